Source: an optimization exercise on an open RTL-to-GDS flow (aim: small area). Production flows keep margins and buffers that such runs may drop.
RTL that was checked went through simulation tests only; none was proved equivalent to the original.
The runs stand in the order in which they began. Some may have run side by side, so a run need not build on the results above it, and the first need not be the original design.
The series may have gaps, and a smaller design here may also do less where the tests do not look.
The RTL of runs 4 to 7 was laid out without a check of its function.
Power and IR drop assume default switching activity.

<file path="flow/config.mk">
export PLATFORM = sky130hd
export DESIGN_NAME = fpu_ss
export DESIGN_NICKNAME = fpu_ss
export VERILOG_FILES = /design/flow/design.v
export SDC_FILE = /design/flow/constraint.sdc
export NUM_CORES = 4
export LEC_CHECK = 0
export CAP_MARGIN = 20
export CORE_MARGIN = 2
export CORE_UTILIZATION = 40
export PLACE_DENSITY = 0.6
export SLEW_MARGIN = 20
</file>
<file path="flow/constraint.sdc">
create_clock -name core_clock -period 5.0 [get_ports {clk_i}]
set_input_delay 1.0000 -clock core_clock [delete_from_list [all_inputs] [get_ports {clk_i}]]
set_output_delay 1.0000 -clock core_clock [all_outputs]
set_load 0.01 [all_outputs]
</file>
<file path="flow/design.v">
`default_nettype none
package fpu_ss_instr_pkg;
  typedef enum logic [2:0] {
    OP_NONE   = 3'd0,
    OP_SGNJ   = 3'd1,
    OP_SGNJN  = 3'd2,
    OP_SGNJX  = 3'd3,
    OP_MV_X_W = 3'd4,
    OP_MV_W_X = 3'd5,
    OP_CSRRW  = 3'd6
  } fpu_op_e;
  localparam logic [6:0] FUNCT7_SGNJ   = 7'b0010000;
  localparam logic [6:0] FUNCT7_MV_X_W = 7'b1110000;
  localparam logic [6:0] FUNCT7_MV_W_X = 7'b1111000;
  localparam logic [2:0] FUNCT3_CSRRW  = 3'b001;
endpackage
`default_nettype wire
`default_nettype none
package fpu_ss_csr_pkg;
  typedef enum logic [11:0] {
    CSR_FRM = 12'h002
  } csr_addr_e;
  typedef enum logic [3-1:0] {
    RNE = 3'b000,
    RTZ = 3'b001,
    RDN = 3'b010,
    RUP = 3'b011,
    RMM = 3'b100,
    DYN = 3'b111
  } roundmode_e;
endpackage
`default_nettype wire
`default_nettype none
module fpu_ss (
  input  logic                       clk_i,
  input  logic                       arst_n_i,
  input  logic                       issue_valid_i,
  input  logic [32-1:0]    issue_instr_i,
  input  logic [32-1:0]    issue_rs1_i,
  input  logic [4-1:0]    issue_id_i,
  output logic                       issue_ready_o,
  output logic                       issue_accept_o,
  input  logic                       result_ready_i,
  output logic                       result_valid_o,
  output logic [32-1:0]    result_data_o,
  output logic [5-1:0] result_rd_o,
  output logic [4-1:0]    result_id_o,
  output logic                       result_we_o
);
  localparam int N = 32;
  logic [6:0] opcode, funct7;
  logic [2:0] funct3;
  logic [4:0] rs1, rs2, rd;
  logic       is_sgnj, is_mvxw, is_mvwx, is_csr;
  assign opcode = issue_instr_i[6:0];
  assign funct3 = issue_instr_i[14:12];
  assign funct7 = issue_instr_i[31:25];
  assign rs1    = issue_instr_i[19:15];
  assign rs2    = issue_instr_i[24:20];
  assign rd     = issue_instr_i[11:7];
  assign is_sgnj = (opcode == 7'b1010011) && (funct7 == 7'b0010000) &&
                   (funct3[2] == 1'b0) && (funct3[1:0] != 2'b11);
  assign is_mvxw = (opcode == 7'b1010011) && (funct7 == 7'b1110000) &&
                   (rs2 == 5'd0) && (funct3 == 3'b000);
  assign is_mvwx = (opcode == 7'b1010011) && (funct7 == 7'b1111000) &&
                   (rs2 == 5'd0) && (funct3 == 3'b000);
  assign is_csr  = (opcode == 7'b1110011) && (funct3 == 3'b001) &&
                   (issue_instr_i[31:20] == 12'h002);
  assign issue_accept_o = is_sgnj | is_mvxw | is_mvwx | is_csr;
  logic [31:0]  regs_q [N];
  logic [N-1:0] vld_q;
  logic [N-1:0] wsel;
  logic [N-1:0] sel_a, sel_b;
  logic [31:0]  fa;
  logic         fb_s;
  logic         fpr_we;
  assign fpr_we = result_valid_o & result_ready_i & ~result_we_o;
  always_comb begin
    fa   = '0;
    fb_s = 1'b0;
    for (int i = 0; i < N; i++) begin
      wsel[i]  = fpr_we & (result_rd_o == i[4:0]);
      sel_a[i] = vld_q[i] & (rs1 == i[4:0]);
      sel_b[i] = vld_q[i] & (rs2 == i[4:0]);
      fa       = fa | ({32{sel_a[i]}} & regs_q[i]);
      fb_s     = fb_s | (sel_b[i] & regs_q[i][31]);
    end
  end
  always_ff @(posedge clk_i or negedge arst_n_i) begin
    if (!arst_n_i) begin
      vld_q <= '0;
    end else begin
      vld_q <= vld_q | wsel;
    end
  end
  always_ff @(posedge clk_i) begin
    for (int i = 0; i < N; i++) begin
      if (wsel[i]) regs_q[i] <= result_data_o;
    end
  end
  logic [2:0] frm_q;
  logic hazard, load;
  assign hazard = result_valid_o & ~result_we_o &
                  ((((is_sgnj | is_mvxw) & (rs1 == result_rd_o))) |
                   (is_sgnj & (rs2 == result_rd_o)));
  assign issue_ready_o = (~result_valid_o | result_ready_i) & ~hazard;
  assign load          = issue_valid_i & issue_ready_o & issue_accept_o;
  always_ff @(posedge clk_i or negedge arst_n_i) begin
    if (!arst_n_i) begin
      frm_q <= 3'b000;
    end else if (load & is_csr) begin
      frm_q <= issue_rs1_i[2:0];
    end
  end
  logic [31:0] res;
  logic        sgn;
  always_comb begin
    case (funct3[1:0])
      2'b00:   sgn = fb_s;
      2'b01:   sgn = ~fb_s;
      default: sgn = fa[31] ^ fb_s;
    endcase
    if (is_csr)       res = {29'd0, frm_q};
    else if (is_mvwx) res = issue_rs1_i;
    else if (is_mvxw) res = fa;
    else              res = {sgn, fa[30:0]};
  end
  always_ff @(posedge clk_i or negedge arst_n_i) begin
    if (!arst_n_i) begin
      result_valid_o <= 1'b0;
      result_we_o    <= 1'b0;
    end else if (load) begin
      result_valid_o <= 1'b1;
      result_we_o    <= is_mvxw | is_csr;
    end else if (result_ready_i) begin
      result_valid_o <= 1'b0;
    end
  end
  always_ff @(posedge clk_i) begin
    if (load) begin
      result_data_o <= res;
      result_rd_o   <= rd;
      result_id_o   <= issue_id_i;
    end
  end
endmodule
`default_nettype wire
</file>
<file path="flow/run.sh">
#!/bin/bash
# synth_recipe.tcl (not shown) runs the flow's synth.tcl, then flattens the netlist and writes it again
# the make line also repeats each setting of config.mk as NAME=value (left out here)
make -C /OpenROAD-flow-scripts/flow DESIGN_CONFIG=/design/flow/config.mk WORK_HOME=/design/flow/orfs CLKGATE_MAP_FILE= SYNTH_SCRIPT=/design/flow/synth_recipe.tcl finish
</file>
==> impl_results.md, run 1 <==
* DP HPWL at 76.2 mm
* Initial Utilization at 40.2%
* Antenna Nets Post-Route at 0
* RSZ-0062 raised after global routing: no
* EDFF count, synth at 1065
* Crit Path Class: in2out
* # setup viols final at 0
* Clock slew at reported path FFs at 0.06 ns
* Num rows at 117
* Most frequent cells in the layout: 1065 x edfxtp_1, 437 x a22oi_1, 130 x buf_4
* Hold crit path type: in2async
* Antenna violations before repair at 1
* Clock skew at 0.0358 ns
* TNS Setup at 0 ns
* Routed vias at 25500
* Max Clk Rate at 218 MHz
* Arrival time at the worst endpoint at about 3.6 ns
* #FFs+latches synth at 1102
* Vias in the first global route at 24600
* Global-route wire length before repair at 194 mm
* Critical Path Start Type: input pin
* Root buf cell: clkbuf_16
* Ys Warns at 2
* Setup Fix Bufs, Post-CTS at 0
* Worst Tran Pin Value at 1.14 ns
* Number of port buffers at about 120
* CTS Sinks at between 1000 and 1500
* 1st-iter DRT viols at ~4100
* WL/cell at roughly 35 um
* Syn nets at between 2000 and 2500
* Top Ports at 117
* Slew margin rel. at 24.2%
* Max-slew violation count at 0
* Critical Path Fanout Max at 8
* Vias per inst at roughly 6.3
* Syn_area_per_cell at about 18 um2
* WL final at 142 mm
* Crit share post-route at 91.8%
* Commonest non-fill, non-tap cell in the layout: edfxtp_1
* Ratio of cells with drive above 1 in the final layout at between 15 and 20%
* Synth unique cells at 60
* Die Wd at approximately 320 um
* Drt pass-1 iters at 6
* Die H at 323 um
* Area of the core at about 100000 um2
* Worst skew pair latency at 0.71 ns
* GR Util All Layers at 26.8%
* CP Data Required Time at around 4 ns
* Sequential-to-total area share from yosys stat at between 80% and 90%
* Max Cap Viol at 0
* Main synth FF type: edfxtp_1
* Die area at roughly 100000 um2
* H-tree depth at 3
* Status: finished clean
* Fillcell total at ~8400
* Residual DRC at 0
* CP endpoint kind: output pin
* FFs w/ async S/R, synth at 3.36%
* CTS Hold Bufs at 0
* Cells after Synth at 2323
* Cts repair resizes at 0
* GP Congestion at between 0.8 and 0.9
* Max Buffers Root-to-Sink at 3
* Post-synthesis instance area at 40800 um2
* Area Overhead vs Synth at 18.1%
* GRT overflow at 0
* Min Tclk post-route at 4.59 ns
* CTS buffer count at approximately 110
* Final Hold Viols at 0
* Pin count of the biggest net entering global routing at 57
* Fin nets at between 2000 and 3000
* CTS tree: done
==> cells in the mapped netlist (5+ instances only) <==
master / number / area [um2]
buf_1: 20 / 75.1
or2_2: 36 / 225
nand2_1: 99 / 372
nor3b_1: 6 / 45.0
o21ai_0: 28 / 140
buf_4: 5 / 37.5
xnor2_1: 5 / 43.8
nand3_1: 35 / 175
nor2_1: 70 / 263
a22o_1: 5 / 43.8
nand2b_1: 7 / 43.8
a2111oi_0: 8 / 70.1
xor2_1: 7 / 61.3
a222oi_1: 26 / 260
nor2b_1: 7 / 43.8
inv_1: 7 / 26.3
a22oi_1: 437 / 3280
and3_1: 41 / 257
buf_6: 5 / 56.3
and4_1: 32 / 280
or3_1: 7 / 43.8
nand4b_1: 5 / 43.8
buf_2: 53 / 265
nand4_1: 87 / 544
clkbuf_1: 46 / 173
edfxtp_1: 1065 / 32000
nor4_1: 17 / 106
a21oi_1: 7 / 35.0
nor3_2: 9 / 90.1
dfrtp_1: 37 / 926
o21ai_1: 12 / 60.1
nor3_1: 36 / 180
==> worst max-delay path: stages <==
cell and delay [ns]:
clkdlybuf4s50_1 0.62, nor4_4 0.28, nand3_2 0.16, or4_4 0.59, nor2_1 0.17, nor3_1 0.15, inv_1 0.09, clkdlybuf4s50_1 0.53
==> path summary, 6_finish.rpt <==
kind	start	to	slack (ns)	depth (start not counted)
max in group asynchronous	arst_n_i	vld_q[5]	3.92	1
setup reg to reg	vld_q[19]	result_data_o[25]	1.88	9
hold / removal	arst_n_i	frm_q[1]	0.43	1
min in group core_clock	vld_q[11]	vld_q[11]	0.49	1
hold reg to reg	vld_q[11]	vld_q[11]	0.49	1
setup / recovery	issue_instr_i[24]	issue_accept_o	0.41	8
==> layer usage <==
layer	routed length [um]	share of wire [%]	global-route usage, %	up-vias
li1	-	-	-	10100
met1	53200	37	35.9	13100
met2	65500	46	42.8	1925
met3	17500	12	6.08	301
met4	5730	4.0	10.3	0
met5	0	0	0	-
==> cells by family (layout without fill, tap and decap cells) <==
group / count (synthesis) / after routing / share of synthesized area, %
mux: 4 / 4 / 0.147
compound gates: 548 / 548 / 10.0
buf+inv: 136 / 468 / 1.55
other cells: 0 / 1 / 0
xor+xnor: 12 / 12 / 0.258
flops: 1102 / 1102 / 80.7
simple gates: 521 / 521 / 7.29
==> final cells by class <==
| class | instances | area (um2) | share of cell area [%] |
|---|---|---|---|
| diodes | 1 | 2.50 | 0.00520 |
| clock buffers | 138 | 2910 | 6.03 |
| clock inverters | 59 | 607 | 1.26 |
| inverters | 7 | 26.3 | 0.0546 |
| multi-input cells | 1085 | 7520 | 15.6 |
| flip-flops and latches | 1102 | 32900 | 68.3 |
| well taps | 1368 | 1710 | 3.55 |
| repair buffers | 264 | 2480 | 5.15 |
==> state kept, by name, summed over array words and instances, names as in the netlist <==
signal and count:
frm_q 3, vld_q 32, result_we_o 1, result_rd_o 5
result_id_o 4, regs_q 1024, result_data_o 32, result_valid_o 1
==> per-stage QoR <==
step	cells	hold slack [ns]	area (um2)	setup WS (ns)	utilization (%)
floorplan	2323	0.454	40800	0.561	-
global placement	3824	0.471	44600	0.201	44.0
detailed placement	3824	0.474	44600	0.192	44.0
CTS	4021	0.469	48100	0.427	47.4
global route	4023	0.493	48200	0.270	47.5
finish	4024	0.430	48200	0.409	47.5
Power of run 1 is not shown: the default activity estimate is doubtful for this run.
==> inputs of run 2 (changes only) <==
==> flow/config.mk (replaced) <==
export PLATFORM = sky130hd
export DESIGN_NAME = fpu_ss
export DESIGN_NICKNAME = fpu_ss
export VERILOG_FILES = /design/flow/design.v
export SDC_FILE = /design/flow/constraint.sdc
export NUM_CORES = 4
export LEC_CHECK = 0
export CAP_MARGIN = 0
export CORE_MARGIN = 2
export CORE_UTILIZATION = 65
export CTS_BUF_LIST = sky130_fd_sc_hd__clkbuf_4 sky130_fd_sc_hd__clkbuf_8
export PLACE_DENSITY = 0.75
export SLEW_MARGIN = 0
==> impl_results.md, run 2 <==
* Status: finished clean
* Vias per inst at 7.46
* Crit share post-route at 91.9%
* EDFF count, synth at 1065
* Cells after Synth at 2323
* Cts repair resizes at 0
* Sequential-to-total area share from yosys stat at 80.7%
* CTS Hold Bufs at 0
* Biggest register: regs_q
* Post-synthesis instance area at 40800 um2
* Synth top area cells: edfxtp_1 78%, a22oi_1 8.0%, dfrtp_1 2.3%
* Clock slew at reported path FFs at 0.06 ns
* Residual DRC at 0
* Routed vias at 26600
* Largest family of logic cells by synthesized area: compound AO/OA/AOI/OAI gates
* CTS tree: done
* R2R Setup Slk at around 1.7 ns
* DP HPWL at a little over 70 mm
* Antenna violations before repair at 3
* Top Registers: regs_q (1024), result_data_o (32), vld_q (32)
* Max Buffers Root-to-Sink at 3
* Crit Path Class: in2out
* Die H at 254 um
* Area share of and/or/nand/nor cells after synthesis at 7.29%
* R2r endpoint: regs_q[14][23]
* 1st-iter DRT viols at approximately 5200
* Fin nets at approximately 2700
* GR Util All Layers at 41.6%
* TNS Setup at 0 ns
* Most frequent cell after synthesis: edfxtp_1
* Max Cap Viol at 0
* Yosys top cell area share at 78.4%
* Synth area leader: edfxtp_1
* Area of the core at 61800 um2
* Compound-Gate Fraction of Synth Area at 10.0%
* Setup Fix Bufs, Post-CTS at 0
* Hold crit path type: in2async
* WL/cell at 37.4 um
* Drt pass-1 iters at 7
* Multiplexer area fraction after synthesis at 0.147%
* Final Hold Viols at 0
* FFs w/ async S/R, synth at 3.36%
* Commonest non-fill, non-tap cell in the layout: edfxtp_1
* Worst Tran Pin Value at between 1 and 1.5 ns
* Min Tclk post-route at 4.59 ns
* Main synth FF type: edfxtp_1
* Synth unique cells at 60
* Num rows at 91
* Most frequent cells in the layout: 1065 x edfxtp_1, 437 x a22oi_1, 169 x clkbuf_8
* Pre-CTS WS at approximately 0.45 ns
* CP Data Required Time at 4.00 ns
* Initial Utilization at 65.9%
* Number of port buffers at 116
* Worst Slack Setup Final at about 0.4 ns
* #FFs+latches synth at 1102
* RSZ-0062 raised after global routing: no
* Die Wd at 254 um
* R2R depth at 4
* CTS buffer count at 164
* Pin count of the biggest net entering global routing at 57
* Max-slew violation count at 0
* Slew margin rel. at 8.26%
* Post-synthesis adder-cell area fraction at 0%
* H-tree depth at 4
* Clock skew at 0.0396 ns
* Syn_area_per_cell at 17.6 um2
* Root buf cell: clkbuf_8
* Die area at 64700 um2
* Final instance area at 47000 um2
* GRT overflow at 0
* Arrival time at the worst endpoint at between 3 and 4 ns
* Critical Path Start Type: input pin
* Max reg flops at 1024
* # setup viols final at 0
* Crit. Startpoint: issue_instr_i[13]
* Ys Warns at 2
* DP Area at 43800 um2
* Top Ports at about 120
* Post-synthesis xor/xnor area fraction at less than 1%
* Area Overhead vs Synth at 15.2%
* Max Clk Rate at 218 MHz
* Ratio of cells with drive above 1 in the final layout at 18.1%
* Vias in the first global route at 25600
* Finished Layout Cells at about 3600
* Syn nets at approximately 2400
* Top cells by count, synth: 1065 x edfxtp_1, 437 x a22oi_1, 99 x nand2_1, 87 x nand4_1, 70 x nor2_1
* GP Congestion at between 0.9 and 1
* Fillcell total at roughly 3400
* CTS Sinks at 1102
* Placed Cells at 3269
* Global-route wire length before repair at 183 mm
* Worst skew pair latency at 0.85 ns
* Antenna Nets Post-Route at 0
* RR Startpoint: result_rd_o[1]
* Critical Path Fanout Max at 4
* CP endpoint kind: output pin
* WL final at about 130 mm
==> run 2: metrics by stage <==
step                      utilization, %  hold WS (ns)
final                               76.0         0.350
after global routing                75.9         0.405
after CTS                           75.9         0.367
after detailed placement            70.8         0.474
after global placement              70.8         0.469
after floorplan                        -         0.454
==> run 2: worst max path at each step <==
stage	end	slack (ns)	cells after the start
after CTS	issue_accept_o	0.44	8
after global placement	issue_accept_o	0.54	8
after global routing	issue_accept_o	0.30	8
after detailed placement	issue_accept_o	0.45	8
final	issue_accept_o	0.41	8
after floorplan	result_data_o[0]	0.56	7
==> run 2: routing by layer <==
layer / vias up / routed length, um / GRT usage (%)
li1: 10200 / - / -
met1: 12900 / 43700 / 56.7
met2: 2898 / 58600 / 61.4
met3: 548 / 22900 / 12.7
met4: 8 / 7850 / 21.9
met5: - / 185 / 0
==> run 2: cell type report <==
type	instances	area, um2	share of cell area (%)
flip-flops and latches	1102	32900	70.1
multi-input cells	1085	7520	16.0
clock buffers	224	2740	5.83
repair buffers	238	2270	4.84
well taps	837	1050	2.23
clock inverters	67	445	0.949
inverters	7	26.3	0.0560
diodes	3	7.51	0.0160
==> run 2: cells by family (layout without fill, tap and decap cells) <==
kind of cell	Yosys count	after routing
AO/OA/AOI/OAI	548	548
buffers and inverters	136	536
other	0	3
multiplexers	4	4
AND/OR/NAND/NOR	521	521
flip-flops	1102	1102
XOR/XNOR	12	12
==> run 2: critical path, stage by stage <==
cell and delay [ns]:
clkdlybuf4s50_1 0.52, nor4_4 0.36, nand3_2 0.16, or4_4 0.58, nor2_1 0.19, nor3_1 0.16, inv_1 0.09, clkdlybuf4s50_1 0.53
Power of run 2 is not shown: the default activity estimate is doubtful for this run.
==> inputs of run 3 (changes only) <==
==> flow/flow/run.sh (new file) <==
#!/bin/bash
# Standard ORFS layout with two changes: the port buffers are the smallest
# buffer, and clock tree synthesis uses larger sink clusters and no dummy loads.
set -euo pipefail
bash standard.sh finish \
  "BUFFER_PORTS_ARGS=-buffer_cell sky130_fd_sc_hd__buf_1" \
  "CTS_ARGS=-sink_clustering_enable -repair_clock_nets -dont_use_dummy_load -sink_clustering_size 30 -sink_clustering_max_diameter 80 -buf_list sky130_fd_sc_hd__clkbuf_16" \
  > standard_flow.log 2>&1
==> flow/standard.sh (new file) <==
#!/bin/bash
# synth_recipe.tcl (not shown) runs the flow's synth.tcl, then flattens the netlist and writes it again
# the make line also repeats each setting of config.mk as NAME=value (left out here)
make -C /OpenROAD-flow-scripts/flow DESIGN_CONFIG=/design/flow/config.mk WORK_HOME=/design/flow/orfs CLKGATE_MAP_FILE= SYNTH_SCRIPT=/design/flow/synth_recipe.tcl "${@:-finish}"
--- a/flow/config.mk
+++ b/flow/config.mk
@@ -7,7 +7,6 @@
 export LEC_CHECK = 0
 export CAP_MARGIN = 0
 export CORE_MARGIN = 2
-export CORE_UTILIZATION = 65
-export CTS_BUF_LIST = sky130_fd_sc_hd__clkbuf_4 sky130_fd_sc_hd__clkbuf_8
-export PLACE_DENSITY = 0.75
+export CORE_UTILIZATION = 55
+export PLACE_DENSITY = 0.7
 export SLEW_MARGIN = 0
removed: flow/run.sh
==> impl_results.md, run 3 <==
* Worst Hold Slack at 0.497 ns
* R2R depth at 4
* Vias per inst at ~7.3
* CP top delay family: simple AND/OR/NAND/NOR gates
* Crit Path Class: in2out
* GRT overflow at 0
* 1st-iter DRT viols at 5219
* Crit. Startpoint: issue_instr_i[20]
* Area of the core at 73200 um2
* CTS buffer count at 46
* Pre-CTS WS at 0.350 ns
* Top cells by count, synth: 1065 x edfxtp_1, 437 x a22oi_1, 99 x nand2_1, 87 x nand4_1, 70 x nor2_1
* Crit share post-route at 80.9%
* CP peak stage delay at 0.75 ns
* Cts repair resizes at 0
* Max Clk Rate at 247 MHz
* Slew margin rel. at 14.7%
* Antenna Nets Post-Route at 0
* EDFF count, synth at around 1100
* Cell Chain, Critical Path: buf_1, nand2b_1, or3_1, nor3_1, nor3_1, inv_1, buf_1
* Ratio of cells with drive above 1 in the final layout at 11.8%
* RR Startpoint: result_rd_o[1]
* Die H at 276 um
* WL/cell at 38.2 um
* Root buf cell: clkbuf_16
* CTS Hold Bufs at 0
* Worst Slack Setup Final at about 0.96 ns
* Residual DRC at 0
* Max reg flops at a little over 1000
* CTS tree: done
* Synth area leader: edfxtp_1
* WL final at 131 mm
* Arrival time at the worst endpoint at 3.04 ns
* Sequential-to-total area share from yosys stat at 80.7%
* Max-slew violation count at 0
* GR Util All Layers at between 30% and 40%
* TNS Setup at 0 ns
* Max Cap Viol at 0
* Worst skew pair latency at 0.67 ns
* R2r endpoint: regs_q[9][20]
* Min Tclk post-route at just over 4 ns
* Antenna violations before repair at 0
* Max Buffers Root-to-Sink at 3
* Biggest register: regs_q
* Cells after Synth at about 2300
* Global-route wire length before repair at 184 mm
* Clock slew at reported path FFs at about 0.060 ns
* Top Registers: regs_q (1024), result_data_o (32), vld_q (32)
* Critical Path Fanout Max at 22
* CP Data Required Time at 4.00 ns
* DP Area at 43200 um2
* CP bufs+invs at 3
* Initial Utilization at 55.7%
* WHS Endpoint: vld_q[15]
* Vias in the first global route at 24100
* Hold crit path type: reg2reg
* RSZ-0062 raised after global routing: no
* Num rows at 99
* Die Wd at 276 um
* CP endpoint kind: output pin
* Slowest-stage cell, CP: buf_1
* Die area at 76300 um2
* Commonest non-fill, non-tap cell in the layout: edfxtp_1
* R2R Setup Slk at 1.54 ns
* Final instance area at 44300 um2
* Syn nets at 2395
* Pin count of the biggest net entering global routing at 42
* Most frequent cells in the layout: 1065 x edfxtp_1, 437 x a22oi_1, 115 x buf_1
* Setup Fix Bufs, Post-CTS at 0
* Top Ports at ~120
* Synth top area cells: edfxtp_1 78%, a22oi_1 8.0%, dfrtp_1 2.3%
* Area Overhead vs Synth at 8.73%
* Drt pass-1 iters at 6
* Number of port buffers at 116
* Most frequent cell after synthesis: edfxtp_1
* Main synth FF type: edfxtp_1
* Synth unique cells at 60
* Ys Warns at 2
* Routed vias at 25200
* FFs w/ async S/R, synth at 3.36%
* Syn_area_per_cell at 17.6 um2
* Clock skew at around 0.091 ns
* DP HPWL at 74.1 mm
* Worst Tran Pin Value at 1.28 ns
* GP Congestion at 0.929
* Fin nets at 2556
* Yosys top cell area share at 78.4%
* Critical Path Start Type: input pin
* Status: finished clean
* Hold Path Depth at 1
* H-tree depth at 2
* Post-synthesis instance area at 40800 um2
* # setup viols final at 0
* CTS Sinks at approximately 1100
* Final Hold Viols at 0
* #FFs+latches synth at about 1100
* Hold Startpoint: vld_q[15]
-- run 3: cell counts after synthesis --
Identical to the previous run, type by type.
-- run 3: layer usage --
layer | GRT usage (%) | up-vias | routed length [um]
met5 | 0 | - | 0
met2 | 53.3 | 2337 | 60100
met4 | 13.6 | 0 | 6080
met3 | 7.18 | 369 | 19100
met1 | 47.7 | 12600 | 46200
li1 | - | 9851 | -
-- run 3: cell families (layout without fill, tap and decap cells) --
family	after synthesis	after routing	synth area share, %
flip-flops	1102	1102	80.7
AO/OA/AOI/OAI	548	548	10.0
AND/OR/NAND/NOR	521	521	7.29
other	0	1	0
buffers and inverters	136	295	1.55
XOR/XNOR	12	12	0.258
multiplexers	4	4	0.147
-- run 3: area by class of cell --
cell class / instances / area (um2)
flip-flops and latches: 1102 / 32900
inverters: 7 / 26.3
well taps: 959 / 1200
diodes: 1 / 2.50
multi-input cells: 1085 / 7520
fillers: 5187 / 28900
clock buffers: 46 / 1150
repair buffers: 242 / 1530
-- run 3: how the worst max path moves through the flow --
stage                   endpoint  slack (ns)  cells after the start
2_1_floorplan   result_data_o[0]        0.56                      7
3_3_place_gp   result_data_o[22]        0.45                      9
3_5_place_dp   result_data_o[22]        0.35                      9
4_1_cts           issue_accept_o        0.97                      7
5_1_grt            issue_ready_o        0.81                      8
6_report          issue_accept_o        0.96                      7
-- run 3: per-stage QoR --
stage | util, % | cells
floorplan | - | 2323
global placement | 59.0 | 3394
detailed placement | 59.0 | 3394
CTS | 60.5 | 3440
global route | 60.6 | 3441
finish | 60.6 | 3442
-- run 3: worst register-to-register path, delay by kind of cell (launching register included) --
kind          cells  cell delay (ns)
buf+inv           1             0.41
simple gates      3             2.07
flops             1             0.65
Power of run 3 is not shown: the default activity estimate is doubtful for this run.
==> inputs of run 4 (changes only) <==
--- a/flow/design.v
+++ b/flow/design.v
@@ -67,19 +67,21 @@
   assign is_csr  = (opcode == 7'b1110011) && (funct3 == 3'b001) &&
                    (issue_instr_i[31:20] == 12'h002);
   assign issue_accept_o = is_sgnj | is_mvxw | is_mvwx | is_csr;
-  logic [31:0]  regs_q [N];
+  logic [N-1:0][31:0] regs_q;
   logic [N-1:0] vld_q;
   logic [N-1:0] wsel;
   logic [N-1:0] sel_a, sel_b;
   logic [31:0]  fa;
   logic         fb_s;
-  logic         fpr_we;
-  assign fpr_we = result_valid_o & result_ready_i & ~result_we_o;
+  logic [N-1:0] hsel;
+  logic         fp_pend;
+  assign fp_pend = result_valid_o & ~result_we_o;
   always_comb begin
     fa   = '0;
     fb_s = 1'b0;
     for (int i = 0; i < N; i++) begin
-      wsel[i]  = fpr_we & (result_rd_o == i[4:0]);
+      hsel[i]  = ~(fp_pend & (result_rd_o == i[4:0]));
+      wsel[i]  = ~hsel[i] & result_ready_i;
       sel_a[i] = vld_q[i] & (rs1 == i[4:0]);
       sel_b[i] = vld_q[i] & (rs2 == i[4:0]);
       fa       = fa | ({32{sel_a[i]}} & regs_q[i]);
@@ -95,7 +97,7 @@
   end
   always_ff @(posedge clk_i) begin
     for (int i = 0; i < N; i++) begin
-      if (wsel[i]) regs_q[i] <= result_data_o;
+      regs_q[i] <= (regs_q[i] & {32{hsel[i]}}) | (result_data_o & {32{wsel[i]}});
     end
   end
   logic [2:0] frm_q;
==> impl_results.md, run 4 <==
* Status: finished clean
* Max Clk Rate at 248 MHz
* Max reg flops at 1024
* FFs w/ async S/R, synth at between 3 and 4%
* Drt pass-1 iters at 6
* Pre-CTS WS at 0.971 ns
* Cts repair resizes at 0
* 1st-iter DRT viols at 4746
* Area Overhead vs Synth at 4.96%
* Max Buffers Root-to-Sink at 3
* Arrival time at the worst endpoint at 3.03 ns
* GRT overflow at 0
* Num rows at 100
* CP endpoint kind: output pin
* Area of the multi-input gates at 16700 um2
* Worst Slack Setup Final at 0.972 ns
* P per Cell Area at around 310 nW/um2
* Hold crit path type: reg2reg
* Top Ports at 117
* Most frequent cell after synthesis: nand2_1
* Synth unique cells at 64
* Yosys top cell area share at between 40% and 50%
* Die Wd at 277 um
* Vias in the first global route at around 31000
* Top Registers: regs_q (1024), result_data_o (32), vld_q (32)
* TNS Setup at 0 ns
* Crit Path Class: in2out
* Worst Hold Slack at 0.459 ns
* GR Util All Layers at a little over a third
* Max IR drop VDD at 0.000284 V
* Clock skew at between 0.05 and 0.06 ns
* DP HPWL at 80.1 mm
* Antenna Nets Post-Route at 0
* Routed vias at 35100
* Max Cap Viol at 0
* WL final at 144 mm
* Vias per inst at 6.35
* Synth area leader: dfxtp_1
* Cells after Synth at 4731
* Most frequent cells in the layout: 1206 x nand2_1, 1037 x o21ai_0, 1024 x dfxtp_1
* Critical Path Fanout Max at 2
* Syn_area_per_cell at just under 9 um2
* Min Tclk post-route at 4.03 ns
* CTS Hold Bufs at 0
* Leak at 21.8 nW
* Worst Tran Pin Value at 1.21 ns
* Residual DRC at 0
* Worst skew pair latency at 0.65 ns
* EDFF count, synth at 41
* CTS buffer count at 47
* # setup viols final at 0
* DP Area at 41900 um2
* Die area at 76800 um2
* FF+latch area at roughly 23000 um2
* Commonest non-fill, non-tap cell in the layout: nand2_1
* Biggest register: regs_q
* Ratio of cells with drive above 1 in the final layout at 5.72%
* Critical Path Start Type: input pin
* Initial Utilization at 55.4%
* Setup Fix Bufs, Post-CTS at 0
* Sequential-to-total area share from yosys stat at a little under three fifths
* Diode count at 0
* Syn nets at 4803
* Clock slew at reported path FFs at 0.06 ns
* Crit share post-route at 80.6%
* Pin count of the biggest net entering global routing at 65
* Final Hold Viols at 0
* Number of port buffers at 116
* CTS tree: done
* Max-slew violation count at 0
* Synth top area cells: dfxtp_1 50%, o21ai_0 13%, nand2_1 11%
* WL/cell at 26.1 um
* Ys Warns at 1
* Die H at 277 um
* Global-route wire length before repair at 209 mm
* Root buf cell: clkbuf_16
* Antenna violations before repair at 1
* #FFs+latches synth at approximately 1100
* Area of the core at 74100 um2
* H-tree depth at 2
* CP Data Required Time at about 4.0 ns
* Top cells by count, synth: 1231 x nand2_1, 1037 x o21ai_0, 1024 x dfxtp_1, 382 x a22oi_1, 349 x clkbuf_1
* GP Congestion at between 0.9 and 1
* Slew margin rel. at 19.1%
* CTS Sinks at 1102
* RSZ-0062 raised after global routing: no
* Main synth FF type: dfxtp_1
* Post-synthesis instance area at 41000 um2
* Final instance area at 43000 um2
* Fin nets at between 4000 and 5000
* Fillcell total at 6908
-- run 4: cell type report --
class,instances,share of cell area (%)
Timing Repair Buffer,214,2.96
Inverter,8,0.0698
Sequential cell,1102,52.6
Multi-Input combinational cell,3176,38.8
Tap cell,969,2.82
Clock buffer,47,2.73
-- run 4: layer usage --
metal	routed length, um	part of all wire, %	vias to the layer above	global-route usage, %
li1	-	-	16200	-
met1	58500	41	16600	50.0
met2	63500	44	1880	56.8
met3	15000	10	400	5.78
met4	6800	4.7	0	15.4
met5	0	0	-	0
-- run 4: through the flow --
| step | std cells | total power, W | util, % |
|---|---|---|---|
| floorplan | 4731 | 0.00916 | - |
| global placement | 5469 | 0.00924 | 56.5 |
| detailed placement | 5469 | 0.00924 | 56.5 |
| CTS | 5516 | 0.0135 | 58.1 |
| global route | 5516 | 0.0138 | 58.1 |
| finish | 5516 | 0.0135 | 58.1 |
-- run 4: critical path, stage by stage --
cell and delay, ns:
buf_1 0.07, nor4_1 0.40, nand4_1 0.23, a2111oi_0 0.62
a21boi_0 0.25, o21ai_0 0.15, and2_1 0.19, buf_1 0.12
-- run 4: report_power, final --
part	switching, W	internal, W
combinational	0.000180	0.0000367
clock	0.00274	0.00169
sequential	0.000000325	0.00882
-- run 4: cell families after synthesis --
family,Yosys count,synth area share [%]
compound gates,1598,23.5
simple gates,1563,16.2
flops,1102,55.2
buf+inv,453,4.61
xor+xnor,11,0.235
mux,4,0.137
-- run 4: worst paths after layout --
check / from / endpoint / slack, ns / depth (start not counted)
worst min register to register: regs_q[626] / regs_q[626] / 0.46 / 2
max in group asynchronous: arst_n_i / result_valid_o / 3.82 / 1
worst max register to register: result_valid_o / regs_q[250] / 1.79 / 5
worst min-delay path: regs_q[626] / regs_q[626] / 0.46 / 2
min in group asynchronous: arst_n_i / vld_q[20] / 0.52 / 1
worst max-delay path: issue_instr_i[14] / issue_ready_o / 0.97 / 8
==> inputs of run 5 (changes only) <==
==> flow/flow/run.sh (replaced) <==
#!/bin/bash
# Standard ORFS layout with two changes: the port buffers are the smallest
# buffer, and clock tree synthesis uses larger sink clusters and no dummy loads.
set -euo pipefail
bash standard.sh finish \
  "BUFFER_PORTS_ARGS=-buffer_cell sky130_fd_sc_hd__buf_1" \
  "CTS_ARGS=-sink_clustering_enable -repair_clock_nets -dont_use_dummy_load -sink_clustering_size 24 -sink_clustering_max_diameter 80 -buf_list sky130_fd_sc_hd__clkbuf_16" \
  > standard_flow.log 2>&1
==> impl_results.md, run 5 <==
* Max-slew violation count at 0
* Drt pass-1 iters at 8
* Vias per inst at 6.36
* CP endpoint kind: output pin
* Status: finished clean
* Most frequent cells in the layout: 1206 x nand2_1, 1037 x o21ai_0, 1024 x dfxtp_1
* Ys Warns at 1
* Fin nets at 4626
* Hold crit path type: reg2reg
* Worst skew pair latency at about 0.65 ns
* CP Data Required Time at about 4.0 ns
* CTS buffer count at 52
* Antenna Nets Post-Route at 0
* R2r endpoint: regs_q[871]
* Vias in the first global route at 31500
* CTS Sinks at 1102
* GRT overflow at 0
* Ratio of cells with drive above 1 in the final layout at under 10%
* EDFF count, synth at 41
* Arrival time at the worst endpoint at 3.01 ns
* Number of port buffers at 116
* Diode count at 0
* Num rows at 100
* Cts repair resizes at 0
* Leak at about 22 nW
* Max IR drop VDD at 0.000282 V
* Max Cap Viol at 0
* 1st-iter DRT viols at 4785
* Initial Utilization at 55.4%
* Synth area leader: dfxtp_1
* WL final at ~140 mm
* Syn_area_per_cell at 8.67 um2
* CTS tree: done
* DP HPWL at 80.1 mm
* Post-layout util at 58.3%
* Clock skew at 0.0398 ns
* Antenna violations before repair at 0
* Root buf cell: clkbuf_16
* Crit. Startpoint: issue_instr_i[14]
* Top Ports at 117
* Most frequent cell after synthesis: nand2_1
* Commonest non-fill, non-tap cell in the layout: nand2_1
* Die H at approximately 280 um
* Min Tclk post-route at 4.01 ns
* GR Util All Layers at 36.3%
* Slew margin rel. at 16.3%
* Cells after Synth at 4731
* Yosys top cell area share at 50.0%
* Main synth FF type: dfxtp_1
* #FFs+latches synth at 1102
* Setup Fix Bufs, Post-CTS at 0
* Sequential-to-total area share from yosys stat at 55.2%
* Worst Hold Slack at 0.458 ns
* Final Hold Viols at 0
* Crit share post-route at 80.1%
* Top Registers: regs_q (1024), result_data_o (32), vld_q (32)
* P per Cell Area at 317 nW/um2
* Crit Path Class: in2out
* Fillcell total at about 6900
* Die Wd at between 200 and 300 um
* TNS Setup at 0 ns
* Post-synthesis instance area at 41000 um2
* Critical Path Start Type: input pin
* Crit path capture: issue_ready_o
* Area Overhead vs Synth at 5.27%
* FFs w/ async S/R, synth at 3.36%
* WL/cell at 26.1 um
* RSZ-0062 raised after global routing: no
* FF+latch area at 22700 um2
* Synth top area cells: dfxtp_1 50%, o21ai_0 13%, nand2_1 11%
* Top cells by count, synth: 1231 x nand2_1, 1037 x o21ai_0, 1024 x dfxtp_1, 382 x a22oi_1, 349 x clkbuf_1
* RR Startpoint: result_valid_o
* Max reg flops at 1024
* GP Congestion at between 0.9 and 1
* Critical Path Fanout Max at 2
* Clock slew at reported path FFs at 0.07 ns
* Max Clk Rate at 250 MHz
* Global-route wire length before repair at 210 mm
* Synth unique cells at 64
* Residual DRC at 0
* R2R depth at 5
* Max Buffers Root-to-Sink at 3
* Biggest register: regs_q
* # setup viols final at 0
* H-tree depth at 2
* R2R Setup Slk at around 1.7 ns
* Worst Tran Pin Value at 1.26 ns
* Area of the multi-input gates at 16700 um2
* Area of the core at 74100 um2
* Routed vias at 35100
* CTS Hold Bufs at 0
* Pin count of the biggest net entering global routing at 65
* Die area at 76800 um2
* Syn nets at just under 5000
-- run 5: critical path, cell delays in order --
cell and delay [ns]:
buf_1 0.07, nor4_1 0.40, nand4_1 0.23, a2111oi_0 0.61, a21boi_0 0.24, o21ai_0 0.15, and2_1 0.19, buf_1 0.12
-- run 5: worst min-delay path by stage --
| stage | cells past startpoint | endpoint | from | slack, ns |
|---|---|---|---|---|
| global route | 2 | regs_q[455] | regs_q[455] | 0.47 |
| floorplan | 2 | regs_q[128] | regs_q[128] | 0.42 |
| CTS | 2 | regs_q[737] | regs_q[737] | 0.46 |
| finish | 2 | regs_q[818] | regs_q[818] | 0.46 |
| global placement | 2 | regs_q[864] | regs_q[864] | 0.43 |
| detailed placement | 2 | regs_q[737] | regs_q[737] | 0.43 |
-- run 5: logic make-up after synthesis --
group                     count (synthesis)  share of synthesized area [%]
buffers and inverters                   453                           4.61
muxes                                     4                          0.137
DFF                                    1102                           55.2
and+or+nand+nor                        1563                           16.2
xor gates and xnor gates                 11                          0.235
AOI/OAI and AO/OA                      1598                           23.5
-- run 5: per-layer routing --
metal  global-route usage, %  vias up  wire (um)
met5                   0.375        -         42
met4                    15.5        2       6800
met3                    5.91      410      14500
met2                    56.9     1917      63700
met1                    49.9    16600      58900
li1                        -    16200          -
-- run 5: area by class of cell --
| type | count | share of cell area, % |
|---|---|---|
| inverter | 8 | 0.0696 |
| clock buffer | 52 | 3.01 |
| tap | 969 | 2.81 |
| timing repair buffer | 214 | 2.96 |
| sequential | 1102 | 52.5 |
| multi-input combinational | 3176 | 38.7 |
-- run 5: per-stage QoR --
stage | instance area (um2) | instances | setup slack [ns] | total power, W
after detailed placement | 41900 | 5469 | 0.971 | 0.00924
after CTS | 43200 | 5521 | 0.955 | 0.0137
final | 43200 | 5521 | 0.993 | 0.0137
after floorplan | 41000 | 4731 | 0.463 | 0.00916
after global placement | 41900 | 5469 | 0.963 | 0.00924
after global routing | 43200 | 5521 | 0.614 | 0.0140
-- run 5: power by group --
part | total (W) | leakage, nW | switching, W | internal, W
clock | 0.00463 | 0.641 | 0.00277 | 0.00186
sequential | 0.00882 | 9.11 | 0.000000324 | 0.00882
combinational | 0.000217 | 12.1 | 0.000180 | 0.0000367
==> inputs of run 6 (changes only) <==
==> flow/flow/run.sh (replaced) <==
#!/bin/bash
# Standard ORFS layout with two changes: the port buffers are the smallest
# buffer, and clock tree synthesis uses larger sink clusters and no dummy loads.
set -euo pipefail
bash standard.sh finish \
  "BUFFER_PORTS_ARGS=-buffer_cell sky130_fd_sc_hd__buf_1" \
  "CTS_ARGS=-sink_clustering_enable -repair_clock_nets -dont_use_dummy_load -sink_clustering_size 30 -sink_clustering_max_diameter 50 -buf_list sky130_fd_sc_hd__clkbuf_16" \
  > standard_flow.log 2>&1
==> impl_results.md, run 6 <==
* Status: finished clean
* Setup Fix Bufs, Post-CTS at 0
* Initial Utilization at 55.4%
* TNS Setup at 0 ns
* Area Overhead vs Synth at 8.14%
* Top Ports at 117
* Main synth FF type: dfxtp_1
* P per Cell Area at 353 nW/um2
* Cells after Synth at ~4700
* Synth top area cells: dfxtp_1 50%, o21ai_0 13%, nand2_1 11%
* GRT overflow at 0
* # setup viols final at 0
* GR Util All Layers at 36.8%
* Die H at ~280 um
* Slew margin rel. at between 10% and 20%
* Arrival time at the worst endpoint at 3.03 ns
* Antenna Nets Post-Route at 0
* Routed vias at 35400
* Biggest register: regs_q
* Synth area leader: dfxtp_1
* Most used cell, CP: buf_1
* Syn nets at 4803
* Syn_area_per_cell at 8.67 um2
* Leak at 22.5 nW
* Yosys top cell area share at about 50%
* Slowest-stage cell, CP: a2111oi_0
* Final instance area at 44400 um2
* Fin nets at 4673
* CP Data Required Time at 4.00 ns
* Vias in the first global route at 32000
* CTS Sinks at 1102
* Max Cap Viol at 0
* H-tree depth at 3
* Global-route wire length before repair at ~210 mm
* Pre-CTS WS at 0.971 ns
* Root buf cell: clkbuf_16
* RR Startpoint: result_valid_o
* Hold crit path type: reg2reg
* Worst Tran Pin Value at 1.22 ns
* R2R Setup Slk at 1.71 ns
* Vias per inst at 6.36
* Most frequent cell after synthesis: nand2_1
* Crit path capture: issue_ready_o
* Die Wd at approximately 280 um
* Cell Chain, Critical Path: buf_1, nor4_1, nand4_1, a2111oi_0, a21boi_0, o21ai_0, and2_1, buf_1
* Commonest non-fill, non-tap cell in the layout: nand2_1
* EDFF count, synth at approximately 40
* #FFs+latches synth at between 1000 and 1500
* Number of port buffers at 116
* CTS buffer count at 99
* Synth unique cells at 64
* Clock slew at reported path FFs at around 0.060 ns
* Ratio of cells with drive above 1 in the final layout at 6.78%
* RSZ-0062 raised after global routing: no
* Area of the core at 74100 um2
* Critical Path Fanout Max at 2
* Max reg flops at 1024
* Crit share post-route at 80.5%
* Min Tclk post-route at 4.03 ns
* Sequential-to-total area share from yosys stat at 55.2%
* GP Congestion at slightly below 1
* Clock skew at 0.0498 ns
* Most frequent cells in the layout: 1206 x nand2_1, 1037 x o21ai_0, 1024 x dfxtp_1
* Critical Path Start Type: input pin
* Top cells by count, synth: 1231 x nand2_1, 1037 x o21ai_0, 1024 x dfxtp_1, 382 x a22oi_1, 349 x clkbuf_1
* DP Area at 41900 um2
* Num rows at 100
* Max IR drop VDD at 0.000263 V
* Ys Warns at 1
* Top Registers: regs_q (1024), result_data_o (32), vld_q (32)
* Max Buffers Root-to-Sink at 3
* CTS Hold Bufs at 0
* Pin count of the biggest net entering global routing at between 60 and 70
* R2r endpoint: regs_q[864]
* CTS tree: done
* CP endpoint kind: output pin
* Worst Slack Setup Final at 0.975 ns
* FFs w/ async S/R, synth at 3.36%
* Worst skew pair latency at 0.66 ns
* WL/cell at 26.1 um
* Final Hold Viols at 0
* Crit. Startpoint: issue_instr_i[14]
* DP HPWL at 80.1 mm
* Max-slew violation count at 0
* Crit Path Class: in2out
* Residual DRC at 0
* CP peak stage delay at between 0.6 and 0.7 ns
* WL final at 145 mm
* Cts repair resizes at 0
* 1st-iter DRT viols at about 4800
* Drt pass-1 iters at 8
* Die area at 76800 um2
* Post-synthesis instance area at 41000 um2
* Antenna violations before repair at 0
* R2R depth at 5
* Max Clk Rate at 248 MHz
==> run 6: area by class of cell <==
| cell class | instances | area [um2] |
|---|---|---|
| timing repair buffer | 214 | 1280 |
| inverter | 8 | 30.0 |
| antenna | 1 | 2.50 |
| fill | 6763 | 29700 |
| tap | 969 | 1210 |
| multi-input combinational | 3176 | 16700 |
| clock buffer | 99 | 2480 |
| sequential | 1102 | 22700 |
==> run 6: worst min path at each step <==
| stage | from | to | cells past startpoint |
|---|---|---|---|
| after floorplan | regs_q[128] | regs_q[128] | 2 |
| after global placement | regs_q[864] | regs_q[864] | 2 |
| after detailed placement | regs_q[737] | regs_q[737] | 2 |
| after CTS | regs_q[737] | regs_q[737] | 2 |
| after global routing | regs_q[455] | regs_q[455] | 2 |
| final | regs_q[737] | regs_q[737] | 2 |
==> run 6: worst max-delay path: cells and delay by family <==
kind,cells,cell delay (ns)
and+or+nand+nor,3,0.83
AOI/OAI and AO/OA,3,1.01
buffers and inverters,2,0.19
==> run 6: cells by family after synthesis <==
kind of cell / count (synthesis) / share of synthesized area, %
compound gates: 1598 / 23.5
xor+xnor: 11 / 0.235
buf+inv: 453 / 4.61
flops: 1102 / 55.2
mux: 4 / 0.137
simple gates: 1563 / 16.2
==> run 6: metal layers <==
metal	wire [um]	global-route usage, %
met5	0	0
met1	58700	50.1
met4	6960	16.8
met2	64200	57.4
met3	15400	6.34
==> run 6: metrics by stage <==
step	utilization (%)	hold WS [ns]	cells	power (W)
after global placement	56.5	0.428	5469	0.00924
final	59.9	0.449	5569	0.0156
after detailed placement	56.5	0.434	5469	0.00924
after CTS	59.9	0.447	5568	0.0156
after floorplan	-	0.417	4731	0.00916
after global routing	59.9	0.465	5568	0.0160
==> run 6: report_power, final <==
group / internal, W / switching, W
registers: 0.00883 / 0.000000325
logic: 0.0000367 / 0.000180
clock network: 0.00346 / 0.00313
==> inputs of run 7 (changes only) <==
--- a/flow/design.v
+++ b/flow/design.v
@@ -138,12 +138,12 @@
       result_valid_o <= 1'b0;
     end
   end
+  logic hold;
+  assign hold = result_valid_o & ~result_ready_i;
   always_ff @(posedge clk_i) begin
-    if (load) begin
-      result_data_o <= res;
-      result_rd_o   <= rd;
-      result_id_o   <= issue_id_i;
-    end
+    result_data_o <= (result_data_o & {32{hold}}) | (res & {32{load}});
+    result_rd_o   <= (result_rd_o & {5{hold}}) | (rd & {5{load}});
+    result_id_o   <= (result_id_o & {4{hold}}) | (issue_id_i & {4{load}});
   end
 endmodule
 `default_nettype wire
--- a/flow/config.mk
+++ b/flow/config.mk
@@ -7,6 +7,6 @@
 export LEC_CHECK = 0
 export CAP_MARGIN = 0
 export CORE_MARGIN = 2
-export CORE_UTILIZATION = 55
-export PLACE_DENSITY = 0.7
+export CORE_UTILIZATION = 65
+export PLACE_DENSITY = 0.8
 export SLEW_MARGIN = 0
==> impl_results.md, run 7 <==
* Worst Slack Setup Final at 1.00 ns
* GRT overflow at 0
* Cells after Synth at about 4700
* Residual DRC at 0
* Synth unique cells at 69
* Main synth FF type: dfxtp_1
* Compound-Gate Fraction of Synth Area at 25.1%
* CTS Hold Bufs at 0
* Clock slew at reported path FFs at about 0.050 ns
* Antenna violations before repair at 1
* WL/cell at 26.6 um
* H-tree depth at 3
* Crit share post-route at 79.9%
* Area share of and/or/nand/nor cells after synthesis at about 15%
* # setup viols final at 0
* Arrival time at the worst endpoint at 3.00 ns
* Vias per inst at 6.74
* 1st-iter DRT viols at 5284
* Crit Path Class: in2out
* RSZ-0062 raised after global routing: no
* Critical Path Start Type: input pin
* DP HPWL at 79.6 mm
* Max-slew violation count at 0
* Worst Tran Pin Value at about 1.3 ns
* Post-synthesis xor/xnor area fraction at 0.237%
* Biggest register: regs_q
* Top Ports at approximately 120
* Top Registers: regs_q (1024), result_data_o (32), vld_q (32)
* Number of port buffers at between 100 and 150
* Vias in the first global route at 32400
* WL final at 143 mm
* DP Area at 41300 um2
* Slowest-stage cell, CP: and3_1
* Die H at 254 um
* Most frequent cells in the layout: 1138 x nand2_1, 1065 x dfxtp_1, 1055 x o21ai_0
* Area of the core at between 60000 and 70000 um2
* Die Wd at 254 um
* WHS Endpoint: regs_q[146]
* Commonest non-fill, non-tap cell in the layout: nand2_1
* Initial Utilization at between 60% and 70%
* CTS buffer count at 86
* Top cells by count, synth: 1163 x nand2_1, 1065 x dfxtp_1, 1055 x o21ai_0, 340 x clkbuf_1, 224 x a22oi_1
* CP peak stage delay at around 0.47 ns
* Drt pass-1 iters at 9
* Ratio of cells with drive above 1 in the final layout at 6.44%
* Antenna Nets Post-Route at 0
* Hold Path Depth at 2
* Hold crit path type: reg2reg
* Yosys top cell area share at 52.4%
* R2R depth at 7
* Most frequent cell after synthesis: nand2_1
* Ys Warns at 1
* TNS Setup at 0 ns
* Cell Chain, Critical Path: buf_1, nor2b_1, nand3_1, nor4_1, and3_1, inv_1, nand3_1, buf_1
* Final Hold Viols at 0
* Fin nets at 4610
* Post-synthesis instance area at 40700 um2
* CP Data Required Time at about 4 ns
* EDFF count, synth at 0
* Cts repair resizes at 0
* Routed vias at 36200
* Num rows at 91
* Max Cap Viol at 0
* Syn nets at roughly 4700
* Pre-CTS WS at about 0.73 ns
* Max Clk Rate at 250 MHz
* Max reg flops at slightly above 1000
* CTS tree: done
* Global-route wire length before repair at slightly above 200 mm
* Min Tclk post-route at 4.00 ns
* Hold Startpoint: regs_q[146]
* R2R Setup Slk at 1.58 ns
* CP endpoint kind: output pin
* R2r endpoint: regs_q[456]
* Synth area leader: dfxtp_1
* Die area at 64600 um2
* Largest family of logic cells by synthesized area: compound AO/OA/AOI/OAI gates
* Pin count of the biggest net entering global routing at 65
* Max Buffers Root-to-Sink at 3
* GR Util All Layers at between 40% and 50%
* Setup Fix Bufs, Post-CTS at 0
* Clock skew at between 0.07 and 0.08 ns
* CP bufs+invs at 3
* Slew margin rel. at 9.68%
* Area Overhead vs Synth at 6.92%
* Multiplexer area fraction after synthesis at 0.255%
* Post-synthesis adder-cell area fraction at 0%
* RR Startpoint: result_rd_o[1]
* FFs w/ async S/R, synth at 3.36%
* Sequential-to-total area share from yosys stat at 54.7%
* Syn_area_per_cell at between 8 and 9 um2
* #FFs+latches synth at between 1000 and 1500
* Critical Path Fanout Max at 12
* Synth top area cells: dfxtp_1 52%, o21ai_0 13%, nand2_1 11%
* Final instance area at 43500 um2
* Status: finished clean
* CP top delay family: simple AND/OR/NAND/NOR gates
* Root buf cell: clkbuf_16
* GP Congestion at a little under 1
* CTS Sinks at 1102
* Worst skew pair latency at approximately 0.68 ns
[run 7: final cells by class]
type,instances,area (um2)
fillers,4983,18400
diodes,2,5.00
multi-input cells,3130,16800
flip-flops and latches,1102,22200
repair buffers,212,1190
well taps,837,1050
inverters,6,22.5
clock buffers,86,2150
[run 7: cell families after synthesis]
kind of cell              after synthesis
xor gates and xnor gates               11
muxes                                  10
buffers and inverters                 443
AOI/OAI and AO/OA                    1661
and+or+nand+nor                      1448
DFF                                  1102
[run 7: worst max path at each step]
| stage | slack, ns | endpoint | from | cells past startpoint |
|---|---|---|---|---|
| 2_1_floorplan | 1.96 | issue_ready_o | issue_instr_i[20] | 5 |
| 3_3_place_gp | 0.81 | result_data_o[0] | issue_instr_i[15] | 10 |
| 3_5_place_dp | 0.73 | result_data_o[0] | issue_instr_i[15] | 10 |
| 4_1_cts | 1.05 | issue_accept_o | issue_instr_i[21] | 8 |
| 5_1_grt | 0.91 | issue_accept_o | issue_instr_i[21] | 8 |
| 6_report | 1.00 | issue_accept_o | issue_instr_i[21] | 8 |
[run 7: worst reg2reg max path, stage by stage (launching register included)]
cell,delay (ns)
dfxtp_1,0.79
buf_4,0.35
nor2b_1,0.51
buf_4,0.33
nand2_2,0.61
buf_4,0.51
nand2_1,0.11
o21ai_0,0.07
[run 7: per-layer routing]
layer | global-route usage [%] | wire, um | vias up
li1 | - | - | 16200
met5 | 0.386 | 10 | -
met3 | 9.80 | 18700 | 690
met2 | 66.2 | 60800 | 2556
met4 | 25.2 | 9910 | 2
met1 | 56.8 | 53400 | 16800
[run 7: through the flow]
step                hold slack [ns]  instances  utilization, %
finish                        0.453       5375            70.3
global placement              0.432       5287            66.8
global route                  0.473       5373            70.3
CTS                           0.452       5373            70.3
detailed placement            0.439       5287            66.8
floorplan                     0.417       4675               -
Power of run 7 is not shown: the default activity estimate is doubtful for this run.
==> inputs of run 8 (changes only) <==
--- a/flow/design.v
+++ b/flow/design.v
@@ -29,6 +29,59 @@
     DYN = 3'b111
   } roundmode_e;
 endpackage
+`default_nettype wire
+`default_nettype none
+module fpu_ss_aoi222 (
+  input  logic a0, b0, a1, b1, a2, b2,
+  output logic y
+);
+  assign y = ~((a0 & b0) | (a1 & b1) | (a2 & b2));
+endmodule
+module fpu_ss_aoi22 (
+  input  logic a0, b0, a1, b1,
+  output logic y
+);
+  assign y = ~((a0 & b0) | (a1 & b1));
+endmodule
+module fpu_ss_nand4 (
+  input  logic a, b, c, d,
+  output logic y
+);
+  assign y = ~(a & b & c & d);
+endmodule
+module fpu_ss_nand3 (
+  input  logic a, b, c,
+  output logic y
+);
+  assign y = ~(a & b & c);
+endmodule
+module fpu_ss_or3 (
+  input  logic a, b, c,
+  output logic y
+);
+  assign y = a | b | c;
+endmodule
+module fpu_ss_rdmux (
+  input  logic [31:0] sel_i,
+  input  logic [31:0] d_i,
+  output logic        y_o
+);
+  logic [10:0] t;
+  logic [2:0]  u;
+  for (genvar k = 0; k < 10; k++) begin : g_aoi
+    fpu_ss_aoi222 aoi_i (
+      .a0(sel_i[3*k]),   .b0(d_i[3*k]),
+      .a1(sel_i[3*k+1]), .b1(d_i[3*k+1]),
+      .a2(sel_i[3*k+2]), .b2(d_i[3*k+2]),
+      .y (t[k])
+    );
+  end
+  fpu_ss_aoi22 aoi_l_i (.a0(sel_i[30]), .b0(d_i[30]), .a1(sel_i[31]), .b1(d_i[31]), .y(t[10]));
+  fpu_ss_nand4 n0_i (.a(t[0]), .b(t[1]), .c(t[2]),  .d(t[3]), .y(u[0]));
+  fpu_ss_nand4 n1_i (.a(t[4]), .b(t[5]), .c(t[6]),  .d(t[7]), .y(u[1]));
+  fpu_ss_nand3 n2_i (.a(t[8]), .b(t[9]), .c(t[10]),           .y(u[2]));
+  fpu_ss_or3   o_i  (.a(u[0]), .b(u[1]), .c(u[2]), .y(y_o));
+endmodule
 `default_nettype wire
 `default_nettype none
 module fpu_ss (
@@ -77,17 +130,25 @@
   logic         fp_pend;
   assign fp_pend = result_valid_o & ~result_we_o;
   always_comb begin
-    fa   = '0;
-    fb_s = 1'b0;
     for (int i = 0; i < N; i++) begin
       hsel[i]  = ~(fp_pend & (result_rd_o == i[4:0]));
       wsel[i]  = ~hsel[i] & result_ready_i;
       sel_a[i] = vld_q[i] & (rs1 == i[4:0]);
       sel_b[i] = vld_q[i] & (rs2 == i[4:0]);
-      fa       = fa | ({32{sel_a[i]}} & regs_q[i]);
-      fb_s     = fb_s | (sel_b[i] & regs_q[i][31]);
-    end
-  end
+    end
+  end
+  for (genvar j = 0; j < 32; j++) begin : g_rd_a
+    logic [N-1:0] col;
+    for (genvar i = 0; i < N; i++) begin : g_col
+      assign col[i] = regs_q[i][j];
+    end
+    fpu_ss_rdmux rd_a_i (.sel_i(sel_a), .d_i(col), .y_o(fa[j]));
+  end
+  logic [N-1:0] col_s;
+  for (genvar i = 0; i < N; i++) begin : g_col_s
+    assign col_s[i] = regs_q[i][31];
+  end
+  fpu_ss_rdmux rd_b_i (.sel_i(sel_b), .d_i(col_s), .y_o(fb_s));
   always_ff @(posedge clk_i or negedge arst_n_i) begin
     if (!arst_n_i) begin
       vld_q <= '0;
==> flow/flow/run.sh (replaced) <==
#!/bin/bash
# Standard ORFS layout with two changes: the port buffers are the smallest
# buffer, and clock tree synthesis uses larger sink clusters and no dummy loads.
set -euo pipefail
bash standard.sh finish \
  "BUFFER_PORTS_ARGS=-buffer_cell sky130_fd_sc_hd__buf_1" \
  "CTS_ARGS=-sink_clustering_enable -repair_clock_nets -dont_use_dummy_load -sink_clustering_size 30 -sink_clustering_max_diameter 80 -apply_ndr full -buf_list sky130_fd_sc_hd__clkbuf_16" \
  > standard_flow.log 2>&1
--- a/flow/config.mk
+++ b/flow/config.mk
@@ -7,6 +7,7 @@
 export LEC_CHECK = 0
 export CAP_MARGIN = 0
 export CORE_MARGIN = 2
-export CORE_UTILIZATION = 65
-export PLACE_DENSITY = 0.8
+export CORE_UTILIZATION = 55
+export PLACE_DENSITY = 0.7
 export SLEW_MARGIN = 0
+export SYNTH_HIERARCHICAL = 1
==> impl_results.md, run 8 <==
* Ratio of cells with drive above 1 in the final layout at 5.58%
* Multiplexer area fraction after synthesis at 0.953%
* Main synth FF type: dfxtp_1
* DP HPWL at 68.8 mm
* Synth unique cells at 48
* H-tree depth at 2
* Max Clk Rate at 252 MHz
* Root buf cell: clkbuf_16
* Most used cell, CP: buf_1
* Antenna Nets Post-Route at 0
* CTS Hold Bufs at 0
* Arrival time at the worst endpoint at around 3.0 ns
* Die Wd at between 200 and 300 um
* CTS tree: done
* Vias in the first global route at 28400
* Number of port buffers at 116
* Fin nets at 4304
* WL/cell at approximately 22 um
* 1st-iter DRT viols at roughly 4300
* Met2 GRT Util at 45.2%
* Post-synthesis xor/xnor area fraction at 0.245%
* CP endpoint kind: output pin
* Cells after Synth at 4342
* Slowest-stage cell, CP: nor2b_1
* Most frequent cells in the layout: 1096 x nand2_1, 1065 x dfxtp_1, 1045 x o21ai_0
* Max Buffers Root-to-Sink at 3
* Status: finished clean
* Final Hold Viols at 0
* CTS buffer count at 45
* CP bufs+invs at 2
* # setup viols final at 0
* Cts repair resizes at 0
* Yosys top cell area share at around 54%
* GP Congestion at 0.913
* CP Data Required Time at 4.00 ns
* Clock slew at reported path FFs at 0.10 ns
* Met1 Usage GRT at 42.8%
* Min Tclk post-route at 3.97 ns
* Area Overhead vs Synth at 5.10%
* Pin count of the biggest net entering global routing at 65
* Top cells by count, synth: 1120 x nand2_1, 1065 x dfxtp_1, 1045 x o21ai_0, 330 x a222oi_1, 306 x clkbuf_1
* Worst skew pair latency at 0.65 ns
* Vias per inst at roughly 6
* Die H at 272 um
* Top Usage Layer GRT: met2
* Hold crit path type: reg2reg
* Crit Path Class: in2out
* #FFs+latches synth at 1102
* Met3 usage in global routing at under 10%
* CTS Sinks at approximately 1100
* FFs w/ async S/R, synth at 3.36%
* Max-slew violation count at 0
* Routed vias at 31800
* Compound-Gate Fraction of Synth Area at 24.0%
* RSZ-0062 raised after global routing: no
* Most frequent cell after synthesis: nand2_1
* Clock skew at between 0.06 and 0.07 ns
* Max reg flops at 1024
* Initial Utilization at 55.3%
* Crit share post-route at roughly four fifths
* GRT overflow at 0
* Synth top area cells: dfxtp_1 54%, o21ai_0 13%, nand2_1 11%
* EDFF count, synth at 0
* Max Cap Viol at 0
* Syn_area_per_cell at 9.07 um2
* Top Ports at around 120
* CP peak stage delay at 0.78 ns
* TNS Setup at 0 ns
* Antenna violations before repair at 1
* Critical Path Fanout Max at 10
* WL final at 112 mm
* Area of the core at 71200 um2
* Area share of and/or/nand/nor cells after synthesis at 15.1%
* Post-synthesis instance area at slightly below 40000 um2
* Critical Path Start Type: input pin
* Biggest register: regs_q
* Setup Fix Bufs, Post-CTS at 0
* Slew margin rel. at 18.5%
* Commonest non-fill, non-tap cell in the layout: nand2_1
* Largest family of logic cells by synthesized area: compound AO/OA/AOI/OAI gates
* Die area at 73800 um2
* Synth area leader: dfxtp_1
* Cell Chain, Critical Path: buf_1, nor2b_1, nand4b_1, or3_1, o211ai_2, buf_1
* Syn nets at 4414
* Drt pass-1 iters at 10
* Sequential-to-total area share from yosys stat at 56.5%
* CP top delay family: simple AND/OR/NAND/NOR gates
* GR Util All Layers at between 20% and 30%
* Ys Warns at 7
* Residual DRC at 0
* Worst Tran Pin Value at 1.22 ns
* Global-route wire length before repair at 172 mm
* Post-synthesis adder-cell area fraction at 0%
* Top Registers: regs_q (1024), result_data_o (32), vld_q (32)
* Num rows at 98
run 8: changes by cell type in the layout (fill, tap and decap cells not counted), sizes merged, moves of 20 or more:
cell	delta
buf	-41
nand3	-32
a222oi	+309
a22oi	-191
a22o	-115
or3	+35
a221oi	-115
and3	+20
mux2i	+26
nand2	-43
o21ai	-25
clkbuf	-41
run 8: layout make-up:
class / instances / area (um2)
fillers: 6510 / 29800
flip-flops and latches: 1102 / 22200
multi-input cells: 2911 / 16000
well taps: 950 / 1190
clock buffers: 45 / 1130
repair buffers: 171 / 851
inverters: 1 / 3.75
diodes: 1 / 2.50
run 8: kinds of logic (layout without fill, tap and decap cells):
| group | count (synthesis) | in the layout |
|---|---|---|
| flip-flops | 1102 | 1102 |
| AO/OA/AOI/OAI | 1469 | 1469 |
| buffers and inverters | 329 | 217 |
| multiplexers | 37 | 37 |
| XOR/XNOR | 11 | 11 |
| AND/OR/NAND/NOR | 1394 | 1394 |
| other | 0 | 1 |
run 8: layer usage:
| layer | routed length (um) | vias up |
|---|---|---|
| li1 | - | 15500 |
| met3 | 9540 | 180 |
| met2 | 48100 | 1326 |
| met1 | 50000 | 14800 |
| met5 | 13 | - |
| met4 | 4410 | 2 |
run 8: worst reg2reg max path, stage by stage (launching register included):
cell and delay [ns]:
dfxtp_1 0.69, buf_4 0.32, nor2b_1 0.63, nand2_2 0.75, buf_4 0.46, nand2_1 0.07
o21ai_0 0.06
run 8: final timing paths:
path	endpoint	slack (ns)	startpoint	cells after the start
min in group asynchronous	vld_q[12]	0.53	arst_n_i	1
setup / recovery	issue_accept_o	1.03	issue_instr_i[21]	6
hold / removal	regs_q[455]	0.45	regs_q[455]	2
max in group asynchronous	vld_q[24]	3.82	arst_n_i	1
hold reg to reg	regs_q[455]	0.45	regs_q[455]	2
setup reg to reg	regs_q[641]	1.86	result_rd_o[2]	6
run 8: per-stage QoR:
step / hold WS, ns / std cells / area [um2] / setup WS [ns] / util (%)
finish: 0.454 / 5181 / 41400 / 1.03 / 58.1
floorplan: 0.424 / 4342 / 39400 / 1.54 / -
detailed placement: 0.441 / 5135 / 40300 / 1.01 / 56.5
CTS: 0.456 / 5180 / 41400 / 1.08 / 58.1
global placement: 0.432 / 5135 / 40300 / 1.02 / 56.5
global route: 0.480 / 5180 / 41400 / 0.931 / 58.1
run 8: modules after synthesis (local to each module, per instance), a selection:
module         cells inside  flops+latches  area (um2)
fpu_ss_aoi22              1              0        12.5
fpu_ss_nand3              1              0        5.00
fpu_ss                 3847           1102       34900
fpu_ss_or3                1              0        6.26
fpu_ss_nand4              1              0        6.26
fpu_ss_aoi222             1              0        10.0
Power of run 8 is not shown: the default activity estimate is doubtful for this run.
==> inputs of run 9 (changes only) <==
==> flow/flow/run.sh (replaced) <==
#!/bin/bash
# Standard ORFS layout with two changes: the port buffers are the smallest
# buffer, and clock tree synthesis uses larger sink clusters and no dummy loads.
set -euo pipefail
bash standard.sh finish \
  "BUFFER_PORTS_ARGS=-buffer_cell sky130_fd_sc_hd__buf_1" \
  "CTS_ARGS=-sink_clustering_enable -repair_clock_nets -dont_use_dummy_load -sink_clustering_size 26 -sink_clustering_max_diameter 80   -buf_list sky130_fd_sc_hd__clkbuf_16" \
  > standard_flow.log 2>&1
==> impl_results.md, run 9 <==
* Setup Fix Bufs, Post-CTS at 0
* WL final at 112 mm
* Post-synthesis instance area at 39400 um2
* RR Startpoint: result_rd_o[2]
* Min Tclk post-route at 3.99 ns
* CTS tree: done
* # setup viols final at 0
* Syn nets at 4414
* CTS buffer count at 49
* Placed Cells at 5135
* DP HPWL at 68.8 mm
* Critical Path Fanout Max at 10
* Residual DRC at 0
* Most frequent cells in the layout: 1096 x nand2_1, 1065 x dfxtp_1, 1045 x o21ai_0
* Area share of and/or/nand/nor cells after synthesis at around 15%
* Initial Utilization at a little under three fifths
* Post-synthesis xor/xnor area fraction at less than 1%
* RSZ-0062 raised after global routing: no
* WL/cell at 21.7 um
* Crit share post-route at 79.7%
* Final Hold Viols at 0
* Ratio of cells with drive above 1 in the final layout at 5.67%
* TNS Setup at 0 ns
* GRT overflow at 0
* Area of the core at 71200 um2
* Multiplexer area fraction after synthesis at 0.953%
* CTS Hold Bufs at 0
* Die H at 272 um
* Crit path capture: issue_accept_o
* Max Buffers Root-to-Sink at 3
* Max Cap Viol at 0
* Cts repair resizes at 0
* Clock slew at reported path FFs at ~0.060 ns
* Worst Tran Pin Value at 1.21 ns
* Yosys top cell area share at 54.1%
* Pin count of the biggest net entering global routing at 65
* Die area at about 74000 um2
* H-tree depth at 2
* Arrival time at the worst endpoint at roughly 3.0 ns
* Max reg flops at roughly 1000
* Num rows at 98
* Crit Path Class: in2out
* Compound-Gate Fraction of Synth Area at 24.0%
* 1st-iter DRT viols at 4170
* Area Overhead vs Synth at 5.35%
* Main synth FF type: dfxtp_1
* R2R Setup Slk at 1.89 ns
* Root buf cell: clkbuf_16
* Top cells by count, synth: 1120 x nand2_1, 1065 x dfxtp_1, 1045 x o21ai_0, 330 x a222oi_1, 306 x clkbuf_1
* Commonest non-fill, non-tap cell in the layout: nand2_1
* Diode count at 0
* Worst skew pair latency at 0.65 ns
* EDFF count, synth at 0
* Fillcell total at ~6500
* Max-slew violation count at 0
* Biggest register: regs_q
* Number of port buffers at 116
* Top Registers: regs_q (1024), result_data_o (32), vld_q (32)
* Routed vias at 31900
* Max Clk Rate at about 250 MHz
* CTS Sinks at 1102
* #FFs+latches synth at 1102
* R2R depth at 6
* Vias per inst at about 6.1
* CP Data Required Time at 4.00 ns
* GR Util All Layers at 29.7%
* Slew margin rel. at 19.0%
* Hold crit path type: reg2reg
* Antenna Nets Post-Route at 0
* Ys Warns at 7
* Clock skew at 0.0521 ns
* Status: finished clean
* Critical Path Start Type: input pin
* Post-layout util at 58.3%
* Global-route wire length before repair at about 170 mm
* Largest family of logic cells by synthesized area: compound AO/OA/AOI/OAI gates
* Crit. Startpoint: issue_instr_i[21]
* FFs w/ async S/R, synth at 3.36%
* CP endpoint kind: output pin
* Synth area leader: dfxtp_1
* Post-synthesis adder-cell area fraction at 0%
* Vias in the first global route at 28600
* Drt pass-1 iters at 9
* Synth unique cells at between 40 and 50
* GP Congestion at 0.913
* Antenna violations before repair at 0
* Cells after Synth at 4342
* Syn_area_per_cell at 9.07 um2
* Synth top area cells: dfxtp_1 54%, o21ai_0 13%, nand2_1 11%
* Fin nets at 4308
* Die Wd at 272 um
* Sequential-to-total area share from yosys stat at between 50% and 60%
* R2r endpoint: regs_q[641]
* Top Ports at around 120
* Most frequent cell after synthesis: nand2_1
* Finished Layout Cells at 5184
[run 9: logic make-up (layout without fill, tap and decap cells)]
logic type	after synthesis	count (layout)
AO/OA/AOI/OAI	1469	1469
XOR/XNOR	11	11
multiplexers	37	37
AND/OR/NAND/NOR	1394	1394
flip-flops	1102	1102
buffers and inverters	329	221
[run 9: Yosys stat by module (local to each module, per instance), excerpt]
| module | cells inside | flip-flops and latches | times used |
|---|---|---|---|
| fpu_ss_aoi222 | 1 | 0 | 330 |
| fpu_ss_or3 | 1 | 0 | 33 |
| fpu_ss_aoi22 | 1 | 0 | 33 |
| fpu_ss | 3847 | 1102 | 1 |
| fpu_ss_nand3 | 1 | 0 | 33 |
| fpu_ss_nand4 | 1 | 0 | 66 |
[run 9: worst min path at each step]
stage                      startpoint           to  slack, ns  depth (start not counted)
after floorplan             regs_q[0]    regs_q[0]       0.42                          2
after global placement    regs_q[592]  regs_q[592]       0.43                          2
after detailed placement  regs_q[578]  regs_q[578]       0.44                          2
after CTS                 regs_q[455]  regs_q[455]       0.46                          2
after global routing      regs_q[456]  regs_q[456]       0.48                          2
final                     regs_q[435]  regs_q[435]       0.46                          2
[run 9: layer usage]
layer	GRT usage (%)	up-vias	wire length (um)
met4	12.4	0	5010
met1	43.0	14900	50200
li1	-	15500	-
met3	3.42	196	9390
met2	45.2	1300	47700
met5	0	-	0
[run 9: through the flow]
stage	instance area [um2]	hold WS, ns	setup slack, ns
2_1_floorplan	39400	0.424	1.54
3_3_place_gp	40300	0.432	1.02
3_5_place_dp	40300	0.441	1.01
4_1_cts	41500	0.458	1.08
5_1_grt	41500	0.478	0.933
6_report	41500	0.457	1.01
[run 9: final cells by class]
class | count | area [um2] | share of cell area [%]
clock buffer | 49 | 1230 | 2.95
multi-input combinational | 2911 | 16000 | 38.5
inverter | 1 | 3.75 | 0.00904
tap | 950 | 1190 | 2.86
timing repair buffer | 171 | 851 | 2.05
sequential | 1102 | 22200 | 53.6
[run 9: critical path, cell delays in order]
cell and delay, ns:
buf_1 0.17, nor2b_1 0.77, nand4b_1 0.15, or3_1 0.54, o211ai_2 0.16, buf_1 0.19
Power of run 9 is not shown: the default activity estimate is doubtful for this run.
==> inputs of run 10 (changes only) <==
--- a/flow/design.v
+++ b/flow/design.v
@@ -37,23 +37,17 @@
 );
   assign y = ~((a0 & b0) | (a1 & b1) | (a2 & b2));
 endmodule
-module fpu_ss_aoi22 (
-  input  logic a0, b0, a1, b1,
-  output logic y
-);
-  assign y = ~((a0 & b0) | (a1 & b1));
+module fpu_ss_nand2 (
+  input  logic a, b,
+  output logic y
+);
+  assign y = ~(a & b);
 endmodule
 module fpu_ss_nand4 (
   input  logic a, b, c, d,
   output logic y
 );
   assign y = ~(a & b & c & d);
-endmodule
-module fpu_ss_nand3 (
-  input  logic a, b, c,
-  output logic y
-);
-  assign y = ~(a & b & c);
 endmodule
 module fpu_ss_or3 (
   input  logic a, b, c,
@@ -66,7 +60,7 @@
   input  logic [31:0] d_i,
   output logic        y_o
 );
-  logic [10:0] t;
+  logic [11:0] t;
   logic [2:0]  u;
   for (genvar k = 0; k < 10; k++) begin : g_aoi
     fpu_ss_aoi222 aoi_i (
@@ -76,10 +70,11 @@
       .y (t[k])
     );
   end
-  fpu_ss_aoi22 aoi_l_i (.a0(sel_i[30]), .b0(d_i[30]), .a1(sel_i[31]), .b1(d_i[31]), .y(t[10]));
+  fpu_ss_nand2 nd0_i (.a(sel_i[30]), .b(d_i[30]), .y(t[10]));
+  fpu_ss_nand2 nd1_i (.a(sel_i[31]), .b(d_i[31]), .y(t[11]));
   fpu_ss_nand4 n0_i (.a(t[0]), .b(t[1]), .c(t[2]),  .d(t[3]), .y(u[0]));
   fpu_ss_nand4 n1_i (.a(t[4]), .b(t[5]), .c(t[6]),  .d(t[7]), .y(u[1]));
-  fpu_ss_nand3 n2_i (.a(t[8]), .b(t[9]), .c(t[10]),           .y(u[2]));
+  fpu_ss_nand4 n2_i (.a(t[8]), .b(t[9]), .c(t[10]), .d(t[11]), .y(u[2]));
   fpu_ss_or3   o_i  (.a(u[0]), .b(u[1]), .c(u[2]), .y(y_o));
 endmodule
 `default_nettype wire
@@ -121,7 +116,7 @@
                    (issue_instr_i[31:20] == 12'h002);
   assign issue_accept_o = is_sgnj | is_mvxw | is_mvwx | is_csr;
   logic [N-1:0][31:0] regs_q;
-  logic [N-1:0] vld_q;
+  logic         rst_q;
   logic [N-1:0] wsel;
   logic [N-1:0] sel_a, sel_b;
   logic [31:0]  fa;
@@ -131,10 +126,10 @@
   assign fp_pend = result_valid_o & ~result_we_o;
   always_comb begin
     for (int i = 0; i < N; i++) begin
-      hsel[i]  = ~(fp_pend & (result_rd_o == i[4:0]));
-      wsel[i]  = ~hsel[i] & result_ready_i;
-      sel_a[i] = vld_q[i] & (rs1 == i[4:0]);
-      sel_b[i] = vld_q[i] & (rs2 == i[4:0]);
+      wsel[i]  = fp_pend & (result_rd_o == i[4:0]) & result_ready_i;
+      hsel[i]  = ~(fp_pend & (result_rd_o == i[4:0])) & ~rst_q;
+      sel_a[i] = ~rst_q & (rs1 == i[4:0]);
+      sel_b[i] = ~rst_q & (rs2 == i[4:0]);
     end
   end
   for (genvar j = 0; j < 32; j++) begin : g_rd_a
@@ -151,9 +146,9 @@
   fpu_ss_rdmux rd_b_i (.sel_i(sel_b), .d_i(col_s), .y_o(fb_s));
   always_ff @(posedge clk_i or negedge arst_n_i) begin
     if (!arst_n_i) begin
-      vld_q <= '0;
+      rst_q <= 1'b1;
     end else begin
-      vld_q <= vld_q | wsel;
+      rst_q <= 1'b0;
     end
   end
   always_ff @(posedge clk_i) begin
==> impl_results.md, run 10 <==
* EDFF count, synth at 0
* Max IR drop VDD at 0.000302 V
* CTS Sinks at 1071
* Root buf cell: clkbuf_16
* WL final at 145 mm
* P per Cell Area at 321 nW/um2
* Cts repair resizes at 0
* Area Overhead vs Synth at 7.32%
* Synth unique cells at 50
* CP endpoint kind: output pin
* Max Cap Viol at 0
* CP Data Required Time at 4.00 ns
* DP HPWL at 84.6 mm
* R2R depth at 11
* Global-route wire length before repair at approximately 210 mm
* Clock slew at reported path FFs at 0.10 ns
* Vias per inst at 7.79
* Status: finished clean
* Main synth FF type: dfxtp_1
* Number of port buffers at 116
* Max-slew violation count at 0
* Most frequent cell after synthesis: dfxtp_1
* Top cells by count, synth: 1065 x dfxtp_1, 1024 x a22o_1, 330 x a222oi_1, 313 x clkbuf_1, 146 x nand2_1
* Die Wd at 268 um
* Most frequent cells in the layout: 1065 x dfxtp_1, 1024 x a22o_1, 330 x a222oi_1
* Compound-Gate Fraction of Synth Area at 33.1%
* Antenna violations before repair at 16
* Sequential-to-total area share from yosys stat at 55.8%
* WL/cell at 34.0 um
* Area of the core at 68900 um2
* Post-synthesis instance area at 38400 um2
* Critical Path Start Type: flop
* Slowest-stage cell, CP: dfxtp_1
* Die H at 268 um
* Antenna Nets Post-Route at 0
* Num rows at 96
* Vias in the first global route at 31800
* Post-synthesis adder-cell area fraction at 0%
* Largest family of logic cells by synthesized area: compound AO/OA/AOI/OAI gates
* Cell Chain, Critical Path: xnor2_1, nand4_1, nor4_1, o22ai_1, and2_1, buf_1
* Clock skew at 0.0512 ns
* Cells after Synth at 3391
* Crit Path Class: reg2out
* GR Util All Layers at between 30% and 40%
* Arrival time at the worst endpoint at roughly 3.0 ns
* Post-synthesis xor/xnor area fraction at 0.251%
* Synth area leader: dfxtp_1
* Critical Path Fanout Max at 18
* Initial Utilization at between 50 and 60%
* Drt pass-1 iters at 10
* Worst skew pair latency at ~0.66 ns
* Top Ports at 117
* CTS Hold Bufs at 0
* Min Tclk post-route at between 3 and 4 ns
* # setup viols final at 0
* FFs w/ async S/R, synth at less than 1%
* Setup Fix Bufs, Post-CTS at 0
* Ratio of cells with drive above 1 in the final layout at under 10%
* GRT overflow at 0
* CTS tree: done
* Worst Tran Pin Value at 1.39 ns
* Top Registers: regs_q (1024), result_data_o (32), result_rd_o (5)
* Die area at 72000 um2
* TNS Setup at 0 ns
* R2R Setup Slk at 1.36 ns
* Max Clk Rate at 250 MHz
* Crit share post-route at 79.9%
* GP Congestion at ~0.95
* Placed Cells at 4188
* Max reg flops at approximately 1000
* Syn nets at 3463
* Multiplexer area fraction after synthesis at 0.976%
* R2r endpoint: result_data_o[31]
* 1st-iter DRT viols at 5903
* Biggest register: regs_q
* Pin count of the biggest net entering global routing at 41
* Area share of and/or/nand/nor cells after synthesis at 6.17%
* Ys Warns at 7
* Final Hold Viols at 0
* Fin nets at 3379
* Synth top area cells: dfxtp_1 55%, a22o_1 23%, a222oi_1 8.6%
* Leak at between 10 and 15 nW
* #FFs+latches synth at 1071
* CP peak stage delay at 0.96 ns
* Syn_area_per_cell at 11.3 um2
* RR Startpoint: rst_q
* H-tree depth at 2
* Yosys top cell area share at about 55%
* CTS buffer count at 48
* Slew margin rel. at 7.08%
* Routed vias at 33100
* Hold crit path type: in2async
* Commonest non-fill, non-tap cell in the layout: dfxtp_1
* Residual DRC at 0
* Finished Layout Cells at ~4200
* Max Buffers Root-to-Sink at 3
* RSZ-0062 raised after global routing: no
## run 10: changes by cell type in the layout (fill, tap and decap cells not counted), moves of 32 or more
cell | before | now
nor2_2 | 0 | 64
a22o_1 | 12 | 1024
a22oi_2 | 33 | 0
and3_1 | 42 | 0
buf_4 | 55 | 109
dfrtp_1 | 37 | 5
nand2_1 | 1096 | 146
o21ai_0 | 1045 | 16
a21oi_4 | 0 | 32
nand4_1 | 72 | 104
## run 10: metrics by stage
step	setup slack, ns	cell area, um2	power [W]	hold slack (ns)	util, %
3_3_place_gp	0.937	40000	0.00906	0.432	58.1
4_1_cts	1.06	41200	0.0133	0.221	59.8
5_1_grt	0.959	41300	0.0136	0.253	59.8
2_1_floorplan	1.43	38400	0.00889	0.441	-
6_report	1.01	41300	0.0133	0.227	59.8
3_5_place_dp	0.822	40000	0.00906	0.445	58.1
## run 10: worst max-delay path by stage
stage	start	end	slack, ns	cells after the start
detailed placement	issue_instr_i[15]	result_data_o[27]	0.82	9
global placement	issue_instr_i[16]	result_data_o[27]	0.94	9
global route	result_rd_o[1]	issue_ready_o	0.96	6
CTS	result_rd_o[1]	issue_ready_o	1.06	6
floorplan	issue_instr_i[15]	result_data_o[31]	1.43	11
finish	result_rd_o[1]	issue_ready_o	1.01	6
## run 10: kinds of logic (layout without fill, tap and decap cells)
logic type / after synthesis / count (layout)
other cells: 1 / 12
buf+inv: 360 / 274
xor+xnor: 11 / 11
simple gates: 473 / 473
compound gates: 1438 / 1438
flops: 1071 / 1071
mux: 37 / 37
## run 10: critical path, delay by kind of cell, from the launching register on
family | cells | cell delay, ns
flops | 1 | 0.96
compound gates | 1 | 0.18
xor+xnor | 1 | 0.21
buf+inv | 1 | 0.12
simple gates | 3 | 0.87
## run 10: modules after synthesis (local to each module, per instance), excerpt
| module | times used | area [um2] |
|---|---|---|
| fpu_ss_or3 | 33 | 6.26 |
| fpu_ss_nand2 | 66 | 3.75 |
| fpu_ss | 1 | 34100 |
| fpu_ss_aoi222 | 330 | 10.0 |
| fpu_ss_nand4 | 99 | 6.26 |
## run 10: report_power, final
group	internal, W	total (W)	switching (W)
logic	0.0000535	0.000358	0.000305
registers	0.00853	0.00853	0.000000706
clock network	0.00172	0.00438	0.00266
## run 10: area by class of cell
class                      instances  area, um2
multi-input combinational       1960      16100
inverter                           1       3.75
clock buffer                      48       1200
tap                              931       1160
fill                            5693      27700
sequential                      1071      21500
timing repair buffer             225       1250
antenna                           11       27.5
## run 10: routing by layer
| metal | part of all wire (%) | global-route usage (%) | vias up |
|---|---|---|---|
| met1 | 38 | 52.0 | 16400 |
| met2 | 42 | 56.5 | 2657 |
| met5 | 0.062 | 0 | - |
| met4 | 6.8 | 24.6 | 12 |
| met3 | 13 | 10.2 | 470 |
| li1 | - | - | 13500 |
==> inputs of run 11 (changes only) <==
==> flow/flow/run.sh (replaced) <==
#!/bin/bash
# Standard ORFS layout with two changes: the port buffers are the smallest
# buffer, and clock tree synthesis uses larger sink clusters and no dummy loads.
set -euo pipefail
bash standard.sh finish \
  "BUFFER_PORTS_ARGS=-buffer_cell sky130_fd_sc_hd__buf_1" \
  "CTS_ARGS=-sink_clustering_enable -repair_clock_nets -dont_use_dummy_load -sink_clustering_size 26 -sink_clustering_max_diameter 80 -apply_ndr full   -buf_list sky130_fd_sc_hd__clkbuf_16" \
  > standard_flow.log 2>&1
==> impl_results.md, run 11 <==
* Antenna violations before repair at 16
* Sequential-to-total area share from yosys stat at between 50% and 60%
* Worst Hold Slack at 0.227 ns
* Most frequent cells in the layout: 1065 x dfxtp_1, 1024 x a22o_1, 330 x a222oi_1
* Num rows at 96
* Top cells by count, synth: 1065 x dfxtp_1, 1024 x a22o_1, 330 x a222oi_1, 313 x clkbuf_1, 146 x nand2_1
* Final Hold Viols at 0
* Worst Tran Pin Value at 1.39 ns
* Synth top area cells: dfxtp_1 55%, a22o_1 23%, a222oi_1 8.6%
* Max Buffers Root-to-Sink at 3
* Hold crit path type: in2async
* CTS tree: done
* Ratio of cells with drive above 1 in the final layout at 8.41%
* Arrival time at the worst endpoint at 2.99 ns
* # setup viols final at 0
* Crit Path Class: reg2out
* Leak at 14.7 nW
* Biggest register: regs_q
* CTS buffer count at 48
* Critical Path Start Type: flop
* Residual DRC at 0
* Power Total at 0.0133 W
* R2R depth at 11
* Syn nets at 3463
* Crit share post-route at 79.9%
* Clock slew at reported path FFs at 0.10 ns
* Commonest non-fill, non-tap cell in the layout: dfxtp_1
* Synth area leader: dfxtp_1
* H-tree depth at 2
* RSZ-0062 raised after global routing: no
* DP HPWL at 84.6 mm
* Root buf cell: clkbuf_16
* Slew margin rel. at 7.08%
* Fin nets at between 3000 and 4000
* Routed vias at 33100
* Yosys top cell area share at approximately 55%
* Setup Fix Bufs, Post-CTS at 0
* 1st-iter DRT viols at 5903
* Final instance area at 41300 um2
* GP Congestion at 0.952
* CP Depth at 6
* Status: finished clean
* TNS Setup at 0 ns
* Die H at around 270 um
* FFs w/ async S/R, synth at less than 1%
* CP peak stage delay at ~0.96 ns
* Area Overhead vs Synth at 7.32%
* GRT overflow at 0
* Most frequent cell after synthesis: dfxtp_1
* DP Area at between 40000 and 50000 um2
* Max Cap Viol at 0
* Global-route wire length before repair at 211 mm
* CTS Sinks at 1071
* WL final at 145 mm
* CP bufs+invs at 1
* Max-slew violation count at 0
* WL met1 at 55.6 mm
* Clock skew at 0.0512 ns
* Cells after Synth at around 3400
* Max IR drop VDD at 0.000302 V
* CP Data Required Time at 4.00 ns
* Vias in the first global route at between 30000 and 40000
* Min Tclk post-route at 3.99 ns
* Pin count of the biggest net entering global routing at 41
* DR WL met3 at approximately 19 mm
* GR Util All Layers at 39.1%
* Synth unique cells at 50
* Number of port buffers at 116
* Initial Utilization at 55.8%
* Drt pass-1 iters at 10
* Critical Path Fanout Max at 18
* Max reg flops at 1024
* Max Clk Rate at ~250 MHz
* Ys Warns at 7
* P per Cell Area at 321 nW/um2
* WL met2 at 60.4 mm
* CTS Hold Bufs at 0
* Top Registers: regs_q (1024), result_data_o (32), result_rd_o (5)
* Syn_area_per_cell at 11.3 um2
* Area of the core at 68900 um2
* Cell Chain, Critical Path: xnor2_1, nand4_1, nor4_1, o22ai_1, and2_1, buf_1
* Post-layout util at 59.8%
* EDFF count, synth at 0
* Top Ports at approximately 120
* Slowest-stage cell, CP: dfxtp_1
* Die Wd at around 270 um
* #FFs+latches synth at about 1100
* Antenna Nets Post-Route at 0
* CP top delay family: flip-flops
* Cts repair resizes at 0
* Main synth FF type: dfxtp_1
* Worst skew pair latency at 0.66 ns
* Post-synthesis instance area at 38400 um2
* WL/cell at 34.0 um
* DR top layer: met5
* CP endpoint kind: output pin
* Vias per inst at 7.79
* Die area at approximately 70000 um2
-- run 11: per-layer routing --
metal  vias to the layer above  global-route usage [%]
li1                      13500                       -
met1                     16400                    52.0
met2                      2657                    56.5
met3                       470                    10.2
met4                        12                    24.6
met5                         -                       0
-- run 11: through the flow --
stage               worst slack (ns)  std cells
floorplan                       1.43       3391
global placement               0.937       4188
detailed placement             0.822       4188
CTS                             1.06       4236
global route                   0.959       4242
finish                          1.01       4247
-- run 11: logic make-up (layout without fill, tap and decap cells) --
group / count (synthesis) / count (layout) / share of synthesized area [%]
xor+xnor: 11 / 11 / 0.251
mux: 37 / 37 / 0.976
buf+inv: 360 / 274 / 3.63
other cells: 1 / 12 / 0.00975
compound gates: 1438 / 1438 / 33.1
flops: 1071 / 1071 / 55.8
simple gates: 473 / 473 / 6.17
-- run 11: modules after synthesis, one instance, submodules excluded, excerpt --
module | times used | area (um2)
fpu_ss | 1 | 34100
fpu_ss_nand2 | 66 | 3.75
fpu_ss_nand4 | 99 | 6.26
fpu_ss_aoi222 | 330 | 10.0
fpu_ss_or3 | 33 | 6.26
-- run 11: report_power, final --
part / switching, W / total (W) / internal [W]
clock: 0.00266 / 0.00438 / 0.00172
sequential: 0.000000706 / 0.00853 / 0.00853
combinational: 0.000305 / 0.000358 / 0.0000535
total: 0.00296 / 0.0133 / 0.0103
-- run 11: final timing paths --
kind	start	endpoint	slack [ns]
hold reg to reg	result_id_o[1]	result_id_o[1]	0.46
max in group asynchronous	arst_n_i	rst_q	4.41
setup reg to reg	rst_q	result_data_o[31]	1.36
hold / removal	arst_n_i	frm_q[1]	0.23
min in group core_clock	result_id_o[1]	result_id_o[1]	0.46
setup / recovery	result_rd_o[1]	issue_ready_o	1.01
-- run 11: cell type report --
cell class	instances	area [um2]
well taps	931	1160
inverters	1	3.75
diodes	11	27.5
flip-flops and latches	1071	21500
multi-input cells	1960	16100
fillers	5693	27700
clock buffers	48	1200
repair buffers	225	1250
==> inputs of run 12 (changes only) <==
==> flow/flow/run.sh (replaced) <==
#!/bin/bash
# Standard ORFS layout with two changes: the port buffers are the smallest
# buffer, and clock tree synthesis uses larger sink clusters and no dummy loads.
set -euo pipefail
bash standard.sh finish \
  "BUFFER_PORTS_ARGS=-buffer_cell sky130_fd_sc_hd__buf_1" \
  "CTS_ARGS=-sink_clustering_enable -repair_clock_nets -dont_use_dummy_load -sink_clustering_size 26 -sink_clustering_max_diameter 80   -buf_list sky130_fd_sc_hd__clkbuf_16" \
  > standard_flow.log 2>&1
--- a/flow/config.mk
+++ b/flow/config.mk
@@ -7,7 +7,7 @@
 export LEC_CHECK = 0
 export CAP_MARGIN = 0
 export CORE_MARGIN = 2
-export CORE_UTILIZATION = 55
-export PLACE_DENSITY = 0.7
+export CORE_UTILIZATION = 65
+export PLACE_DENSITY = 0.8
 export SLEW_MARGIN = 0
 export SYNTH_HIERARCHICAL = 1
==> impl_results.md, run 12 <==
* Yosys top cell area share at 55.5%
* Max-slew violation count at 0
* GRT overflow at 0
* Max reg flops at 1024
* Vias in the first global route at just over 30000
* Fin nets at ~3400
* Max Clk Rate at approximately 260 MHz
* Max Cap Viol at 0
* Die Wd at 247 um
* DP HPWL at 81.2 mm
* Top Registers: regs_q (1024), result_data_o (32), result_rd_o (5)
* Syn_area_per_cell at 11.3 um2
* Slowest-stage cell, CP: nor4_1
* Hold crit path type: in2async
* CP bufs+invs at 2
* Leak at about 15 nW
* Commonest non-fill, non-tap cell in the layout: dfxtp_1
* Critical Path Start Type: input pin
* P per Cell Area at 322 nW/um2
* Setup Fix Bufs, Post-CTS at 0
* RSZ-0062 raised after global routing: no
* Global-route wire length before repair at 203 mm
* CTS Hold Bufs at 0
* CP top delay family: simple AND/OR/NAND/NOR gates
* Top Ports at about 120
* Cells after Synth at 3391
* Area Overhead vs Synth at 6.69%
* Slew margin rel. at 9.29%
* Placed Cells at 4040
* Final Hold Viols at 0
* WL final at 138 mm
* Crit share post-route at between 70% and 80%
* DP Area at 39800 um2
* Ratio of cells with drive above 1 in the final layout at 8.66%
* Final instance area at 41000 um2
* Ys Warns at 7
* Top cells by count, synth: 1065 x dfxtp_1, 1024 x a22o_1, 330 x a222oi_1, 313 x clkbuf_1, 146 x nand2_1
* Area of the core at 58800 um2
* Antenna violations before repair at 12
* WL/cell at ~34 um
* Num rows at 89
* Worst skew pair latency at 0.66 ns
* Initial Utilization at 65.4%
* Pre-CTS WS at 0.936 ns
* Die H at 247 um
* Routed vias at 32900
* Syn nets at 3463
* Min Tclk post-route at 3.86 ns
* CTS Sinks at 1071
* GR Util All Layers at a little over two fifths
* Cell Chain, Critical Path: buf_1, nor4_1, nand4b_1, nor4_1, o22ai_1, and2_1, buf_1
* Residual DRC at 0
* Drt pass-1 iters at 10
* Finished Layout Cells at 4095
* Most frequent cells in the layout: 1065 x dfxtp_1, 1024 x a22o_1, 330 x a222oi_1
* Vias per inst at 8.04
* Clock skew at 0.0621 ns
* Cts repair resizes at 0
* Post-synthesis instance area at ~38000 um2
* 1st-iter DRT viols at 6457
* GP Congestion at 0.947
* CP peak stage delay at 0.64 ns
* TNS Setup at 0 ns
* Pin count of the biggest net entering global routing at 35
* Synth area leader: dfxtp_1
* Max IR drop VDD at 0.000357 V
* Clock slew at reported path FFs at 0.10 ns
* Synth top area cells: dfxtp_1 55%, a22o_1 23%, a222oi_1 8.6%
* Crit Path Class: in2out
* FFs w/ async S/R, synth at 0.560%
* Worst Tran Pin Value at roughly 1.4 ns
* CTS tree: done
* H-tree depth at 2
* Sequential-to-total area share from yosys stat at 55.8%
* Main synth FF type: dfxtp_1
* Status: finished clean
* Max Buffers Root-to-Sink at 3
* Synth unique cells at 50
* CP endpoint kind: output pin
* Fillcell total at approximately 4200
* R2R Setup Slk at 1.64 ns
* EDFF count, synth at 0
* Antenna Nets Post-Route at 0
* Biggest register: regs_q
* Number of port buffers at roughly 120
* Worst Slack Setup Final at around 1.1 ns
* CP Data Required Time at approximately 4.0 ns
* # setup viols final at 0
* FF+latch area at 21500 um2
* Critical Path Fanout Max at 10
* Most frequent cell after synthesis: dfxtp_1
* Root buf cell: clkbuf_16
* Die area at 61100 um2
* Arrival time at the worst endpoint at 2.86 ns
* CTS buffer count at 48
* Area of the multi-input gates at approximately 16000 um2
* #FFs+latches synth at 1071
==> run 12: cell count changes in the layout (fill, tap and decap cells not counted), sizes merged <==
cell   before  now
diode      11    7
buf       225  235
==> run 12: logic make-up (layout without fill, tap and decap cells) <==
kind of cell,count (synthesis),in the layout,synth area share (%)
mux,37,37,0.976
other cells,1,8,0.00975
xor+xnor,11,11,0.251
flops,1071,1071,55.8
compound gates,1438,1438,33.1
buf+inv,360,284,3.63
simple gates,473,473,6.17
==> run 12: where the power goes <==
group          internal, W  switching [W]  leakage (nW)  total, W
combinational    0.0000542       0.000299          5.47  0.000353
sequential         0.00852     0.00000125          8.65   0.00853
clock              0.00172        0.00262         0.592   0.00435
==> run 12: metrics by stage <==
stage               power (W)  hold slack (ns)  util (%)
floorplan             0.00889            0.441         -
global placement      0.00905            0.430      67.7
detailed placement    0.00906            0.436      67.7
CTS                    0.0132            0.249      69.7
global route           0.0135            0.255      69.8
finish                 0.0132            0.240      69.8
==> run 12: area by class of cell <==
type / instances / share of cell area (%)
Timing Repair Buffer: 235 / 3.24
Multi-Input combinational cell: 1960 / 39.1
Clock buffer: 48 / 2.93
Inverter: 1 / 0.00915
Tap cell: 773 / 2.36
Sequential cell: 1071 / 52.3
Antenna cell: 7 / 0.0427
==> run 12: path summary, 6_finish.rpt <==
check / cells past startpoint / from / endpoint
setup / recovery: 7 / issue_instr_i[21] / issue_ready_o
max in group asynchronous: 1 / arst_n_i / rst_q
hold reg to reg: 2 / result_id_o[1] / result_id_o[1]
hold / removal: 1 / arst_n_i / frm_q[1]
min in group core_clock: 2 / result_id_o[1] / result_id_o[1]
setup reg to reg: 12 / rst_q / result_data_o[31]
==> run 12: modules after synthesis (local to each module, per instance), excerpt <==
module / flops+latches / cell area (um2)
fpu_ss_nand2: 0 / 3.75
fpu_ss_aoi222: 0 / 10.0
fpu_ss: 1071 / 34100
fpu_ss_nand4: 0 / 6.26
fpu_ss_or3: 0 / 6.26
==> run 12: layer usage <==
metal | wire, um | vias to the layer above | part of all wire, % | GRT usage (%)
met4 | 9700 | 2 | 7.0 | 26.8
met1 | 51400 | 16100 | 37 | 59.4
met2 | 57200 | 2755 | 41 | 63.0
met5 | 11 | - | 0.0080 | 0
met3 | 19900 | 496 | 14 | 11.1
li1 | - | 13600 | - | -

## separate check: timing with driven ports
Ports are ideal in the flow. The routed layouts listed here were re-timed in OpenROAD.
Step 1: set_driving_cell puts a clkbuf_16 on clk_i and a buf_2 on each other input, an assumption about the parent block.
Step 2, shift: input delay + t, output delay - t, t = (earliest + latest rising clock arrival at the registers) / 2. This alone moves slack from input paths to output paths.
a / b / c = ideal ports / drivers / drivers and shift; a / b = the first two.
run	t (ns)	slack for setup (ns)	worst hold slack (ns)	worst register clock-pin slew, ns
run 1	0.760	0.409 / 0.378 / -0.019	0.430 / 0.386 / 0.490	0.07 / 0.07
run 2	0.885	0.406 / 0.383 / 0.318	0.350 / 0.315 / 0.492	0.07 / 0.07
run 3	0.688	0.957 / 0.924 / 0.579	0.497 / 0.474 / 0.497	0.12 / 0.12
run 4	0.696	0.972 / 0.952 / 0.881	0.459 / 0.459 / 0.459	0.12 / 0.12
run 5	0.699	0.993 / 0.974 / 0.829	0.458 / 0.458 / 0.458	0.10 / 0.10
run 6	0.711	0.975 / 0.955 / 0.819	0.449 / 0.449 / 0.449	0.09 / 0.09
run 7	0.711	1.004 / 0.981 / 0.590	0.453 / 0.448 / 0.453	0.10 / 0.10
run 8	0.681	1.031 / 0.999 / 0.853	0.454 / 0.454 / 0.454	0.11 / 0.11
run 9	0.689	1.013 / 0.981 / 0.826	0.457 / 0.457 / 0.457	0.10 / 0.10
run 10	0.708	1.006 / 0.936 / 0.666	0.227 / 0.192 / 0.455	0.10 / 0.10
run 11	0.708	1.006 / 0.936 / 0.666	0.227 / 0.192 / 0.455	0.10 / 0.10
run 12	0.691	1.140 / 1.065 / 0.766	0.240 / 0.205 / 0.445	0.11 / 0.11
With both steps, setup timing fails in run 1, where it was met with ideal ports. For run 1, which loses most, drivers alone change the setup slack by -0.031 ns; drivers and shift together by -0.428 ns.
